What follows belongs to an exercise in optimizing a design on an open flow for small area, a short achievable clock period and few clock cycles per item; a production flow would make more cautious choices. At most, simulation tests tie the RTL to the original design; equivalence was not proved. Runs are listed by start time; runs that overlapped did not see each other's results, and the first one shown may already differ from the original design. Some runs may be left out. An edit can pass the tests and still lose a function that they never use. No functional check of the RTL was part of runs 2 and 4. Power figures rest on the tool's default switching activity, not on a simulated workload.

==> config.mk <==
export PLATFORM = sky130hd
export DESIGN_NAME = delta_list_timer_queue
export DESIGN_NICKNAME = delta_list_timer_queue
export VERILOG_FILES = /design/flow/design.v
export SDC_FILE = /design/flow/constraint.sdc
export NUM_CORES = 4
export LEC_CHECK = 0
export ABC_CLOCK_PERIOD_IN_PS = 5000
export CAP_MARGIN = 20
export CORE_MARGIN = 2
export CORE_UTILIZATION = 40
export SETUP_SLACK_MARGIN = 4
export SLEW_MARGIN = 20
==> design.v <==
package dltq_pkg;
  localparam int MaxTimersDefault = 16;
  localparam int TimeBitsDefault  = 32;
  localparam int MaxExpiry        = 64;
  localparam int CntBits          = 7;
  localparam int InDataBits       = 72;
  localparam int OutDataBits      = 40;
  localparam logic [1:0] OP_ADD     = 2'd0;
  localparam logic [1:0] OP_REMOVE  = 2'd1;
  localparam logic [1:0] OP_ADVANCE = 2'd2;
  localparam logic [1:0] KIND_DONE   = 2'd0;
  localparam logic [1:0] KIND_FIRED  = 2'd1;
  localparam logic [1:0] KIND_REJECT = 2'd2;
  typedef enum logic [3:0] {
    CMD_NONE,
    CMD_LOAD,
    CMD_ADD_START,
    CMD_INS_START,
    CMD_INS_STEP,
    CMD_INS_FIN,
    CMD_REM_START,
    CMD_UNL_STEP,
    CMD_UNL_FIN,
    CMD_ADV_START,
    CMD_ADV_TRIM,
    CMD_ADV_POP,
    CMD_SET_OVR,
    CMD_SNAP,
    CMD_EMIT
  } cmd_op_t;
  typedef enum logic [1:0] {
    EMIT_REJ,
    EMIT_DONE,
    EMIT_PEND,
    EMIT_FIN
  } emit_sel_t;
  typedef struct packed {
    cmd_op_t   op;
    emit_sel_t sel;
  } cmd_t;
  typedef struct packed {
    logic [1:0] op;
    logic       id_bad;
    logic       act_id;
    logic       ins_more;
    logic       unl_more;
    logic       list_ne;
    logic       adv_trim;
    logic       cnt_full;
    logic       rep_head;
    logic       pend_valid;
    logic       out_free;
  } status_t;
endpackage
module delta_list_timer_queue #(
  parameter int MAX_TIMERS = dltq_pkg::MaxTimersDefault,
  parameter int TIME_BITS  = dltq_pkg::TimeBitsDefault
) (
  input  logic                             clk,
  input  logic                             rst,
  input  logic                             s_axis_tvalid,
  output logic                             s_axis_tready,
  input  logic [dltq_pkg::InDataBits-1:0]  s_axis_tdata,
  input  logic [1:0]                       s_axis_tuser,
  output logic                             m_axis_tvalid,
  input  logic                             m_axis_tready,
  output logic [dltq_pkg::OutDataBits-1:0] m_axis_tdata,
  output logic [1:0]                       m_axis_tuser,
  output logic                             m_axis_tlast
);
  localparam int N = 16;
  logic             req_v;
  logic [1:0]       req_op;
  logic [3:0]       req_id;
  logic [31:0]      req_val;     
  logic             req_rep;
  logic [N-1:0][32:0] dl;        
  logic [N-1:0][31:0] per;
  logic [N-1:0]       rpt;
  logic [N-1:0]       act;
  logic [N-1:0][3:0]  ord;       
  logic [N-1:0]       vm;        
  logic [32:0]      hd;
  logic [31:0]      hp;
  logic             hr;
  logic [32:0]      hx;
  logic [32:0]      tnow;
  logic [32:0]      tgt;
  logic             adv_busy;    
  logic [5:0]       cnt;         
  logic             pr_v;
  logic [1:0]       pr_kind;
  logic [3:0]       pr_id;
  logic             pr_last;
  logic             pr_ovr;
  logic             out_v;
  logic [37:0]      out_data;
  logic [1:0]       out_kind;
  logic             out_last;
  logic             sk_v;
  logic [37:0]      sk_data;
  logic [1:0]       sk_kind;
  logic             sk_last;
  function automatic logic lt32(input logic [31:0] a, input logic [31:0] b);
    logic [31:0] g, e;
    g = ~a & b;
    e = ~a | b;
    for (int w = 1; w < 32; w = w * 2)
      for (int i = 0; i < 32; i = i + 2 * w) begin
        g[i] = g[i+w] | (e[i+w] & g[i]);
        e[i] = e[i+w] & e[i];
      end
    lt32 = g[0];
  endfunction
  function automatic logic lessc(input logic [32:0] a, input logic [32:0] b);
    lessc = (a[32] ^ b[32]) ^ lt32(a[31:0], b[31:0]);
  endfunction
  logic exec_en, emit_go, start, fire, is_add, is_rem, is_adv;
  logic add_ok, rem_ok, fire_rep, fire_pop;
  logic [3:0]  h, o1;
  logic [32:0] do1, tsum, tgt_u, xin, ax, bx;
  logic [31:0] po1;
  logic        ro1;
  logic        due0, due_x, due_o1, next_due, cap, last;
  logic [N-1:0] lt;
  logic [N:0]   fpos;    
  logic [N-1:0] epos, bpos;
  assign exec_en = !pr_v || !sk_v;
  assign emit_go = pr_v && !sk_v;
  assign start   = req_v && !adv_busy && exec_en;
  assign s_axis_tready = !req_v || (!adv_busy && exec_en);
  assign is_add = start && (req_op == dltq_pkg::OP_ADD);
  assign is_rem = start && (req_op == dltq_pkg::OP_REMOVE);
  assign is_adv = start && (req_op == dltq_pkg::OP_ADVANCE);
  assign add_ok = is_add && !act[req_id];
  assign rem_ok = is_rem && act[req_id];
  assign h    = ord[0];
  assign o1   = ord[1];
  assign do1  = dl[o1];
  assign po1  = per[o1];
  assign ro1  = rpt[o1];
  assign tsum = tnow + {1'b0, req_val};
  assign tgt_u = adv_busy ? tgt : tsum;
  assign due0 = vm[0] && !lessc(tsum, hd);
  assign fire = (adv_busy && exec_en) || (is_adv && due0);
  assign fire_rep = fire && hr;
  assign fire_pop = fire && !hr;
  assign xin = (req_op == dltq_pkg::OP_ADD && !adv_busy) ? tsum : hx;
  assign ax = (req_op == dltq_pkg::OP_ADD && !adv_busy) ? (tsum + {1'b0, req_val})
                                                        : (hx + {1'b0, hp});
  assign bx = do1 + {1'b0, po1};
  always_comb begin
    for (int i = 0; i < N; i++) lt[i] = lessc(dl[i], xin);
    fpos[N] = 1'b0;
    for (int j = 0; j < N; j++) fpos[j] = vm[j] && lt[ord[j]];
    for (int j = 0; j < N; j++) epos[j] = vm[j] && (ord[j] == req_id);
    bpos[0] = epos[0];
    for (int j = 1; j < N; j++) bpos[j] = bpos[j-1] | epos[j];
  end
  assign due_x    = !lessc(tgt_u, hx);
  assign due_o1   = !lessc(tgt_u, do1);
  assign next_due = hr ? (fpos[1] ? due_o1 : due_x) : (vm[1] && due_o1);
  assign cap      = adv_busy && (cnt == 6'd62);
  assign last     = !next_due || cap;
  logic [31:0] nd;
  logic [37:0] res_data;
  assign nd       = vm[0] ? (hd[31:0] - tnow[31:0]) : 32'd0;
  assign res_data = {pr_ovr, nd, vm[0], pr_id};
  always_ff @(posedge clk) begin
    if (rst) begin
      req_v    <= 1'b0;
      act      <= '0;
      vm       <= '0;
      adv_busy <= 1'b0;
      pr_v     <= 1'b0;
      out_v    <= 1'b0;
      sk_v     <= 1'b0;
    end else begin
      if (s_axis_tready) begin
        req_v <= s_axis_tvalid;
        if (s_axis_tvalid) begin
          req_op  <= s_axis_tuser;
          req_id  <= s_axis_tdata[3:0];
          req_val <= (s_axis_tuser == dltq_pkg::OP_ADD) ? s_axis_tdata[35:4]
                                                        : s_axis_tdata[68:37];
          req_rep <= s_axis_tdata[36];
        end
      end
      for (int i = 0; i < N; i++) begin
        if ((add_ok && req_id == i) || (fire_rep && h == i)) dl[i] <= xin;
        if (add_ok && req_id == i) begin
          per[i] <= req_val;
          rpt[i] <= req_rep;
        end
        if (add_ok && req_id == i) act[i] <= 1'b1;
        else if ((rem_ok && req_id == i) || (fire_pop && h == i)) act[i] <= 1'b0;
      end
      if (add_ok) begin
        if (!fpos[0]) ord[0] <= req_id;
        for (int j = 1; j < N; j++) begin
          if (fpos[j]) ord[j] <= ord[j];
          else if (fpos[j-1]) ord[j] <= req_id;
          else ord[j] <= ord[j-1];
        end
        vm <= {vm[N-2:0], 1'b1};
      end else if (rem_ok) begin
        for (int j = 0; j < N - 1; j++)
          if (bpos[j]) ord[j] <= ord[j+1];
        vm <= {1'b0, vm[N-1:1]};
      end else if (fire_rep) begin
        ord[0] <= fpos[1] ? ord[1] : h;
        for (int j = 1; j < N - 1; j++) begin
          if (fpos[j+1]) ord[j] <= ord[j+1];
          else if (fpos[j]) ord[j] <= h;
        end
        if (fpos[N-1]) ord[N-1] <= h;
      end else if (fire_pop) begin
        for (int j = 0; j < N - 1; j++) ord[j] <= ord[j+1];
        vm <= {1'b0, vm[N-1:1]};
      end
      if ((add_ok && !fpos[0]) || (fire_rep && !fpos[1])) begin
        hd <= xin;
        hx <= ax;
      end else if ((rem_ok && epos[0]) || fire_pop || (fire_rep && fpos[1])) begin
        hd <= do1;
        hx <= bx;
      end
      if (add_ok && !fpos[0]) begin
        hp <= req_val;
        hr <= req_rep;
      end else if ((rem_ok && epos[0]) || fire_pop || (fire_rep && fpos[1])) begin
        hp <= po1;
        hr <= ro1;
      end
      if (is_adv) tgt <= tsum;
      if (is_adv && !due0) tnow <= tsum;
      if (fire) begin
        tnow     <= next_due ? hd : tgt_u;
        cnt      <= adv_busy ? cnt + 6'd1 : 6'd0;
        adv_busy <= !last;
      end
      if (start || fire) begin
        pr_v    <= 1'b1;
        pr_last <= !fire || last;
        pr_ovr  <= fire && next_due && cap;
        pr_id   <= fire ? h : req_id;
        if (fire) pr_kind <= dltq_pkg::KIND_FIRED;
        else if (add_ok || rem_ok || is_adv) pr_kind <= dltq_pkg::KIND_DONE;
        else pr_kind <= dltq_pkg::KIND_REJECT;
      end else if (emit_go) begin
        pr_v <= 1'b0;
      end
      if (!out_v || m_axis_tready) begin
        if (sk_v) begin
          out_v    <= 1'b1;
          out_data <= sk_data;
          out_kind <= sk_kind;
          out_last <= sk_last;
          sk_v     <= 1'b0;
        end else begin
          out_v    <= emit_go;
          out_data <= res_data;
          out_kind <= pr_kind;
          out_last <= pr_last;
        end
      end else if (emit_go) begin
        sk_v    <= 1'b1;
        sk_data <= res_data;
        sk_kind <= pr_kind;
        sk_last <= pr_last;
      end
    end
  end
  assign m_axis_tvalid = out_v;
  assign m_axis_tdata  = {2'b00, out_data};
  assign m_axis_tuser  = out_kind;
  assign m_axis_tlast  = out_last;
endmodule
==> constraint.sdc <==
create_clock -name core_clock -period 10.0 [get_ports {clk}]
set_input_delay 2.0000 -clock core_clock [delete_from_list [all_inputs] [get_ports {clk}]]
set_output_delay 2.0000 -clock core_clock [all_outputs]
set_load 0.01 [all_outputs]
==> run.sh <==
#!/bin/bash
# synth_recipe.tcl (not shown) runs the flow's synth.tcl, then flattens the netlist and writes it again
# the make line also repeats each setting of config.mk as NAME=value (left out here)
make -C /OpenROAD-flow-scripts/flow DESIGN_CONFIG=/design/flow/config.mk WORK_HOME=/design/flow/orfs CLKGATE_MAP_FILE= SYNTH_SCRIPT=/design/flow/synth_recipe.tcl finish
==> results of run 1 <==
-- power groups by stage --
stage          clock network, mW  registers, mW  logic (mW)
2_1_floorplan                  0           6.91       0.976
5_1_grt                     6.23           6.79        1.98
3_5_place_dp                   0           6.94        1.39
6_report                    5.95           6.79        1.88
4_1_cts                     5.99           6.79        1.70
3_3_place_gp                   0           6.94        1.37
-- state kept, by name, summed over array words and instances, names as in the netlist, 32 cells and up --
signal,flops
sk_data,38
ord,64
per,512
req_val,32
hx,33
hp,32
tnow,33
dl,528
out_data,38
tgt,33
hd,33
-- critical path: cells and delay by family, from the launching register on --
| family | cells | cell delay [ns] |
|---|---|---|
| xor gates and xnor gates | 1 | 0.15 |
| and+or+nand+nor | 5 | 0.91 |
| adders and majority gates | 1 | 0.29 |
| muxes | 1 | 0.57 |
| buffers and inverters | 10 | 1.69 |
| AOI/OAI and AO/OA | 11 | 2.61 |
| DFF | 1 | 0.40 |
-- cell type report --
cell class | instances | area share
sequential | 1457 | 0.4178
timing repair buffer | 878 | 0.1056
tap | 2688 | 0.03239
inverter | 287 | 0.01095
clock buffer | 188 | 0.03987
multi-input combinational | 4324 | 0.3835
timing repair inverter | 4 | 0.0001808
antenna | 1 | 0.00002410
clock inverter | 98 | 0.009652
-- per-layer routing --
metal,GRT usage,vias to the layer above,wire [µm]
met3,0.05200,815,30060
met1,0.3757,32432,118800
li1,-,27157,-
met2,0.4223,3838,134600
met5,0,-,0
met4,0.1298,0,16820
-- cell usage in the layout, fill, tap and decap left out, drive strengths merged, types with 137 or more instances in the layout --
master / instances
mux4: 377
buf: 740
nor2: 364
nand2: 506
inv: 281
nor3: 137
clkbuf: 204
ha: 160
a21oi: 295
edfxtp: 1420
o21ai: 310
nand3: 139
-- through the flow --
step | std cells | total power [mW] | hold slack [ns] | setup slack, ns
after global routing | 9925 | 15.00 | 0.4642 | 2.924
after detailed placement | 9042 | 8.327 | 0.4390 | 1.291
after CTS | 9774 | 14.48 | 0.4555 | 3.201
after global placement | 9042 | 8.306 | 0.4390 | 1.344
final | 9925 | 14.62 | 0.4553 | 3.008
after floorplan | 6485 | 7.885 | 0.4222 | 2.744
-- repair_timing --
action                                 CTS  global route
endpoints found under the hold margin    0             0
gates resized for setup                688           290
setup buffers                          345           130
cloned                                 101            20
pin swaps                              216           162
setup endpoints to repair              929           927
-- cell families (layout without fill, tap and decap cells) --
| kind of cell | after synthesis | count (layout) | synth area share |
|---|---|---|---|
| AOI/OAI and AO/OA | 1748 | 1757 | 0.1548 |
| xor gates and xnor gates | 217 | 218 | 0.02398 |
| adders and majority gates | 248 | 248 | 0.03601 |
| buffers and inverters | 719 | 1455 | 0.03809 |
| DFF | 1457 | 1457 | 0.5295 |
| muxes | 567 | 567 | 0.1287 |
| other | 1 | 3 | 0.00004578 |
| and+or+nand+nor | 1527 | 1532 | 0.08883 |
-- worst min path at each step --
stage / startpoint / slack, ns / to
after floorplan: pr_id[0] / 0.42 / sk_data[0]
after global placement: pr_id[0] / 0.44 / sk_data[0]
after detailed placement: pr_kind[1] / 0.44 / sk_kind[1]
after CTS: pr_kind[1] / 0.46 / sk_kind[1]
after global routing: pr_kind[1] / 0.46 / sk_kind[1]
final: pr_kind[1] / 0.46 / sk_kind[1]
==> notes.md, run 1 <==
run status=finished clean; sw frac=0.2540; WS Path Type=reg2reg; startpoint types=register; cell taking the most area after synthesis=edfxtp_1; die area=0.2084 mm²; Vias/cell=6.473; Warnings, synthesis=1; Post-Syn Area=0.08192 mm²; total number of vias=64242; Post-Syn Instances=6484; # DRC=0; Critical R2R Launch=req_val[11]; Flop pwr share=0.464; PD cells=140.8 mW/mm²; final setup vio count=0; row count=166; total wire length=300.3 mm; CTS tree=done; power share of the clock group=0.407; Crit. End Element=register; final slew viol count=0; VDD IR max=0.1651 mV; Max-Cap Viols=0; CP Launch Point=req_val[11]; share of cells above drive strength 1=0.3053; Synth top area share=0.5205; multi-input gate area in the final layout=0.03982 mm²; fmax=143.0 MHz; unrepaired setup endpoints after global routing=yes; worst min path class=reg2reg; hold buffers post-CTS=0; sequential element share of the synthesized area=0.5295; CTS Root Buffer Type=clkbuf_16; Post-Route Utilization=0.5086; Tmin final=6.992 ns; Avg WL per Cell=30.26 µm; placer congestion estimate=0.9220; dpl hpwl=176.6 mm; wire length of the first global-routing pass=424.7 mm; FILL cells=17112; Post-synth top flop=edfxtp_1; htree depth=4; Starting Density=0.4012; synth top area cells=edfxtp_1 52%, mux4_2 10%, ha_1 2.4%, nand2_1 2.3%, a21oi_1 1.7%; Layout area overhead=26.75%; most frequent cell after synthesis=edfxtp_1; worst reg2reg endpoint=hx[9]; Initial DRC Count=9507; max_slew headroom=0.2824; post-synth cell types=141; Comb pwr share=0.129; Fin Setup TNS=0 ns; global route overflow=0; number of global-route vias before repair=60807; Die X=456.6 µm; slew at the pin with the worst max-slew slack=1.074 ns; Synth Register Bits=1457; Worst EP arrival=7.49 ns; slowest stage delay, CP=0.57 ns; Design Area, Final=0.1038 mm²; Worst R2R Setup Slack=3.01 ns; CTS Buf Count=158; Avg Inst Size Synth=12.63 µm²; initial antenna violation count=4; async set-reset flop share out of synthesis=0; R2R cell count=29; switching pwr=3.713 mW; leakage power=35.54 nW; Internal Pwr Total=10.91 mW; number of synthesized flops with an enable pin=1420; Chip Height=456.6 µm; Setup Skew=0.03883 ns; Ports=123; Clock transition at path regs=0.06 ns; largest net degree at the start of global routing=82; Synth top cells by count=1420 x edfxtp_1, 503 x nand2_1, 376 x mux4_2; PortBufs=117; Register Area=0.04339 mm²; Clock Latency Late Sink=0.81 ns; DRT Pass-1 Iters=6; Hold Crit Depth=0; Core Box Area=0.2042 mm²; WP data required=10.50 ns; global-route usage over all layers=0.2747; final hold vios=0; nets@finish=7353; clk sinks=1457; Slowest cell on crit path=mux4_2; most used cell, CP=buf_4; post-placement cell area=0.08707 mm²; Final Cycle Share=0.6992; CP endpoint=hx[9]; Post-DRT Antenna Nets=0; Clock Path Buffers=3; Max FO, Critical Path=19
Testbench counts, summed over its fixed seeds: cycles 18,422, items 8,000.
==> inputs of run 2 (changes only) <==
--- a/design.v
+++ b/design.v
@@ -53,4 +53,91 @@
   } status_t;
 endpackage
+module dltq_cmp2 (
+  input  logic [1:0] a,
+  input  logic [1:0] b,
+  output logic       g,
+  output logic       p
+);
+  logic g1, p1, g0, p0;
+  assign g1 = ~a[1] & b[1];
+  assign p1 = ~a[1] | b[1];
+  assign g0 = ~a[0] & b[0];
+  assign p0 = ~a[0] | b[0];
+  assign g  = g1 | (p1 & g0);
+  assign p  = g1 | (p1 & p0);
+endmodule
+module dltq_cmpj (
+  input  logic gh,
+  input  logic ph,
+  input  logic gl,
+  input  logic pl,
+  output logic g,
+  output logic p
+);
+  assign g = gh | (ph & gl);
+  assign p = gh | (ph & pl);
+endmodule
+module dltq_lessc (
+  input  logic [32:0] a,
+  input  logic [32:0] b,
+  output logic        lt
+);
+  logic [15:0] g1, p1;
+  logic [7:0]  g2, p2;
+  logic [3:0]  g3, p3;
+  logic [1:0]  g4, p4;
+  logic        g5, p5;
+  for (genvar i = 0; i < 16; i++) begin : g_l1
+    dltq_cmp2 u (.a(a[2*i+1:2*i]), .b(b[2*i+1:2*i]), .g(g1[i]), .p(p1[i]));
+  end
+  for (genvar i = 0; i < 8; i++) begin : g_l2
+    dltq_cmpj u (.gh(g1[2*i+1]), .ph(p1[2*i+1]), .gl(g1[2*i]), .pl(p1[2*i]), .g(g2[i]), .p(p2[i]));
+  end
+  for (genvar i = 0; i < 4; i++) begin : g_l3
+    dltq_cmpj u (.gh(g2[2*i+1]), .ph(p2[2*i+1]), .gl(g2[2*i]), .pl(p2[2*i]), .g(g3[i]), .p(p3[i]));
+  end
+  for (genvar i = 0; i < 2; i++) begin : g_l4
+    dltq_cmpj u (.gh(g3[2*i+1]), .ph(p3[2*i+1]), .gl(g3[2*i]), .pl(p3[2*i]), .g(g4[i]), .p(p4[i]));
+  end
+  dltq_cmpj u_l5 (.gh(g4[1]), .ph(p4[1]), .gl(g4[0]), .pl(p4[0]), .g(g5), .p(p5));
+  assign lt = a[32] ^ b[32] ^ g5;
+endmodule
+module dltq_pfx (
+  input  logic gh,
+  input  logic ph,
+  input  logic gl,
+  input  logic pl,
+  output logic g,
+  output logic p
+);
+  assign g = gh | (ph & gl);
+  assign p = ph & pl;
+endmodule
+module dltq_add33 (
+  input  logic [32:0] a,
+  input  logic [32:0] b,
+  output logic [32:0] s
+);
+  localparam int W = 33;
+  logic [W-1:0] x;
+  logic [W-1:0] g [7];
+  logic [W-1:0] p [7];
+  assign x    = a ^ b;
+  assign g[0] = a & b;
+  assign p[0] = x;
+  for (genvar k = 0; k < 6; k++) begin : g_lvl
+    for (genvar i = 0; i < W; i++) begin : g_bit
+      if (i >= (1 << k)) begin : g_node
+        dltq_pfx u (.gh(g[k][i]), .ph(p[k][i]), .gl(g[k][i-(1<<k)]), .pl(p[k][i-(1<<k)]),
+                    .g(g[k+1][i]), .p(p[k+1][i]));
+      end else begin : g_pass
+        assign g[k+1][i] = g[k][i];
+        assign p[k+1][i] = p[k][i];
+      end
+    end
+  end
+  assign s[0] = x[0];
+  assign s[W-1:1] = x[W-1:1] ^ g[6][W-2:0];
+endmodule
 module delta_list_timer_queue #(
   parameter int MAX_TIMERS = dltq_pkg::MaxTimersDefault,
@@ -98,22 +185,4 @@
   logic [1:0]       out_kind;
   logic             out_last;
-  logic             sk_v;
-  logic [37:0]      sk_data;
-  logic [1:0]       sk_kind;
-  logic             sk_last;
-  function automatic logic lt32(input logic [31:0] a, input logic [31:0] b);
-    logic [31:0] g, e;
-    g = ~a & b;
-    e = ~a | b;
-    for (int w = 1; w < 32; w = w * 2)
-      for (int i = 0; i < 32; i = i + 2 * w) begin
-        g[i] = g[i+w] | (e[i+w] & g[i]);
-        e[i] = e[i+w] & e[i];
-      end
-    lt32 = g[0];
-  endfunction
-  function automatic logic lessc(input logic [32:0] a, input logic [32:0] b);
-    lessc = (a[32] ^ b[32]) ^ lt32(a[31:0], b[31:0]);
-  endfunction
   logic exec_en, emit_go, start, fire, is_add, is_rem, is_adv;
   logic add_ok, rem_ok, fire_rep, fire_pop;
@@ -126,6 +195,6 @@
   logic [N:0]   fpos;    
   logic [N-1:0] epos, bpos;
-  assign exec_en = !pr_v || !sk_v;
-  assign emit_go = pr_v && !sk_v;
+  assign exec_en = !pr_v || !out_v || m_axis_tready;
+  assign emit_go = pr_v && (!out_v || m_axis_tready);
   assign start   = req_v && !adv_busy && exec_en;
   assign s_axis_tready = !req_v || (!adv_busy && exec_en);
@@ -140,7 +209,9 @@
   assign po1  = per[o1];
   assign ro1  = rpt[o1];
-  assign tsum = tnow + {1'b0, req_val};
+  dltq_add33 u_tsum (.a(tnow), .b({1'b0, req_val}), .s(tsum));
   assign tgt_u = adv_busy ? tgt : tsum;
-  assign due0 = vm[0] && !lessc(tsum, hd);
+  logic c_due0, c_due_x, c_due_o1;
+  dltq_lessc u_due0 (.a(tsum), .b(hd), .lt(c_due0));
+  assign due0 = vm[0] && !c_due0;
   assign fire = (adv_busy && exec_en) || (is_adv && due0);
   assign fire_rep = fire && hr;
@@ -150,14 +221,23 @@
                                                         : (hx + {1'b0, hp});
   assign bx = do1 + {1'b0, po1};
+  logic c_h, c_o1;
+  dltq_lessc u_c_h (.a(hd), .b(xin), .lt(c_h));
+  dltq_lessc u_c_o1 (.a(do1), .b(xin), .lt(c_o1));
+  for (genvar i = 0; i < N; i++) begin : g_lt
+    dltq_lessc u_lt (.a(dl[i]), .b(xin), .lt(lt[i]));
+  end
   always_comb begin
-    for (int i = 0; i < N; i++) lt[i] = lessc(dl[i], xin);
     fpos[N] = 1'b0;
-    for (int j = 0; j < N; j++) fpos[j] = vm[j] && lt[ord[j]];
+    fpos[0] = vm[0] && c_h;
+    fpos[1] = vm[1] && c_o1;
+    for (int j = 2; j < N; j++) fpos[j] = vm[j] && lt[ord[j]];
     for (int j = 0; j < N; j++) epos[j] = vm[j] && (ord[j] == req_id);
     bpos[0] = epos[0];
     for (int j = 1; j < N; j++) bpos[j] = bpos[j-1] | epos[j];
   end
-  assign due_x    = !lessc(tgt_u, hx);
-  assign due_o1   = !lessc(tgt_u, do1);
+  dltq_lessc u_due_x (.a(tgt_u), .b(hx), .lt(c_due_x));
+  dltq_lessc u_due_o1 (.a(tgt_u), .b(do1), .lt(c_due_o1));
+  assign due_x    = !c_due_x;
+  assign due_o1   = !c_due_o1;
   assign next_due = hr ? (fpos[1] ? due_o1 : due_x) : (vm[1] && due_o1);
   assign cap      = adv_busy && (cnt == 6'd62);
@@ -175,5 +255,4 @@
       pr_v     <= 1'b0;
       out_v    <= 1'b0;
-      sk_v     <= 1'b0;
     end else begin
       if (s_axis_tready) begin
@@ -252,21 +331,8 @@
       end
       if (!out_v || m_axis_tready) begin
-        if (sk_v) begin
-          out_v    <= 1'b1;
-          out_data <= sk_data;
-          out_kind <= sk_kind;
-          out_last <= sk_last;
-          sk_v     <= 1'b0;
-        end else begin
-          out_v    <= emit_go;
-          out_data <= res_data;
-          out_kind <= pr_kind;
-          out_last <= pr_last;
-        end
-      end else if (emit_go) begin
-        sk_v    <= 1'b1;
-        sk_data <= res_data;
-        sk_kind <= pr_kind;
-        sk_last <= pr_last;
+        out_v    <= emit_go;
+        out_data <= res_data;
+        out_kind <= pr_kind;
+        out_last <= pr_last;
       end
     end
--- a/config.mk
+++ b/config.mk
@@ -6,8 +6,11 @@
 export NUM_CORES = 4
 export LEC_CHECK = 0
-export ABC_CLOCK_PERIOD_IN_PS = 5000
 export CAP_MARGIN = 20
 export CORE_MARGIN = 2
-export CORE_UTILIZATION = 40
-export SETUP_SLACK_MARGIN = 4
+export CORE_UTILIZATION = 55
+export PLACE_DENSITY = 0.7
+export SETUP_SLACK_MARGIN = 5
 export SLEW_MARGIN = 20
+export SYNTH_HIERARCHICAL = 1
+export SYNTH_MINIMUM_KEEP_SIZE = 0
+export TNS_END_PERCENT = 10
==> run 2 against run 1 <==
Effect of this change:
- first-iteration DRC count fell by 29%
- combinational power shrank 6%
- clock power rose by 2%
- non-clock buffer count shrank 526
- global-route usage rose by 3.5 points
- core utilization up 13 points
- register-to-register slack better by 0.52 ns
- critical path type unchanged
==> notes.md, run 2 <==
Clock transition at path regs=0.06 ns; Post-Syn Area=0.08533 mm²; Starting Density=0.5539; Post-DRT Antenna Nets=0; WS Path Type=reg2reg; largest reg by FF count=dl; PD cells=145.6 mW/mm²; Avg WL per Cell=27.77 µm; slew at the pin with the worst max-slew slack=1.154 ns; Max-Cap Viols=0; total wire length=252.8 mm; worst min path class=reg2reg; Crit path max-delay family=multiplexers; final hold vios=0; wire length on met3=21.75 mm; global route overflow=0; total number of vias=58432; Crit. End Element=register; startpoint types=register; initial antenna violation count=5; global-route usage over all layers=0.3102; final setup vio count=0; number of global-route vias before repair=56751; max FFs per register=528; VDD IR max=0.1919 mV; Core Box Area=0.1540 mm²; Slowest cell on crit path=mux4_2; Design Area, Final=0.09909 mm²; largest net degree at the start of global routing=115; commonest cells after routing, fill and taps aside=1379 x edfxtp_1, 716 x a21o_1, 651 x maj3_2; final slew viol count=0; Clock Latency Late Sink=0.84 ns; Max Used Layer=met5; commonest non-fill, non-tap cell in the layout=edfxtp_1; buffers and inverters on the worst path=4; slowest stage delay, CP=0.55 ns; CTS Buf Count=156; share of cells above drive strength 1=0.2850; Register Area=0.04213 mm²; row count=144; Post-Syn Instances=6643; Final Cycle Share=0.6473; nets@finish=7183; dpl hpwl=156.4 mm; post-placement cell area=0.09024 mm²; Fin Setup TNS=0 ns; max_slew headroom=0.2276; Initial DRC Count=6703; clk sinks=1415; leakage power=37.55 nW; fmax=154.5 MHz; PortBufs=117; FILL cells=11262; Layout area overhead=16.12%; ANT cells=0; DRT Pass-1 Iters=6; most used cell, CP=a21o_1; multi-input gate area in the final layout=0.04372 mm²; htree depth=4; placer congestion estimate=0.9576; # DRC=0; biggest regs=dl: 528 flops, per: 512 flops, ord: 64 flops; crit-path cells=ha_4 -> and2_1 -> and2_1 -> and2_1 -> a21o_1 -> buf_4 -> buf_4 -> xor2_4 -> nand2_4 -> buf_12 -> nand2_4 -> nor2b_1 -> maj3_2 -> a21o_1 -> a21o_1 -> a21o_1 -> a21o_1 -> xor3_2 -> mux4_2 -> mux4_2 -> a21oi_4 -> buf_4 -> mux2i_1 -> a21oi_1; Clock Path Buffers=3; Die X=397.9 µm; Setup Skew=0.04598 ns; run status=finished clean; WP data required=10.54 ns; unrepaired setup endpoints after global routing=yes; Ports=123; Avg Inst Size Synth=12.85 µm²; Warnings, synthesis=12; CTS Root Buffer Type=clkbuf_16; Tmin final=6.473 ns; wl on met1=102.3 mm; CTS tree=done; Vias/cell=6.417; Max FO, Critical Path=14; die area=0.1583 mm²; routed wl met2=117.6 mm; wire length of the first global-routing pass=364.7 mm; hold buffers post-CTS=0; Chip Height=397.9 µm; Worst EP arrival=7.02 ns
run 2: worst paths after layout:
path                       end       start  slack, ns  cells past startpoint
setup / recovery       ord[52]  req_val[8]       3.53                     24
hold / removal    out_data[37]      pr_ovr       0.42                      0
setup reg to reg       ord[52]  req_val[8]       3.53                     24
hold reg to reg   out_data[37]      pr_ovr       0.42                      0
run 2: timing repair:
item	in CTS	in global routing
gates cloned	25	13
endpoints found under the setup margin	930	930
setup buffers	93	42
resized for setup	222	107
pin swaps	88	54
run 2: layer usage:
metal,global-route usage,vias to the layer above
met1,0.4265,29632
met2,0.4895,2693
met5,0,-
met4,0.1307,4
met3,0.05314,499
li1,-,25604
run 2: power breakdown:
part	total, mW	internal [mW]	leakage, nW	switching, mW
combinational	1.76	0.775	22.2	0.986
sequential	6.59	6.55	12.8	0.0386
clock	6.08	3.55	2.61	2.53
run 2: cell type report:
type                            count  area share
Tap cell                         2044     0.02581
Inverter                          417     0.01583
Clock buffer                      175     0.04033
Timing Repair Buffer              352     0.03758
Multi-Input combinational cell   4598      0.4412
Sequential cell                  1415      0.4252
Clock inverter                    105     0.01402
run 2: through the flow:
stage	power, mW	cells	hold WS [ns]	utilization	setup slack (ns)
2_1_floorplan	7.844	6645	0.4003	-	4.443
3_3_place_gp	8.236	8650	0.4058	0.5857	2.689
3_5_place_dp	8.274	8651	0.4100	0.5858	2.589
4_1_cts	14.43	9049	0.4219	0.6361	3.635
5_1_grt	14.83	9106	0.4305	0.6432	3.437
6_report	14.43	9106	0.4230	0.6432	3.527
==> inputs of run 3 (changes only) <==
--- a/design.v
+++ b/design.v
@@ -161,4 +161,5 @@
   logic [3:0]       req_id;
   logic [31:0]      req_val;     
+  logic [32:0]      xr;          
   logic             req_rep;
   logic [N-1:0][32:0] dl;        
@@ -188,5 +189,6 @@
   logic add_ok, rem_ok, fire_rep, fire_pop;
   logic [3:0]  h, o1;
-  logic [32:0] do1, tsum, tgt_u, xin, ax, bx;
+  logic [32:0] do1, tsum, tgt_u, xin, ax, bx, xbase, xs_hd, xs_oth;
+  logic [31:0] vsel;
   logic [31:0] po1;
   logic        ro1;
@@ -209,5 +211,5 @@
   assign po1  = per[o1];
   assign ro1  = rpt[o1];
-  dltq_add33 u_tsum (.a(tnow), .b({1'b0, req_val}), .s(tsum));
+  assign tsum = xr;
   assign tgt_u = adv_busy ? tgt : tsum;
   logic c_due0, c_due_x, c_due_o1;
@@ -242,4 +244,9 @@
   assign next_due = hr ? (fpos[1] ? due_o1 : due_x) : (vm[1] && due_o1);
   assign cap      = adv_busy && (cnt == 6'd62);
+  assign vsel  = !s_axis_tready ? req_val :
+                 (s_axis_tuser == dltq_pkg::OP_ADD) ? s_axis_tdata[35:4] : s_axis_tdata[68:37];
+  assign xbase = (adv_busy && exec_en) ? tgt : (is_adv ? xr : tnow);
+  dltq_add33 u_xs_oth (.a(xbase), .b({1'b0, vsel}), .s(xs_oth));
+  dltq_add33 u_xs_hd (.a(hd), .b({1'b0, vsel}), .s(xs_hd));
   assign last     = !next_due || cap;
   logic [31:0] nd;
@@ -256,4 +263,5 @@
       out_v    <= 1'b0;
     end else begin
+      xr <= (fire && next_due) ? xs_hd : xs_oth;
       if (s_axis_tready) begin
         req_v <= s_axis_tvalid;
==> run 3 against run 2 <==
Effect of this change:
- still clean
- synthesized area is 5.5% higher
- clock skew is 0.0038 ns lower
- clock power down 2%
- critical endpoint is now ord[59]
==> notes.md, run 3 <==
Crit. End Element=register; nets@finish=7773; biggest regs=dl: 528 flops, per: 512 flops, ord: 64 flops; startpoint types=register; global route overflow=0; htree depth=4; # DRC=0; number of global-route vias before repair=61865; CTS Buf Count=158; global-route usage over all layers=0.3409; ANT cells=0; FILL cells=12070; clk sinks=1448; Final Cycle Share=0.5637; PD cells=147.6 mW/mm²; run status=finished clean; Clock Path Buffers=3; final hold vios=0; slew at the pin with the worst max-slew slack=1.109 ns; Clock transition at path regs=0.06 ns; VDD IR max=0.2084 mV; Clock Latency Late Sink=0.84 ns; Initial DRC Count=8402; Starting Density=0.5536; PortBufs=117; Core Box Area=0.1626 mm²; Die X=408.5 µm; Tmin final=5.637 ns; Fin Setup TNS=0 ns; placer congestion estimate=0.9892; commonest cells after routing, fill and taps aside=1412 x edfxtp_1, 832 x a21o_1, 651 x maj3_2; unrepaired setup endpoints after global routing=yes; CTS tree=done; commonest non-fill, non-tap cell in the layout=edfxtp_1; max FFs per register=528; final setup vio count=0; Worst EP arrival=6.24 ns; WP data required=10.60 ns; fmax=177.4 MHz; DRT Pass-1 Iters=6; Warnings, synthesis=12; max_slew headroom=0.2607; Setup Skew=0.04219 ns; leakage power=40.89 nW; row count=148; share of cells above drive strength 1=0.2804; largest reg by FF count=dl; total wire length=295.1 mm; Post-DRT Antenna Nets=0; Avg Inst Size Synth=12.58 µm²; final slew viol count=0; largest net degree at the start of global routing=89; Post-Syn Instances=7156; wire length of the first global-routing pass=417.9 mm; Vias/cell=6.594; Fin Hold WS=0.4135 ns; Avg WL per Cell=30.13 µm; Max-Cap Viols=0; worst min path class=reg2reg; Max FO, Critical Path=8; Ports=123; WS Path Type=reg2reg; dpl hpwl=179.3 mm; Chip Height=408.5 µm; initial antenna violation count=9; Layout area overhead=16.70%; CTS Root Buffer Type=clkbuf_16; hold buffers post-CTS=0; die area=0.1669 mm²; total number of vias=64571; Post-Syn Area=0.09001 mm²
-- run 3: timing repair --
action                                  CTS  global route
gates cloned                             75            15
endpoints found under the setup margin  920           880
pin swaps                                69            75
resized for setup                       404           161
setup buffers                            84            61
-- run 3: cell type report --
class,count,area [µm²],area share
Sequential cell,1448,43130,0.4106
Clock inverter,92,1001,0.009530
Multi-Input combinational cell,5082,47880,0.4559
Inverter,416,1565,0.01490
Timing Repair Buffer,392,4588,0.04368
Tap cell,2175,2721,0.02591
Clock buffer,188,4151,0.03953
-- run 3: metrics by stage --
step | setup WS (ns) | std cells | cell area, µm² | power [mW] | utilization
2_1_floorplan | 4.466 | 7159 | 90360 | 8.579 | -
3_3_place_gp | 2.614 | 9278 | 94310 | 9.204 | 0.5801
3_5_place_dp | 2.539 | 9278 | 94310 | 9.258 | 0.5801
4_1_cts | 4.520 | 9717 | 103400 | 15.39 | 0.6358
5_1_grt | 4.280 | 9793 | 105000 | 15.90 | 0.6460
6_report | 4.363 | 9793 | 105000 | 15.50 | 0.6460
-- run 3: critical path: stages (launching register included) --
cell,delay (ns)
edfxtp_1,0.40
or3_4,0.53
buf_16,0.24
nand2_8,0.15
buf_6,0.15
nand2_8,0.08
nand2b_4,0.16
maj3_2,0.29
a21o_1,0.18
a21o_4,0.25
a21o_4,0.25
a21o_4,0.26
xor3_4,0.57
buf_6,0.17
mux4_2,0.43
mux4_2,0.53
a21oi_4,0.27
nand2_1,0.09
o21ai_0,0.12
a211oi_2,0.07
buf_4,0.18
-- run 3: routing by layer --
metal	track usage	wire length (µm)	vias to the layer above	part of all wire
met3	0.06019	28000	787	0.095
met2	0.5388	135900	3623	0.46
met1	0.4559	113400	32468	0.38
met4	0.1687	17700	6	0.060
li1	-	-	27687	-
met5	0	39	-	0.00013
-- run 3: final timing paths --
| check | cells after the start | endpoint | slack (ns) | from |
|---|---|---|---|---|
| worst max register to register | 20 | ord[59] | 4.36 | req_op[1] |
| worst min register to register | 0 | out_kind[0] | 0.41 | pr_kind[0] |
| worst min-delay path | 0 | out_kind[0] | 0.41 | pr_kind[0] |
| worst max-delay path | 20 | ord[59] | 4.36 | req_op[1] |
-- run 3: power breakdown --
part	total, mW	switching [mW]	internal (mW)
Sequential	6.93	0.152	6.78
Clock	5.95	2.52	3.43
Combinational	2.62	1.47	1.15
Testbench counts for the RTL of run 3, summed over its fixed seeds: cycles 18,422, items 8,000.
==> inputs of run 4 (changes only) <==
--- a/design.v
+++ b/design.v
@@ -161,5 +161,6 @@
   logic [3:0]       req_id;
   logic [31:0]      req_val;     
-  logic [32:0]      xr;          
+  logic [32:0]      xr;
+  logic             xadd;        
   logic             req_rep;
   logic [N-1:0][32:0] dl;        
@@ -174,5 +175,4 @@
   logic [32:0]      hx;
   logic [32:0]      tnow;
-  logic [32:0]      tgt;
   logic             adv_busy;    
   logic [5:0]       cnt;         
@@ -186,4 +186,8 @@
   logic [1:0]       out_kind;
   logic             out_last;
+  logic             sk_v;
+  logic [37:0]      sk_data;
+  logic [1:0]       sk_kind;
+  logic             sk_last;
   logic exec_en, emit_go, start, fire, is_add, is_rem, is_adv;
   logic add_ok, rem_ok, fire_rep, fire_pop;
@@ -197,6 +201,6 @@
   logic [N:0]   fpos;    
   logic [N-1:0] epos, bpos;
-  assign exec_en = !pr_v || !out_v || m_axis_tready;
-  assign emit_go = pr_v && (!out_v || m_axis_tready);
+  assign exec_en = !pr_v || !sk_v;
+  assign emit_go = pr_v && !sk_v;
   assign start   = req_v && !adv_busy && exec_en;
   assign s_axis_tready = !req_v || (!adv_busy && exec_en);
@@ -212,5 +216,5 @@
   assign ro1  = rpt[o1];
   assign tsum = xr;
-  assign tgt_u = adv_busy ? tgt : tsum;
+  assign tgt_u = xr;
   logic c_due0, c_due_x, c_due_o1;
   dltq_lessc u_due0 (.a(tsum), .b(hd), .lt(c_due0));
@@ -219,6 +223,6 @@
   assign fire_rep = fire && hr;
   assign fire_pop = fire && !hr;
-  assign xin = (req_op == dltq_pkg::OP_ADD && !adv_busy) ? tsum : hx;
-  assign ax = (req_op == dltq_pkg::OP_ADD && !adv_busy) ? (tsum + {1'b0, req_val})
+  assign xin = xadd ? tsum : hx;
+  assign ax = xadd ? (tsum + {1'b0, req_val})
                                                         : (hx + {1'b0, hp});
   assign bx = do1 + {1'b0, po1};
@@ -246,5 +250,5 @@
   assign vsel  = !s_axis_tready ? req_val :
                  (s_axis_tuser == dltq_pkg::OP_ADD) ? s_axis_tdata[35:4] : s_axis_tdata[68:37];
-  assign xbase = (adv_busy && exec_en) ? tgt : (is_adv ? xr : tnow);
+  assign xbase = (adv_busy || is_adv) ? xr : tnow;
   dltq_add33 u_xs_oth (.a(xbase), .b({1'b0, vsel}), .s(xs_oth));
   dltq_add33 u_xs_hd (.a(hd), .b({1'b0, vsel}), .s(xs_hd));
@@ -262,6 +266,10 @@
       pr_v     <= 1'b0;
       out_v    <= 1'b0;
+      sk_v     <= 1'b0;
     end else begin
-      xr <= (fire && next_due) ? xs_hd : xs_oth;
+      if (!(fire ? !last : adv_busy)) xr <= (fire && next_due) ? xs_hd : xs_oth;
+      xadd <= ((s_axis_tready && s_axis_tvalid) ? (s_axis_tuser == dltq_pkg::OP_ADD)
+                                                 : (req_op == dltq_pkg::OP_ADD))
+              && !(fire ? !last : adv_busy);
       if (s_axis_tready) begin
         req_v <= s_axis_tvalid;
@@ -320,5 +328,4 @@
         hr <= ro1;
       end
-      if (is_adv) tgt <= tsum;
       if (is_adv && !due0) tnow <= tsum;
       if (fire) begin
@@ -339,8 +346,21 @@
       end
       if (!out_v || m_axis_tready) begin
-        out_v    <= emit_go;
-        out_data <= res_data;
-        out_kind <= pr_kind;
-        out_last <= pr_last;
+        if (sk_v) begin
+          out_v    <= 1'b1;
+          out_data <= sk_data;
+          out_kind <= sk_kind;
+          out_last <= sk_last;
+          sk_v     <= 1'b0;
+        end else begin
+          out_v    <= emit_go;
+          out_data <= res_data;
+          out_kind <= pr_kind;
+          out_last <= pr_last;
+        end
+      end else if (emit_go) begin
+        sk_v    <= 1'b1;
+        sk_data <= res_data;
+        sk_kind <= pr_kind;
+        sk_last <= pr_last;
       end
     end
==> run 4 against run 3 <==
Effect of this change:
- sequential cell count rose by 10
- clock skew grew 0.033 ns
- sequential share of layout area up 1.6 points
- register-to-register slack gained 0.29 ns
- critical path depth fell by 1
- worst hold slack better by 0.040 ns
- maximum frequency grew 5.4%
- die area about the same
- largest power group unchanged
- critical endpoint is now xr[28]
- sequential power about the same
- global-route usage down 2.6 points
- final cell count fell by 3.4%
==> notes.md, run 4 <==
run status=finished clean; Clock transition at path regs=0.06 ns; Max Used Layer=met5; wl on met1=107.8 mm; WP data required=10.51 ns; Min-Delay Endpoint=sk_data[2]; Post-Syn Area=0.08995 mm²; Setup Skew=0.07489 ns; number of global-route vias before repair=59816; global route overflow=0; commonest non-fill, non-tap cell in the layout=edfxtp_1; final setup vio count=0; Critical R2R Launch=ord[5]; Ports=123; final slew viol count=0; worst min path class=reg2reg; Warnings, synthesis=12; buffers and inverters on the worst path=5; Core Box Area=0.1626 mm²; worst reg2reg endpoint=xr[28]; Layout area overhead=13.23%; Fin Setup TNS=0 ns; DRT Pass-1 Iters=6; most used cell, CP=a21o_1; Clock Path Buffers=3; Vias/cell=6.381; Worst EP arrival=5.86 ns; Max FO, Critical Path=66; total number of vias=60369; Worst R2R Setup Slack=4.65 ns; Final Cycle Share=0.5351; PD cells=151.0 mW/mm²; Clock Latency Late Sink=0.86 ns; crit-path cells=buf_12 -> buf_16 -> mux4_2 -> mux4_2 -> nand2b_4 -> maj3_2 -> a21o_1 -> a21o_1 -> a21o_1 -> a21o_1 -> xor3_1 -> nand3b_1 -> o21ai_4 -> buf_6 -> nand3_2 -> nand2_2 -> nor2_4 -> buf_12 -> bufbuf_16; Post-Syn Instances=6897; startpoint types=register; Crit path max-delay family=multiplexers; placer congestion estimate=0.9671; VDD IR max=0.1985 mV; total power=15.38 mW; slowest stage delay, CP=0.65 ns; die area=0.1668 mm²; routed wl met2=123.7 mm; fmax=186.9 MHz; Starting Density=0.5533; max FFs per register=528; biggest regs=dl: 528 flops, per: 512 flops, ord: 64 flops; Slowest cell on crit path=mux4_2; post-placement cell area=0.09397 mm²; Max-Cap Viols=0; commonest cells after routing, fill and taps aside=1421 x edfxtp_1, 848 x a21o_1, 651 x maj3_2; PortBufs=117; Hold Crit Depth=0; Tmin final=5.351 ns; largest reg by FF count=dl; final hold vios=0; Design Area, Final=0.1019 mm²; Avg WL per Cell=28.14 µm; CTS Root Buffer Type=clkbuf_16; dpl hpwl=173.4 mm; R2R cell count=19; Crit. End Element=register; Chip Height=408.4 µm; Die X=408.4 µm; max_slew headroom=0.2707; wire length of the first global-routing pass=389.1 mm; unrepaired setup endpoints after global routing=yes; htree depth=4; CTS tree=done; initial antenna violation count=8; leakage power=39.14 nW; total wire length=266.3 mm; wire length on met3=23.60 mm; Initial DRC Count=6522; WS Path Type=reg2reg; share of cells above drive strength 1=0.2684; row count=148; Hold Crit Start=pr_id[2]; nets@finish=7432; CTS Buf Count=162; hold buffers post-CTS=0; slew at the pin with the worst max-slew slack=1.094 ns; largest net degree at the start of global routing=67; # DRC=0; Avg Inst Size Synth=13.04 µm²; Post-DRT Antenna Nets=0; clk sinks=1458; global-route usage over all layers=0.3145
## run 4: cell types whose count changed in the layout (fill, tap and decap cells not counted), sizes merged, moves of 52 or more
cell / delta
nand2: -273
mux2: +102
buf: -57
nor2b: +57
o21ai: -56
mux2i: -52
## run 4: what timing repair did
action,4_1_cts,5_1_grt
cloned,23,1
resized for setup,162,39
setup buffers,72,28
endpoints found under the setup margin,921,870
pin swaps,22,4
## run 4: final cells by class
cell class | instances | area (µm²)
fill | 12241 | 60740
multi-input combinational | 4776 | 45000
sequential | 1458 | 43410
clock buffer | 197 | 4205
timing repair buffer | 333 | 3746
tap | 2175 | 2721
inverter | 426 | 1607
clock inverter | 95 | 1160
antenna | 1 | 2.502
## run 4: power by group
group / internal (mW) / switching [mW] / leakage [nW]
clock network: 3.45 / 2.63 / 2.58
logic: 1.09 / 1.28 / 23.4
registers: 6.80 / 0.128 / 13.2
## run 4: per-stage QoR
step	setup slack (ns)	cells	hold WS, ns	utilization
final	4.649	9461	0.4531	0.6264
after global routing	4.572	9460	0.4827	0.6264
after CTS	4.653	9429	0.4590	0.6235
after detailed placement	3.253	9042	0.4428	0.5779
after global placement	3.328	9042	0.4433	0.5779
after floorplan	4.375	6900	0.4222	-
## run 4: worst reg2reg max path, delay by kind of cell (launching register included)
family	cells	cell delay, ns
adder cells (fa/ha/maj)	1	0.29
flip-flops	1	0.40
XOR/XNOR	1	0.19
multiplexers	2	1.38
AO/OA/AOI/OAI	5	1.02
AND/OR/NAND/NOR	5	0.70
buffers and inverters	5	1.03
## run 4: worst max path at each step
stage / from / endpoint / slack, ns / cells past startpoint
6_report: ord[5] / xr[28] / 4.65 / 19
5_1_grt: xadd / ord[30] / 4.57 / 16
4_1_cts: xadd / ord[45] / 4.65 / 15
3_5_place_dp: s_axis_tuser[1] / xr[32] / 3.25 / 13
3_3_place_gp: s_axis_tuser[1] / xr[32] / 3.33 / 13
2_1_floorplan: hd[22] / dl[396] / 4.37 / 15
## run 4: metal layers
metal  GRT usage  vias to the layer above
met5           0                        -
met4      0.1294                        6
met3     0.05906                      520
met2      0.4968                     2687
met1      0.4292                    30473
li1            -                    26683
==> inputs of run 5 (changes only) <==
--- a/design.v
+++ b/design.v
@@ -53,28 +53,34 @@
   } status_t;
 endpackage
-module dltq_cmp2 (
-  input  logic [1:0] a,
-  input  logic [1:0] b,
-  output logic       g,
-  output logic       p
-);
-  logic g1, p1, g0, p0;
-  assign g1 = ~a[1] & b[1];
-  assign p1 = ~a[1] | b[1];
-  assign g0 = ~a[0] & b[0];
-  assign p0 = ~a[0] | b[0];
-  assign g  = g1 | (p1 & g0);
-  assign p  = g1 | (p1 & p0);
+module dltq_cmp1 (
+  input  logic a,
+  input  logic b,
+  output logic g,
+  output logic p
+);
+  assign g = ~a & b;
+  assign p = ~a | b;
 endmodule
-module dltq_cmpj (
+module dltq_jn (
   input  logic gh,
   input  logic ph,
   input  logic gl,
   input  logic pl,
+  output logic ng,
+  output logic np
+);
+  assign ng = ~(gh | (ph & gl));
+  assign np = ~(gh | (ph & pl));
+endmodule
+module dltq_jp (
+  input  logic ngh,
+  input  logic nph,
+  input  logic ngl,
+  input  logic npl,
   output logic g,
   output logic p
 );
-  assign g = gh | (ph & gl);
-  assign p = gh | (ph & pl);
+  assign g = ~(ngh & (nph | ngl));
+  assign p = ~(ngh & (nph | npl));
 endmodule
 module dltq_lessc (
@@ -83,4 +89,5 @@
   output logic        lt
 );
+  logic [31:0] g0, p0;
   logic [15:0] g1, p1;
   logic [7:0]  g2, p2;
@@ -88,29 +95,43 @@
   logic [1:0]  g4, p4;
   logic        g5, p5;
+  for (genvar i = 0; i < 32; i++) begin : g_l0
+    dltq_cmp1 u (.a(a[i]), .b(b[i]), .g(g0[i]), .p(p0[i]));
+  end
   for (genvar i = 0; i < 16; i++) begin : g_l1
-    dltq_cmp2 u (.a(a[2*i+1:2*i]), .b(b[2*i+1:2*i]), .g(g1[i]), .p(p1[i]));
+    dltq_jn u (.gh(g0[2*i+1]), .ph(p0[2*i+1]), .gl(g0[2*i]), .pl(p0[2*i]), .ng(g1[i]), .np(p1[i]));
   end
   for (genvar i = 0; i < 8; i++) begin : g_l2
-    dltq_cmpj u (.gh(g1[2*i+1]), .ph(p1[2*i+1]), .gl(g1[2*i]), .pl(p1[2*i]), .g(g2[i]), .p(p2[i]));
+    dltq_jp u (.ngh(g1[2*i+1]), .nph(p1[2*i+1]), .ngl(g1[2*i]), .npl(p1[2*i]), .g(g2[i]), .p(p2[i]));
   end
   for (genvar i = 0; i < 4; i++) begin : g_l3
-    dltq_cmpj u (.gh(g2[2*i+1]), .ph(p2[2*i+1]), .gl(g2[2*i]), .pl(p2[2*i]), .g(g3[i]), .p(p3[i]));
+    dltq_jn u (.gh(g2[2*i+1]), .ph(p2[2*i+1]), .gl(g2[2*i]), .pl(p2[2*i]), .ng(g3[i]), .np(p3[i]));
   end
   for (genvar i = 0; i < 2; i++) begin : g_l4
-    dltq_cmpj u (.gh(g3[2*i+1]), .ph(p3[2*i+1]), .gl(g3[2*i]), .pl(p3[2*i]), .g(g4[i]), .p(p4[i]));
+    dltq_jp u (.ngh(g3[2*i+1]), .nph(p3[2*i+1]), .ngl(g3[2*i]), .npl(p3[2*i]), .g(g4[i]), .p(p4[i]));
   end
-  dltq_cmpj u_l5 (.gh(g4[1]), .ph(p4[1]), .gl(g4[0]), .pl(p4[0]), .g(g5), .p(p5));
-  assign lt = a[32] ^ b[32] ^ g5;
+  dltq_jn u_l5 (.gh(g4[1]), .ph(p4[1]), .gl(g4[0]), .pl(p4[0]), .ng(g5), .np(p5));
+  assign lt = ~(a[32] ^ b[32] ^ g5);
 endmodule
-module dltq_pfx (
+module dltq_pn (
   input  logic gh,
   input  logic ph,
   input  logic gl,
   input  logic pl,
+  output logic ng,
+  output logic np
+);
+  assign ng = ~(gh | (ph & gl));
+  assign np = ~(ph & pl);
+endmodule
+module dltq_pp (
+  input  logic ngh,
+  input  logic nph,
+  input  logic ngl,
+  input  logic npl,
   output logic g,
   output logic p
 );
-  assign g = gh | (ph & gl);
-  assign p = ph & pl;
+  assign g = ~(ngh & (nph | ngl));
+  assign p = ~(nph | npl);
 endmodule
 module dltq_add33 (
@@ -129,9 +150,14 @@
     for (genvar i = 0; i < W; i++) begin : g_bit
       if (i >= (1 << k)) begin : g_node
-        dltq_pfx u (.gh(g[k][i]), .ph(p[k][i]), .gl(g[k][i-(1<<k)]), .pl(p[k][i-(1<<k)]),
-                    .g(g[k+1][i]), .p(p[k+1][i]));
+        if (k % 2 == 0) begin : g_n
+          dltq_pn u (.gh(g[k][i]), .ph(p[k][i]), .gl(g[k][i-(1<<k)]), .pl(p[k][i-(1<<k)]),
+                     .ng(g[k+1][i]), .np(p[k+1][i]));
+        end else begin : g_p
+          dltq_pp u (.ngh(g[k][i]), .nph(p[k][i]), .ngl(g[k][i-(1<<k)]), .npl(p[k][i-(1<<k)]),
+                     .g(g[k+1][i]), .p(p[k+1][i]));
+        end
       end else begin : g_pass
-        assign g[k+1][i] = g[k][i];
-        assign p[k+1][i] = p[k][i];
+        assign g[k+1][i] = ~g[k][i];
+        assign p[k+1][i] = ~p[k][i];
       end
     end
==> run 5 against run 4 <==
Effect of this change:
- first-iteration DRC count grew 6.6%
- core utilization up 1.4 points
- non-clock buffer count rose by 52
- die area up 0.62%
- clock power rose by 3%
- via count is 5.9% higher
- maximum frequency grew 4.1%
- highest routed layer unchanged
- total power up 2.6%
- synthesized cell count increased by 4.5%
- worst hold slack lost 0.0040 ns
- final area is 2.6% higher
- critical endpoint is now hx[32]
==> notes.md, run 5 <==
Chip Height=409.7 µm; Max-Cap Viols=0; global route overflow=0; CTS Root Buffer Type=clkbuf_16; Clock Path Buffers=3; max_slew headroom=0.2631; run status=finished clean; Clock transition at path regs=0.06 ns; R2R cell count=16; Setup Skew=0.04563 ns; unrepaired setup endpoints after global routing=yes; wire length of the first global-routing pass=392.5 mm; Tmin final=5.139 ns; dpl hpwl=178.0 mm; fmax=194.6 MHz; WP data required=10.66 ns; row count=148; sw frac=0.2704; hold buffers post-CTS=0; CP Depth=16; final setup vio count=0; Avg WL per Cell=28.02 µm; DRT Pass-1 Iters=6; # DRC=0; largest net degree at the start of global routing=114; commonest cells after routing, fill and taps aside=1421 x edfxtp_1, 674 x nand2b_1, 673 x nor2b_2; Hold Crit Depth=0; Avg Inst Size Synth=12.56 µm²; slowest stage delay, CP=0.63 ns; share of cells above drive strength 1=0.3672; Final Cycle Share=0.5139; Crit path max-delay family=compound AO/OA/AOI/OAI gates; Worst EP arrival=5.80 ns; Worst R2R Setup Slack=4.86 ns; Fin Setup TNS=0 ns; largest reg by FF count=dl; worst min path class=reg2reg; power share of the clock group=0.396; Post-DRT Antenna Nets=0; PD cells=151.1 mW/mm²; clk sinks=1458; CTS Buf Count=161; Die X=409.7 µm; die area=0.1678 mm²; initial antenna violation count=3; CTS tree=done; slew at the pin with the worst max-slew slack=1.105 ns; Design Area, Final=0.1045 mm²; Clock Latency Late Sink=0.84 ns; commonest non-fill, non-tap cell in the layout=edfxtp_1; Fin Hold WS=0.4491 ns; Layout area overhead=15.40%; biggest regs=dl: 528 flops, per: 512 flops, ord: 64 flops; total power=15.78 mW; Crit. End Element=register; Starting Density=0.5548; Slowest cell on crit path=mux4_2; final slew viol count=0; post-placement cell area=0.09467 mm²; WS Path Type=reg2reg; crit-path cells=buf_12 -> buf_16 -> buf_16 -> mux4_2 -> mux4_2 -> ha_4 -> and4_1 -> nand3_1 -> a2111o_1 -> o211a_1 -> o21a_1 -> o21a_4 -> o311ai_4 -> a21oi_1 -> xor2_1 -> a221oi_2; Ports=123; leakage power=35.16 nW; total wire length=276.3 mm; nets@finish=7822; Initial DRC Count=6952; switching pwr=4.267 mW; Core Box Area=0.1631 mm²; number of global-route vias before repair=62095; placer congestion estimate=0.9987; Post-Syn Area=0.09051 mm²; Max FO, Critical Path=10; max FFs per register=528; startpoint types=register; final hold vios=0; Internal Pwr Total=11.52 mW; total number of vias=63925; htree depth=4; Warnings, synthesis=12; Vias/cell=6.483; Cells after DPL=9376; PortBufs=117; VDD IR max=0.1780 mV; Post-Syn Instances=7207; Flop pwr share=0.440; global-route usage over all layers=0.3129; Comb pwr share=0.164; buffers and inverters on the worst path=3; post-layout instance count excluding filler cells=9861
-- run 5: stage by stage --
| stage | util | worst slack [ns] |
|---|---|---|
| 6_report | 0.6403 | 4.861 |
| 4_1_cts | 0.6261 | 4.755 |
| 5_1_grt | 0.6402 | 4.805 |
| 2_1_floorplan | - | 4.503 |
| 3_5_place_dp | 0.5803 | 3.130 |
| 3_3_place_gp | 0.5801 | 3.191 |
-- run 5: final cells by class --
class | count | area [µm²]
fillers | 11958 | 58690
multi-input cells | 5435 | 47870
flip-flops and latches | 1458 | 43410
repair buffers | 385 | 4492
clock buffers | 188 | 4194
well taps | 2175 | 2721
clock inverters | 110 | 1353
inverters | 104 | 391.6
diodes | 6 | 15.01
-- run 5: final timing paths --
| path | from | endpoint |
|---|---|---|
| worst max-delay path | ord[4] | hx[32] |
| worst min-delay path | pr_id[0] | sk_data[0] |
| worst max register to register | ord[4] | hx[32] |
| worst min register to register | pr_id[0] | sk_data[0] |
-- run 5: per-layer routing --
metal	global-route usage	part of all wire	up-vias
li1	-	-	28244
met1	0.4167	0.40	32244
met2	0.5169	0.48	2935
met3	0.05245	0.086	500
met4	0.1141	0.037	2
met5	0	0.000047	-
-- run 5: power by group through the flow --
stage          registers, mW  clock network [mW]  logic (mW)
2_1_floorplan           7.02                   0        1.69
3_3_place_gp            7.07                   0        2.22
3_5_place_dp            7.08                   0        2.28
4_1_cts                 6.95                6.31        2.38
5_1_grt                 6.95                6.53        2.76
6_report                6.95                6.24        2.59
-- run 5: what timing repair did --
action / in CTS / in global routing
gates resized for setup: 153 / 243
pin swaps: 24 / 36
cloned: 30 / 20
setup buffers: 35 / 96
setup endpoints to repair: 812 / 843
Testbench counts for the RTL of run 5, summed over its fixed seeds: cycles 18,422, items 8,000.
==> inputs of run 6 (changes only) <==
--- a/design.v
+++ b/design.v
@@ -196,4 +196,5 @@
   logic [N-1:0][3:0]  ord;       
   logic [N-1:0]       vm;        
+  logic [N-1:0]       o1oh;      
   logic [32:0]      hd;
   logic [31:0]      hp;
@@ -212,8 +213,4 @@
   logic [1:0]       out_kind;
   logic             out_last;
-  logic             sk_v;
-  logic [37:0]      sk_data;
-  logic [1:0]       sk_kind;
-  logic             sk_last;
   logic exec_en, emit_go, start, fire, is_add, is_rem, is_adv;
   logic add_ok, rem_ok, fire_rep, fire_pop;
@@ -227,6 +224,6 @@
   logic [N:0]   fpos;    
   logic [N-1:0] epos, bpos;
-  assign exec_en = !pr_v || !sk_v;
-  assign emit_go = pr_v && !sk_v;
+  assign exec_en = !pr_v || !out_v || m_axis_tready;
+  assign emit_go = pr_v && (!out_v || m_axis_tready);
   assign start   = req_v && !adv_busy && exec_en;
   assign s_axis_tready = !req_v || (!adv_busy && exec_en);
@@ -238,7 +235,14 @@
   assign h    = ord[0];
   assign o1   = ord[1];
-  assign do1  = dl[o1];
-  assign po1  = per[o1];
-  assign ro1  = rpt[o1];
+  always_comb begin
+    do1 = '0;
+    po1 = '0;
+    ro1 = 1'b0;
+    for (int i = 0; i < N; i++) begin
+      do1 = do1 | (dl[i] & {33{o1oh[i]}});
+      po1 = po1 | (per[i] & {32{o1oh[i]}});
+      ro1 = ro1 | (rpt[i] & o1oh[i]);
+    end
+  end
   assign tsum = xr;
   assign tgt_u = xr;
@@ -292,5 +296,4 @@
       pr_v     <= 1'b0;
       out_v    <= 1'b0;
-      sk_v     <= 1'b0;
     end else begin
       if (!(fire ? !last : adv_busy)) xr <= (fire && next_due) ? xs_hd : xs_oth;
@@ -340,4 +343,14 @@
         vm <= {1'b0, vm[N-1:1]};
       end
+      if (add_ok) begin
+        if (!fpos[1]) o1oh <= fpos[0] ? (N'(1) << req_id) : (N'(1) << ord[0]);
+      end else if (rem_ok) begin
+        if (bpos[1]) o1oh <= N'(1) << ord[2];
+      end else if (fire_rep) begin
+        if (fpos[2]) o1oh <= N'(1) << ord[2];
+        else if (fpos[1]) o1oh <= N'(1) << h;
+      end else if (fire_pop) begin
+        o1oh <= N'(1) << ord[2];
+      end
       if ((add_ok && !fpos[0]) || (fire_rep && !fpos[1])) begin
         hd <= xin;
@@ -372,21 +385,8 @@
       end
       if (!out_v || m_axis_tready) begin
-        if (sk_v) begin
-          out_v    <= 1'b1;
-          out_data <= sk_data;
-          out_kind <= sk_kind;
-          out_last <= sk_last;
-          sk_v     <= 1'b0;
-        end else begin
-          out_v    <= emit_go;
-          out_data <= res_data;
-          out_kind <= pr_kind;
-          out_last <= pr_last;
-        end
-      end else if (emit_go) begin
-        sk_v    <= 1'b1;
-        sk_data <= res_data;
-        sk_kind <= pr_kind;
-        sk_last <= pr_last;
+        out_v    <= emit_go;
+        out_data <= res_data;
+        out_kind <= pr_kind;
+        out_last <= pr_last;
       end
     end
==> run 6 against run 5 <==
Effect of this change:
- first-iteration DRC count grew 41%
- final cell count rose by 4.1%
- still clean on timing, DRC and antenna
- global-route usage is 5.5 points higher
- largest cell class unchanged
- sequential power shrank 2%
- highest routed layer is now met4
==> notes.md, run 6 <==
Avg Inst Size Synth=11.47 µm²; # DRC=0; Layout area overhead=18.53%; Worst R2R Setup Slack=4.67 ns; Fin Setup TNS=0 ns; initial antenna violation count=2; share of cells above drive strength 1=0.3517; Post-DRT Antenna Nets=0; Final Worst Setup Slack=4.667 ns; Post-Route Utilization=0.6563; largest net degree at the start of global routing=75; Post-Syn Instances=7647; CTS Root Buffer Type=clkbuf_16; Initial DRC Count=9793; commonest non-fill, non-tap cell in the layout=edfxtp_1; Post-Syn Area=0.08770 mm²; total power=15.49 mW; die area=0.1627 mm²; htree depth=4; Setup Skew=0.08706 ns; FILL cells=11623; row count=146; Max-Cap Viols=0; Tmin final=5.333 ns; hold buffers post-CTS=0; nets@finish=8345; R2R cell count=17; Vias/cell=6.879; Clock Latency Late Sink=0.86 ns; CP Launch Point=xadd; number of global-route vias before repair=66108; total wire length=317.9 mm; DRT Pass-1 Iters=7; unrepaired setup endpoints after global routing=yes; slew at the pin with the worst max-slew slack=1.304 ns; Ports=123; commonest cells after routing, fill and taps aside=1396 x edfxtp_1, 665 x nor2b_2, 644 x nand2b_1; Worst EP arrival=5.88 ns; largest reg by FF count=dl; dpl hpwl=194.4 mm; max_slew headroom=0.1268; run status=finished clean; Starting Density=0.5537; global-route usage over all layers=0.3674; final slew viol count=0; startpoint types=register; max FFs per register=528; leakage power=34.55 nW; worst min path class=reg2reg; Warnings, synthesis=12; VDD IR max=0.1419 mV; Final Cycle Share=0.5333; Avg WL per Cell=30.96 µm; WS Path Type=reg2reg; PD cells=149.0 mW/mm²; WP data required=10.54 ns; Chip Height=403.3 µm; final hold vios=0; CTS Buf Count=156; wire length of the first global-routing pass=440.7 mm; Crit. End Element=register; final setup vio count=0; CTS tree=done; fmax=187.5 MHz; global route overflow=0; worst reg2reg endpoint=ord[48]; Core Box Area=0.1584 mm²; Clock transition at path regs=0.06 ns; PortBufs=117; biggest regs=dl: 528 flops, per: 512 flops, ord: 64 flops; Die X=403.3 µm; worst slack, placed=2.716 ns; Clock Path Buffers=3; placer congestion estimate=0.9821; Critical R2R Launch=xadd; clk sinks=1432; Max FO, Critical Path=53; CP endpoint=ord[48]; total number of vias=70628
==> run 6: report_power, final <==
group          leakage [nW]  total, mW  internal [mW]  switching [mW]
logic                  19.2       2.71           1.10            1.61
registers              12.9       6.81           6.69           0.114
clock network          2.49       5.97           3.35            2.63
==> run 6: area by class of cell <==
| cell class | count | area, µm² | share of cell area |
|---|---|---|---|
| repair buffers | 532 | 5544 | 0.05333 |
| clock inverters | 94 | 1202 | 0.01157 |
| diodes | 4 | 10.01 | 0.00009629 |
| inverters | 99 | 371.6 | 0.003575 |
| multi-input cells | 5847 | 47550 | 0.4574 |
| flip-flops and latches | 1432 | 42640 | 0.4102 |
| well taps | 2072 | 2592 | 0.02494 |
| clock buffers | 187 | 4041 | 0.03888 |
==> run 6: worst max-delay path, stage by stage (launching register included) <==
cell      delay (ns)
edfxtp_1        0.39
buf_12          0.17
buf_16          0.20
mux2_2          0.36
buf_6           0.22
nand2b_1        0.25
a21oi_2         0.22
o21ai_2         0.13
a21oi_2         0.27
o21ai_1         0.16
a21oi_4         0.26
xnor3_2         0.44
buf_6           0.18
mux4_2          0.45
mux4_2          0.57
a21oi_4         0.30
mux2i_2         0.28
a21oi_1         0.10
==> run 6: routing by layer <==
| metal | part of all wire | vias to the layer above | wire length [µm] | GRT usage |
|---|---|---|---|---|
| li1 | - | 30111 | - | - |
| met1 | 0.38 | 34876 | 120900 | 0.5093 |
| met2 | 0.43 | 4734 | 138100 | 0.5491 |
| met3 | 0.13 | 907 | 39950 | 0.07925 |
| met4 | 0.059 | 0 | 18870 | 0.1791 |
| met5 | 0 | - | 0 | 0 |
==> run 6: repair_timing <==
item,in CTS,in global routing
setup endpoints to repair,657,1287
cloned,23,28
setup buffers,159,78
pin swaps,102,172
gates resized for setup,404,423
==> run 6: how the worst min path moves through the flow <==
stage	start	endpoint	slack [ns]	cells after the start
4_1_cts	pr_id[0]	out_data[0]	0.42	0
2_1_floorplan	pr_id[0]	out_data[0]	0.40	0
6_report	pr_id[0]	out_data[0]	0.42	0
3_5_place_dp	pr_kind[1]	out_kind[1]	0.41	0
3_3_place_gp	pr_ovr	out_data[37]	0.41	0
5_1_grt	pr_id[1]	out_data[1]	0.43	0
==> run 6: stage by stage <==
stage	cell area [µm²]	hold WS [ns]	instances
after floorplan	87740	0.4003	7650
after global placement	91980	0.4067	9692
after detailed placement	92010	0.4052	9693
after CTS	100900	0.4203	10156
after global routing	103900	0.4315	10263
final	104000	0.4224	10267
Testbench counts for the RTL of run 6, summed over its fixed seeds: cycles 18,422, items 8,000.
==> inputs of run 7 (changes only) <==
--- a/design.v
+++ b/design.v
@@ -279,5 +279,5 @@
   assign cap      = adv_busy && (cnt == 6'd62);
   assign vsel  = !s_axis_tready ? req_val :
-                 (s_axis_tuser == dltq_pkg::OP_ADD) ? s_axis_tdata[35:4] : s_axis_tdata[68:37];
+                 s_axis_tuser[1] ? s_axis_tdata[68:37] : s_axis_tdata[35:4];
   assign xbase = (adv_busy || is_adv) ? xr : tnow;
   dltq_add33 u_xs_oth (.a(xbase), .b({1'b0, vsel}), .s(xs_oth));
@@ -306,6 +306,5 @@
           req_op  <= s_axis_tuser;
           req_id  <= s_axis_tdata[3:0];
-          req_val <= (s_axis_tuser == dltq_pkg::OP_ADD) ? s_axis_tdata[35:4]
-                                                        : s_axis_tdata[68:37];
+          req_val <= s_axis_tuser[1] ? s_axis_tdata[68:37] : s_axis_tdata[35:4];
           req_rep <= s_axis_tdata[36];
         end
--- a/config.mk
+++ b/config.mk
@@ -8,9 +8,9 @@
 export CAP_MARGIN = 20
 export CORE_MARGIN = 2
-export CORE_UTILIZATION = 55
-export PLACE_DENSITY = 0.7
+export CORE_UTILIZATION = 65
+export PLACE_DENSITY = 0.75
 export SETUP_SLACK_MARGIN = 5
 export SLEW_MARGIN = 20
 export SYNTH_HIERARCHICAL = 1
 export SYNTH_MINIMUM_KEEP_SIZE = 0
-export TNS_END_PERCENT = 10
+export TNS_END_PERCENT = 5
==> run 7 against run 6 <==
Effect of this change:
- still clean on timing, DRC and antenna
- final area is 1.5% lower
- clock skew is 0.029 ns lower
- clock-buffer cell count stayed put
- sequential power hardly changed
- global-route usage is 5.8 points higher
- critical path depth stayed put
- first-iteration DRC count is 13% higher
- sequential cell count stayed put
- setup slack better by 0.033 ns
- critical path type unchanged
- largest power group unchanged
- highest routed layer is now met5
==> notes.md, run 7 <==
Layout area overhead=16.86%; htree depth=4; Clock Latency Late Sink=0.85 ns; number of global-route vias before repair=66160; dpl hpwl=190.2 mm; CTS tree=done; PD cells=146.4 mW/mm²; hold buffers post-CTS=0; Post-Syn Instances=7618; Avg Inst Size Synth=11.50 µm²; startpoint types=register; total number of vias=71295; global-route usage over all layers=0.4251; wire length of the first global-routing pass=428.5 mm; # DRC=0; Internal Pwr Total=10.80 mW; Fin Hold WS=0.4188 ns; Worst EP arrival=5.78 ns; Max FO, Critical Path=10; WS Path Type=reg2reg; unrepaired setup endpoints after global routing=yes; Ports=123; Setup Skew=0.05831 ns; clk sinks=1432; Clock Path Buffers=3; global route overflow=0; total wire length=319.0 mm; Post-DRT Antenna Nets=0; Fin Setup TNS=0 ns; final setup vio count=0; final hold vios=0; sw frac=0.2795; nets@finish=8284; commonest cells after routing, fill and taps aside=1396 x edfxtp_1, 670 x nor2b_2, 628 x a21oi_2; Hold Crit Start=pr_id[1]; Chip Height=371.1 µm; Starting Density=0.6554; final slew viol count=0; Max-Cap Viols=0; biggest regs=dl: 528 flops, per: 512 flops, ord: 64 flops; Worst R2R Setup Slack=4.70 ns; commonest non-fill, non-tap cell in the layout=edfxtp_1; WP data required=10.48 ns; largest net degree at the start of global routing=88; switching pwr=4.188 mW; largest reg by FF count=dl; Vias/cell=7.202; max FFs per register=528; Warnings, synthesis=12; Comb pwr share=0.166; Tmin final=5.300 ns; Clock transition at path regs=0.06 ns; initial antenna violation count=9; total power=14.98 mW; DRT Pass-1 Iters=9; Crit. End Element=register; fmax=188.7 MHz; Avg WL per Cell=32.23 µm; share of cells above drive strength 1=0.3384; Post-Syn Area=0.08758 mm²; row count=134; Initial DRC Count=11073; placer congestion estimate=0.9935; FILL cells=8541; post-placement cell area=0.09140 mm²; Final Cycle Share=0.5300; CTS Buf Count=154; PortBufs=117; worst reg2reg endpoint=ord[30]; Min-Delay Endpoint=out_data[1]; run status=finished clean; max_slew headroom=0.2191; Critical R2R Launch=xadd; power share of the clock group=0.380; Die X=371.1 µm; VDD IR max=0.1411 mV; Flop pwr share=0.453; Design Area, Final=0.1024 mm²; worst min path class=reg2reg; leakage power=34.13 nW; die area=0.1377 mm²; Core Box Area=0.1336 mm²; Hold Crit Depth=0; slew at the pin with the worst max-slew slack=1.171 ns; CTS Root Buffer Type=clkbuf_16; R2R cell count=17
[run 7: critical path, cell delays in order (launching register included)]
cell and delay [ns]:
edfxtp_1 0.42, buf_12 0.20, buf_16 0.18, buf_12 0.18, mux2_4 0.40, nor2b_2 0.19, a21oi_1 0.11, o21ai_1 0.17
a21oi_2 0.33, o21ai_4 0.15, a21oi_2 0.26, xnor3_4 0.43, buf_4 0.20, mux4_2 0.45, mux4_2 0.58, nand2_4 0.13
nor2_1 0.07, a2111oi_4 0.45
[run 7: cell type report]
class,count,area (µm²),share of cell area
Antenna cell,3,7.507,0.00007335
Sequential cell,1432,42640,0.4166
Multi-Input combinational cell,5843,47220,0.4614
Clock buffer,187,4018,0.03925
Clock inverter,91,924.6,0.009034
Inverter,90,340.3,0.003325
Tap cell,1768,2212,0.02161
Timing Repair Buffer,486,4986,0.04871
[run 7: timing repair]
item,in CTS,in global routing
resized for setup,256,449
cloned,13,47
pin swaps,58,97
endpoints found under the setup margin,955,1433
setup buffers,136,79
[run 7: through the flow]
stage,instances,setup slack (ns),utilization
after floorplan,7621,4.580,-
after global placement,9343,3.035,0.6838
after detailed placement,9344,2.922,0.6840
after CTS,9771,4.754,0.7392
after global routing,9897,4.674,0.7659
final,9900,4.700,0.7660
[run 7: how the worst max path moves through the flow]
stage,from,end,slack [ns],depth (start not counted)
2_1_floorplan,m_axis_tready,xr[32],4.58,14
3_3_place_gp,xadd,o1oh[15],3.03,16
3_5_place_dp,xadd,o1oh[2],2.92,16
4_1_cts,xadd,ord[50],4.75,16
5_1_grt,o1oh[11],hx[28],4.67,17
6_report,xadd,ord[30],4.70,17
[run 7: routing by layer]
metal | vias up | GRT usage | part of all wire
li1 | 30059 | - | -
met1 | 34815 | 0.5914 | 0.36
met2 | 5310 | 0.6328 | 0.43
met3 | 1105 | 0.1070 | 0.14
met4 | 6 | 0.1872 | 0.063
met5 | - | 0 | 0.00019
[run 7: power by group through the flow]
| stage | Combinational (mW) | Clock, mW | Sequential (mW) |
|---|---|---|---|
| 2_1_floorplan | 1.44 | 0 | 6.88 |
| 3_3_place_gp | 1.99 | 0 | 6.90 |
| 3_5_place_dp | 2.03 | 0 | 6.91 |
| 4_1_cts | 2.15 | 5.68 | 6.78 |
| 5_1_grt | 2.59 | 5.90 | 6.79 |
| 6_report | 2.49 | 5.70 | 6.79 |
Testbench counts for the RTL of run 7, summed over its fixed seeds: cycles 18,422, items 8,000.
==> inputs of run 8 (changes only) <==
--- a/design.v
+++ b/design.v
@@ -196,5 +196,4 @@
   logic [N-1:0][3:0]  ord;       
   logic [N-1:0]       vm;        
-  logic [N-1:0]       o1oh;      
   logic [32:0]      hd;
   logic [31:0]      hp;
@@ -213,4 +212,8 @@
   logic [1:0]       out_kind;
   logic             out_last;
+  logic             sk_v;
+  logic [37:0]      sk_data;
+  logic [1:0]       sk_kind;
+  logic             sk_last;
   logic exec_en, emit_go, start, fire, is_add, is_rem, is_adv;
   logic add_ok, rem_ok, fire_rep, fire_pop;
@@ -224,6 +227,6 @@
   logic [N:0]   fpos;    
   logic [N-1:0] epos, bpos;
-  assign exec_en = !pr_v || !out_v || m_axis_tready;
-  assign emit_go = pr_v && (!out_v || m_axis_tready);
+  assign exec_en = !pr_v || !sk_v;
+  assign emit_go = pr_v && !sk_v;
   assign start   = req_v && !adv_busy && exec_en;
   assign s_axis_tready = !req_v || (!adv_busy && exec_en);
@@ -235,14 +238,7 @@
   assign h    = ord[0];
   assign o1   = ord[1];
-  always_comb begin
-    do1 = '0;
-    po1 = '0;
-    ro1 = 1'b0;
-    for (int i = 0; i < N; i++) begin
-      do1 = do1 | (dl[i] & {33{o1oh[i]}});
-      po1 = po1 | (per[i] & {32{o1oh[i]}});
-      ro1 = ro1 | (rpt[i] & o1oh[i]);
-    end
-  end
+  assign do1  = dl[o1];
+  assign po1  = per[o1];
+  assign ro1  = rpt[o1];
   assign tsum = xr;
   assign tgt_u = xr;
@@ -254,6 +250,5 @@
   assign fire_pop = fire && !hr;
   assign xin = xadd ? tsum : hx;
-  assign ax = xadd ? (tsum + {1'b0, req_val})
-                                                        : (hx + {1'b0, hp});
+  assign ax = xadd ? (tsum + {1'b0, req_val}) : (hx + {1'b0, hp});
   assign bx = do1 + {1'b0, po1};
   logic c_h, c_o1;
@@ -296,4 +291,5 @@
       pr_v     <= 1'b0;
       out_v    <= 1'b0;
+      sk_v     <= 1'b0;
     end else begin
       if (!(fire ? !last : adv_busy)) xr <= (fire && next_due) ? xs_hd : xs_oth;
@@ -342,14 +338,4 @@
         vm <= {1'b0, vm[N-1:1]};
       end
-      if (add_ok) begin
-        if (!fpos[1]) o1oh <= fpos[0] ? (N'(1) << req_id) : (N'(1) << ord[0]);
-      end else if (rem_ok) begin
-        if (bpos[1]) o1oh <= N'(1) << ord[2];
-      end else if (fire_rep) begin
-        if (fpos[2]) o1oh <= N'(1) << ord[2];
-        else if (fpos[1]) o1oh <= N'(1) << h;
-      end else if (fire_pop) begin
-        o1oh <= N'(1) << ord[2];
-      end
       if ((add_ok && !fpos[0]) || (fire_rep && !fpos[1])) begin
         hd <= xin;
@@ -384,8 +370,21 @@
       end
       if (!out_v || m_axis_tready) begin
-        out_v    <= emit_go;
-        out_data <= res_data;
-        out_kind <= pr_kind;
-        out_last <= pr_last;
+        if (sk_v) begin
+          out_v    <= 1'b1;
+          out_data <= sk_data;
+          out_kind <= sk_kind;
+          out_last <= sk_last;
+          sk_v     <= 1'b0;
+        end else begin
+          out_v    <= emit_go;
+          out_data <= res_data;
+          out_kind <= pr_kind;
+          out_last <= pr_last;
+        end
+      end else if (emit_go) begin
+        sk_v    <= 1'b1;
+        sk_data <= res_data;
+        sk_kind <= pr_kind;
+        sk_last <= pr_last;
       end
     end
==> run 8 against run 7 <==
Effect of this change:
- final cell count decreased by 2.6%
- clock skew rose by 0.011 ns
- largest cell class unchanged
- register-to-register slack lost 0.02 ns
- non-clock buffer count fell by 122
- sequential cell count up 26
- setup slack got worse by 0.025 ns
- first-iteration DRC count is 11% lower
- core utilization decreased by 1.4 points
- die area grew 3.8%
- worst hold slack better by 0.040 ns
- total power rose by 5.3%
==> notes.md, run 8 <==
number of global-route vias before repair=65696; met3 usage=0.1011; worst reg2reg endpoint=ord[13]; met1 Resource Use GR=0.5553; Avg Inst Size Synth=12.44 µm²; Critical R2R Launch=xadd; Tmin final=5.325 ns; final setup vio count=0; CTS Root Buffer Type=clkbuf_16; Comb pwr share=0.179; Vias/cell=7.087; largest net degree at the start of global routing=95; power share of the clock group=0.380; Crit. End Element=register; PD cells=150.8 mW/mm²; Design Area, Final=0.1046 mm²; final slew viol count=0; # DRC=0; Worst EP arrival=5.85 ns; slew at the pin with the worst max-slew slack=1.211 ns; CTS tree=done; startpoint types=register; Fin Setup TNS=0 ns; Post-Syn Instances=7311; Core Box Area=0.1392 mm²; global route overflow=0; global-route usage over all layers=0.4257; die area=0.1429 mm²; Layout area overhead=15.10%; Worst R2R Setup Slack=4.67 ns; leakage power=35.12 nW; Setup Skew=0.06967 ns; htree depth=4; post-placement cell area=0.09434 mm²; row count=137; Register Area=0.04341 mm²; most used cell, CP=a21oi_4; Ports=123; run status=finished clean; fmax=187.8 MHz; Avg WL per Cell=32.30 µm; biggest regs=dl: 528 flops, per: 512 flops, ord: 64 flops; wire length of the first global-routing pass=440.5 mm; total number of vias=68366; Clock transition at path regs=0.06 ns; Clock Path Buffers=3; final hold vios=0; Clock Latency Late Sink=0.84 ns; Hold Crit Depth=0; Post-DRT Antenna Nets=0; initial antenna violation count=17; share of cells above drive strength 1=0.3671; nets@finish=7917; dpl hpwl=187.8 mm; PortBufs=117; Initial DRC Count=9908; gr busiest metal=met2; crit-path cells=buf_12 -> buf_16 -> mux2_4 -> nand2b_1 -> a21oi_1 -> o21ai_1 -> a21oi_4 -> o21ai_4 -> a21oi_4 -> buf_12 -> xnor3_2 -> buf_4 -> mux4_2 -> mux4_2 -> a21oi_4 -> mux2i_1 -> a21oi_1; WS Path Type=reg2reg; Post-Syn Area=0.09091 mm²; unrepaired setup endpoints after global routing=yes; commonest cells after routing, fill and taps aside=1421 x edfxtp_1, 672 x nor2b_2, 663 x nand2b_1; Chip Height=378.0 µm; clk sinks=1458; Flop pwr share=0.441; DRT Pass-1 Iters=6; Internal Pwr Total=11.29 mW; Final Cycle Share=0.5325; R2R cell count=17; CTS Buf Count=157; max_slew headroom=0.1927; total wire length=311.6 mm; switching pwr=4.484 mW; slowest stage delay, CP=0.54 ns; Die X=378.0 µm; commonest non-fill, non-tap cell in the layout=edfxtp_1; placer congestion estimate=1.003; VDD IR max=0.1618 mV; Hold Crit Start=pr_id[0]; Warnings, synthesis=12; multi-input gate area in the final layout=0.04897 mm²; max FFs per register=528; met2 GRT Util=0.6585; Max FO, Critical Path=13; worst min path class=reg2reg; largest reg by FF count=dl; sw frac=0.2842; Slowest cell on crit path=mux4_2; Starting Density=0.6532; Min-Delay Endpoint=sk_data[0]; WP data required=10.53 ns; FILL cells=8838; Max-Cap Viols=0
[run 8: worst max path at each step]
| stage | depth (start not counted) | start | end |
|---|---|---|---|
| 2_1_floorplan | 16 | hd[31] | dl[396] |
| 3_3_place_gp | 17 | ord[4] | xr[6] |
| 3_5_place_dp | 17 | ord[4] | tnow[2] |
| 4_1_cts | 16 | xadd | ord[40] |
| 5_1_grt | 18 | xadd | ord[20] |
| 6_report | 17 | xadd | ord[13] |
[run 8: repair_timing]
| item | 4_1_cts | 5_1_grt |
|---|---|---|
| setup buffers | 114 | 21 |
| gates cloned | 63 | 14 |
| resized for setup | 352 | 79 |
| hold buffers | 0 | 0 |
| pin swaps | 71 | 29 |
| endpoints found under the hold margin | 0 | 0 |
| endpoints found under the setup margin | 952 | 898 |
[run 8: cell type report]
type	instances	area share
flip-flops and latches	1458	0.4149
inverters	108	0.003934
multi-input cells	5551	0.4679
repair buffers	364	0.04074
clock buffers	195	0.03929
diodes	7	0.0001674
well taps	1876	0.02243
clock inverters	88	0.01061
[run 8: worst max-delay path, delay by kind of cell (launching register included)]
kind / cells / cell delay [ns]
flip-flops: 1 / 0.42
buffers and inverters: 4 / 0.72
AO/OA/AOI/OAI: 7 / 1.51
multiplexers: 4 / 1.71
AND/OR/NAND/NOR: 1 / 0.25
XOR/XNOR: 1 / 0.41
[run 8: through the flow]
stage	hold WS [ns]	worst slack, ns	cells	util	total power [mW]
3_3_place_gp	0.4305	3.239	9144	0.6777	9.361
3_5_place_dp	0.4306	3.102	9144	0.6778	9.423
4_1_cts	0.4535	4.884	9604	0.7452	15.59
2_1_floorplan	0.4222	4.450	7314	-	8.728
5_1_grt	0.4707	4.592	9642	0.7517	16.12
6_report	0.4583	4.675	9647	0.7518	15.78
[run 8: power by group through the flow]
stage	clock network, mW	registers, mW	logic (mW)
6_report	6.00	6.96	2.82
2_1_floorplan	0	7.02	1.71
3_5_place_dp	0	7.09	2.33
4_1_cts	5.99	6.96	2.64
3_3_place_gp	0	7.08	2.28
5_1_grt	6.21	6.96	2.94
[run 8: layer usage]
| layer | share of wire | wire [µm] |
|---|---|---|
| met4 | 0.070 | 21910 |
| met2 | 0.45 | 140700 |
| met3 | 0.12 | 37620 |
| met1 | 0.36 | 111300 |
| met5 | 0.00030 | 95 |
Testbench counts for the RTL of run 8, summed over its fixed seeds: cycles 18,422, items 8,000.
==> inputs of run 9 (changes only) <==
--- a/design.v
+++ b/design.v
@@ -200,4 +200,9 @@
   logic             hr;
   logic [32:0]      hx;
+  logic [32:0]      d1;
+  logic [31:0]      p1;
+  logic             r1;
+  logic [32:0]      x1;
+  logic [32:0]      xq;
   logic [32:0]      tnow;
   logic             adv_busy;    
@@ -218,9 +223,9 @@
   logic exec_en, emit_go, start, fire, is_add, is_rem, is_adv;
   logic add_ok, rem_ok, fire_rep, fire_pop;
-  logic [3:0]  h, o1;
-  logic [32:0] do1, tsum, tgt_u, xin, ax, bx, xbase, xs_hd, xs_oth;
+  logic [3:0]  h, o2;
+  logic [32:0] do2, tsum, tgt_u, xin, ax, bx2, xbase, xs_hd, xs_oth;
   logic [31:0] vsel;
-  logic [31:0] po1;
-  logic        ro1;
+  logic [31:0] po2;
+  logic        ro2;
   logic        due0, due_x, due_o1, next_due, cap, last;
   logic [N-1:0] lt;
@@ -237,8 +242,8 @@
   assign rem_ok = is_rem && act[req_id];
   assign h    = ord[0];
-  assign o1   = ord[1];
-  assign do1  = dl[o1];
-  assign po1  = per[o1];
-  assign ro1  = rpt[o1];
+  assign o2   = ord[2];
+  assign do2  = dl[o2];
+  assign po2  = per[o2];
+  assign ro2  = rpt[o2];
   assign tsum = xr;
   assign tgt_u = xr;
@@ -249,10 +254,10 @@
   assign fire_rep = fire && hr;
   assign fire_pop = fire && !hr;
-  assign xin = xadd ? tsum : hx;
+  assign xin = xq;
   assign ax = xadd ? (tsum + {1'b0, req_val}) : (hx + {1'b0, hp});
-  assign bx = do1 + {1'b0, po1};
+  assign bx2 = do2 + {1'b0, po2};
   logic c_h, c_o1;
   dltq_lessc u_c_h (.a(hd), .b(xin), .lt(c_h));
-  dltq_lessc u_c_o1 (.a(do1), .b(xin), .lt(c_o1));
+  dltq_lessc u_c_o1 (.a(d1), .b(xin), .lt(c_o1));
   for (genvar i = 0; i < N; i++) begin : g_lt
     dltq_lessc u_lt (.a(dl[i]), .b(xin), .lt(lt[i]));
@@ -268,5 +273,5 @@
   end
   dltq_lessc u_due_x (.a(tgt_u), .b(hx), .lt(c_due_x));
-  dltq_lessc u_due_o1 (.a(tgt_u), .b(do1), .lt(c_due_o1));
+  dltq_lessc u_due_o1 (.a(tgt_u), .b(d1), .lt(c_due_o1));
   assign due_x    = !c_due_x;
   assign due_o1   = !c_due_o1;
@@ -279,4 +284,14 @@
   dltq_add33 u_xs_hd (.a(hd), .b({1'b0, vsel}), .s(xs_hd));
   assign last     = !next_due || cap;
+  logic [32:0] xr_n, hx_n;
+  logic        busy_n, xadd_n, hsel_new, hsel_o1;
+  assign busy_n   = fire ? !last : adv_busy;
+  assign xr_n     = busy_n ? xr : ((fire && next_due) ? xs_hd : xs_oth);
+  assign xadd_n   = ((s_axis_tready && s_axis_tvalid) ? (s_axis_tuser == dltq_pkg::OP_ADD)
+                                                       : (req_op == dltq_pkg::OP_ADD))
+                    && !busy_n;
+  assign hsel_new = (add_ok && !fpos[0]) || (fire_rep && !fpos[1]);
+  assign hsel_o1  = (rem_ok && epos[0]) || fire_pop || (fire_rep && fpos[1]);
+  assign hx_n     = hsel_new ? ax : (hsel_o1 ? x1 : hx);
   logic [31:0] nd;
   logic [37:0] res_data;
@@ -293,8 +308,8 @@
       sk_v     <= 1'b0;
     end else begin
-      if (!(fire ? !last : adv_busy)) xr <= (fire && next_due) ? xs_hd : xs_oth;
-      xadd <= ((s_axis_tready && s_axis_tvalid) ? (s_axis_tuser == dltq_pkg::OP_ADD)
-                                                 : (req_op == dltq_pkg::OP_ADD))
-              && !(fire ? !last : adv_busy);
+      xr   <= xr_n;
+      xadd <= xadd_n;
+      hx   <= hx_n;
+      xq   <= xadd_n ? xr_n : hx_n;
       if (s_axis_tready) begin
         req_v <= s_axis_tvalid;
@@ -338,17 +353,35 @@
         vm <= {1'b0, vm[N-1:1]};
       end
-      if ((add_ok && !fpos[0]) || (fire_rep && !fpos[1])) begin
-        hd <= xin;
-        hx <= ax;
-      end else if ((rem_ok && epos[0]) || fire_pop || (fire_rep && fpos[1])) begin
-        hd <= do1;
-        hx <= bx;
-      end
+      if (hsel_new) hd <= xin;
+      else if (hsel_o1) hd <= d1;
       if (add_ok && !fpos[0]) begin
         hp <= req_val;
         hr <= req_rep;
-      end else if ((rem_ok && epos[0]) || fire_pop || (fire_rep && fpos[1])) begin
-        hp <= po1;
-        hr <= ro1;
+      end else if (hsel_o1) begin
+        hp <= p1;
+        hr <= r1;
+      end
+      if (add_ok) begin
+        if (!fpos[0]) begin
+          d1 <= hd;
+          p1 <= hp;
+          r1 <= hr;
+          x1 <= hx;
+        end else if (!fpos[1]) begin
+          d1 <= xin;
+          p1 <= req_val;
+          r1 <= req_rep;
+          x1 <= ax;
+        end
+      end else if ((rem_ok && bpos[1]) || fire_pop || (fire_rep && fpos[2])) begin
+        d1 <= do2;
+        p1 <= po2;
+        r1 <= ro2;
+        x1 <= bx2;
+      end else if (fire_rep && fpos[1]) begin
+        d1 <= xin;
+        p1 <= hp;
+        r1 <= hr;
+        x1 <= ax;
       end
       if (is_adv && !due0) tnow <= tsum;
--- a/config.mk
+++ b/config.mk
@@ -8,9 +8,9 @@
 export CAP_MARGIN = 20
 export CORE_MARGIN = 2
-export CORE_UTILIZATION = 65
-export PLACE_DENSITY = 0.75
+export CORE_UTILIZATION = 55
+export PLACE_DENSITY = 0.7
 export SETUP_SLACK_MARGIN = 5
 export SLEW_MARGIN = 20
 export SYNTH_HIERARCHICAL = 1
 export SYNTH_MINIMUM_KEEP_SIZE = 0
-export TNS_END_PERCENT = 5
+export TNS_END_PERCENT = 10
==> run 9 against run 8 <==
Effect of this change:
- clock power is 8.7% higher
- setup slack better by 0.18 ns
- maximum frequency up 3.5%
- routed wire length decreased by 2.3%
- sequential cell count increased by 132
- final area up 5.6%
- register-to-register slack improved by 0.18 ns
- sequential power rose by 9.5%
- global-route usage decreased by 9.4 points
- final cell count is 13% higher
==> notes.md, run 9 <==
total number of vias=70378; Die X=424.6 µm; leakage power=37.10 nW; Min-Delay Endpoint=sk_data[3]; Worst EP arrival=5.62 ns; Avg WL per Cell=28.03 µm; Tmin final=5.147 ns; CTS Root Buffer Type=clkbuf_16; met2 GRT Util=0.5295; fmax=194.3 MHz; row count=154; sw frac=0.2775; max_slew headroom=0.2061; number of global-route vias before repair=68630; Post-Syn Area=0.09730 mm²; Setup Skew=0.06783 ns; Hold Crit Depth=0; Max FO, Critical Path=36; biggest regs=dl: 528 flops, per: 512 flops, ord: 64 flops; final setup vio count=0; Final Worst Setup Slack=4.853 ns; max FFs per register=528; met1 Resource Use GR=0.4454; largest net degree at the start of global routing=115; htree depth=4; worst slack, placed=2.868 ns; worst min path class=reg2reg; post-layout instance count excluding filler cells=10863; Clock transition at path regs=0.06 ns; total power=16.99 mW; Layout area overhead=13.57%; commonest cells after routing, fill and taps aside=1553 x edfxtp_1, 680 x nand2b_1, 656 x nor2b_2; share of cells above drive strength 1=0.3208; Initial DRC Count=8003; FILL cells=13243; R2R cell count=14; placer congestion estimate=1.009; Post-DRT Antenna Nets=0; die area=0.1803 mm²; Clock Path Buffers=3; PD cells=153.7 mW/mm²; dpl hpwl=206.9 mm; VDD IR max=0.1951 mV; Post-Route Utilization=0.6282; Critical R2R Launch=xq[14]; Clock Latency Late Sink=0.88 ns; run status=finished clean; final slew viol count=0; global-route usage over all layers=0.3321; Post-Syn Instances=8076; Core Box Area=0.1759 mm²; Comb pwr share=0.167; clk sinks=1590; # DRC=0; Internal Pwr Total=12.28 mW; power share of the clock group=0.384; final hold vios=0; switching pwr=4.714 mW; global route overflow=0; WS Path Type=reg2reg; Vias/cell=6.479; commonest non-fill, non-tap cell in the layout=edfxtp_1; total wire length=304.5 mm; Hold Crit Start=pr_id[3]; Ports=123; met3 usage=0.05519; Starting Density=0.5531; slew at the pin with the worst max-slew slack=1.191 ns; Final Cycle Share=0.5147; largest reg by FF count=dl; WP data required=10.48 ns; Fin Setup TNS=0 ns; Flop pwr share=0.449; wire length of the first global-routing pass=443.8 mm; Worst R2R Setup Slack=4.85 ns; unrepaired setup endpoints after global routing=yes; multi-input gate area in the final layout=0.04970 mm²; Cells after DPL=10424; Crit. End Element=register; DRT Pass-1 Iters=8; CTS tree=done; worst reg2reg endpoint=hd[4]; initial antenna violation count=11; nets@finish=8645; PortBufs=117; gr busiest metal=met2; Avg Inst Size Synth=12.05 µm²; Max-Cap Viols=0; CTS Buf Count=172; Register Area=0.04738 mm²; Warnings, synthesis=12; startpoint types=register; Chip Height=424.6 µm
-- run 9: worst max-delay path, cell delays in order, from the launching register on --
cell and delay, ns:
edfxtp_1 0.57, buf_4 0.24, nor2b_2 0.14, a21oi_1 0.22, o21ai_1 0.14, a21oi_2 0.14
o21ai_1 0.18, a21oi_1 0.42, xnor3_1 0.32, and2_1 0.17, buf_4 0.28, nor2_8 0.77
a21oi_4 0.22, a21oi_4 0.28, buf_4 0.50
-- run 9: how the worst max path moves through the flow --
stage	cells after the start	slack (ns)	start	end
floorplan	16	4.07	xq[13]	d1[0]
global placement	19	2.97	xq[1]	x1[1]
global route	23	4.84	xq[30]	p1[9]
CTS	17	4.81	xq[7]	xq[30]
detailed placement	19	2.87	xq[1]	x1[1]
finish	14	4.85	xq[14]	hd[4]
-- run 9: area by class of cell --
type	instances	share of cell area
inverters	92	0.003181
well taps	2340	0.02649
repair inverters	1	0.00004529
flip-flops and latches	1590	0.4287
repair buffers	420	0.03957
clock inverters	112	0.01139
clock buffers	207	0.04070
diodes	10	0.0002264
multi-input cells	6091	0.4497
-- run 9: stage by stage --
| stage | hold slack, ns | cell area, µm² |
|---|---|---|
| final | 0.4504 | 110500 |
| after global routing | 0.4587 | 110500 |
| after CTS | 0.4506 | 109900 |
| after detailed placement | 0.4364 | 102400 |
| after global placement | 0.4312 | 102400 |
| after floorplan | 0.4222 | 97500 |
-- run 9: metal layers --
| layer | wire (µm) | share of wire |
|---|---|---|
| met1 | 120300 | 0.39 |
| met2 | 141900 | 0.47 |
| met3 | 26620 | 0.087 |
| met4 | 15780 | 0.052 |
| met5 | 11 | 0.000036 |
-- run 9: power by group through the flow --
stage	sequential, mW	clock, mW	combinational, mW
after floorplan	7.80	0	1.80
after global placement	7.77	0	2.58
after detailed placement	7.77	0	2.64
after CTS	7.61	6.59	2.75
after global routing	7.62	6.85	3.04
final	7.62	6.52	2.85
-- run 9: timing repair --
action / 4_1_cts / 5_1_grt
pin swaps: 31 / 15
resized for setup: 152 / 90
setup buffers: 74 / 14
setup endpoints to repair: 1231 / 963
hold buffers: 0 / 0
cloned: 17 / 5
Testbench counts for the RTL of run 9, summed over its fixed seeds: cycles 18,422, items 8,000.
==> inputs of run 10 (changes only) <==
==> design.v: back to that of run 5 <==
--- a/config.mk
+++ b/config.mk
@@ -9,4 +9,6 @@
 export CORE_MARGIN = 2
 export CORE_UTILIZATION = 55
+export CTS_CLUSTER_DIAMETER = 80
+export CTS_CLUSTER_SIZE = 20
 export PLACE_DENSITY = 0.7
 export SETUP_SLACK_MARGIN = 5
==> run 10 against run 9 <==
Effect of this change:
- still clean on timing, DRC and antenna
- clock skew fell by 0.033 ns
- total power is 19% lower
- sequential cell count shrank 132
- global-route usage decreased by 2.5 points
- critical path depth is the same
- synthesized area shrank 7.0%
- synthesized cell count shrank 11%
- core utilization shrank 0.37 points
- maximum frequency fell by 0.12%
- register-to-register slack about the same
- critical endpoint is now xr[29]
==> notes.md, run 10 <==
Hold Crit Depth=0; Final Cycle Share=0.5153; Clock Latency Late Sink=0.77 ns; # DRC=0; Warnings, synthesis=12; global-route usage over all layers=0.3074; WP data required=10.50 ns; crit-path cells=clkdlybuf4s50_1 -> nor2_4 -> buf_12 -> buf_8 -> mux2_2 -> mux2_2 -> ha_1 -> nand2_1 -> nor2_1 -> nand2_1 -> o21ai_2 -> a21oi_2 -> xnor2_1 -> mux2_2; max_slew headroom=0.2485; largest net degree at the start of global routing=114; dpl hpwl=178.0 mm; Chip Height=409.7 µm; PortBufs=117; run status=finished clean; Initial DRC Count=6890; Cells after DPL=9376; Max-Cap Viols=0; Design Area, Final=0.1019 mm²; Worst EP arrival=5.66 ns; Core Box Area=0.1631 mm²; Max FO, Critical Path=16; Avg Inst Size Synth=12.56 µm²; global route overflow=0; Crit. End Element=register; final hold vios=0; Tmin final=5.153 ns; Slowest cell on crit path=clkdlybuf4s50_1; clk sinks=1458; buffers and inverters on the worst path=3; Crit path max-delay family=multiplexers; Clock Path Buffers=3; Hold Crit Start=pr_kind[0]; Avg WL per Cell=28.17 µm; WS Path Type=in2reg; biggest regs=dl: 528 flops, per: 512 flops, ord: 64 flops; commonest non-fill, non-tap cell in the layout=edfxtp_1; DRT Pass-1 Iters=7; CTS tree=done; Layout area overhead=12.56%; unrepaired setup endpoints after global routing=yes; post-layout instance count excluding filler cells=9688; leakage power=33.88 nW; multi-input gate area in the final layout=0.04780 mm²; total wire length=273.0 mm; R2R cell count=21; post-placement cell area=0.09467 mm²; CP Launch Point=s_axis_tuser[0]; Post-Syn Area=0.09051 mm²; Worst R2R Setup Slack=4.85 ns; slowest stage delay, CP=0.46 ns; final setup vio count=0; Fin Setup TNS=0 ns; max FFs per register=528; placer congestion estimate=0.9987; Register Area=0.04341 mm²; commonest cells after routing, fill and taps aside=1421 x edfxtp_1, 679 x nand2b_1, 673 x nor2b_2; initial antenna violation count=4; most used cell, CP=mux2_2; worst min path class=reg2reg; Ports=123; worst slack, placed=3.130 ns; Final Worst Setup Slack=4.847 ns; CP endpoint=xr[29]; Vias/cell=6.513; wire length of the first global-routing pass=387.1 mm; slew at the pin with the worst max-slew slack=1.127 ns; number of global-route vias before repair=61279; Die X=409.7 µm; worst reg2reg endpoint=xr[31]; nets@finish=7731; total number of vias=63099; Critical R2R Launch=ord[4]; Starting Density=0.5548; CTS Buf Count=101; largest reg by FF count=dl; fmax=194.1 MHz; VDD IR max=0.1600 mV; CTS Root Buffer Type=clkbuf_16; row count=148; CP Depth=14; total power=13.83 mW; FILL cells=12265; final slew viol count=0; PD cells=135.8 mW/mm²; share of cells above drive strength 1=0.3575; Clock transition at path regs=0.08 ns; Post-DRT Antenna Nets=0; Setup Skew=0.03463 ns; startpoint types=input pin; Post-Syn Instances=7207; die area=0.1678 mm²; htree depth=3
## run 10: layout make-up
type,instances,share of cell area
multi-input cells,5435,0.4692
repair buffers,354,0.04258
clock inverters,53,0.005907
clock buffers,107,0.02554
inverters,104,0.003881
flip-flops and latches,1458,0.4261
well taps,2175,0.02671
diodes,2,0.00004912
## run 10: routing by layer
layer	up-vias	GRT usage	routed length, µm
met2	2778	0.5085	129700
met3	517	0.04742	22650
li1	28016	-	-
met5	-	0.001724	13
met4	2	0.1066	12100
met1	31786	0.4139	108500
## run 10: where the power goes
| group | switching (mW) | total [mW] | internal [mW] |
|---|---|---|---|
| clock | 2.31 | 4.34 | 2.03 |
| combinational | 1.46 | 2.55 | 1.09 |
| sequential | 0.147 | 6.95 | 6.80 |
| total | 3.92 | 13.8 | 9.92 |
## run 10: metrics by stage
step,hold slack [ns],utilization
after floorplan,0.4222,-
after global placement,0.4310,0.5801
after detailed placement,0.4382,0.5803
after CTS,0.4512,0.6131
after global routing,0.4611,0.6245
final,0.4510,0.6245
## run 10: worst register-to-register path, delay by kind of cell (launching register included)
kind	cells	cell delay (ns)
xor gates and xnor gates	1	0.31
muxes	3	1.57
and+or+nand+nor	4	0.51
buffers and inverters	7	1.35
AOI/OAI and AO/OA	6	0.74
DFF	1	0.42
## run 10: worst min-delay path by stage
stage	slack, ns	end
floorplan	0.42	sk_data[0]
global placement	0.43	sk_data[0]
detailed placement	0.44	sk_kind[1]
CTS	0.45	sk_kind[1]
global route	0.46	sk_kind[0]
finish	0.45	sk_kind[0]
## run 10: timing repair
item | in CTS | in global routing
hold buffers | 0 | 0
pin swaps | 28 | 40
cloned | 34 | 25
setup endpoints to repair | 816 | 847
setup buffers | 39 | 52
gates resized for setup | 184 | 209
Testbench counts for the RTL of run 10, summed over its fixed seeds: cycles 18,422, items 8,000.
==> inputs of run 11 (changes only) <==
--- a/design.v
+++ b/design.v
@@ -200,4 +200,8 @@
   logic             hr;
   logic [32:0]      hx;
+  logic [32:0]      d1;
+  logic [31:0]      p1;
+  logic             r1;
+  logic [32:0]      xq;
   logic [32:0]      tnow;
   logic             adv_busy;    
@@ -218,9 +222,9 @@
   logic exec_en, emit_go, start, fire, is_add, is_rem, is_adv;
   logic add_ok, rem_ok, fire_rep, fire_pop;
-  logic [3:0]  h, o1;
-  logic [32:0] do1, tsum, tgt_u, xin, ax, bx, xbase, xs_hd, xs_oth;
+  logic [3:0]  h, o2;
+  logic [32:0] do2, tsum, tgt_u, xin, ax, bx, xbase, xs_hd, xs_oth;
   logic [31:0] vsel;
-  logic [31:0] po1;
-  logic        ro1;
+  logic [31:0] po2;
+  logic        ro2;
   logic        due0, due_x, due_o1, next_due, cap, last;
   logic [N-1:0] lt;
@@ -237,8 +241,8 @@
   assign rem_ok = is_rem && act[req_id];
   assign h    = ord[0];
-  assign o1   = ord[1];
-  assign do1  = dl[o1];
-  assign po1  = per[o1];
-  assign ro1  = rpt[o1];
+  assign o2   = ord[2];
+  assign do2  = dl[o2];
+  assign po2  = per[o2];
+  assign ro2  = rpt[o2];
   assign tsum = xr;
   assign tgt_u = xr;
@@ -249,11 +253,10 @@
   assign fire_rep = fire && hr;
   assign fire_pop = fire && !hr;
-  assign xin = xadd ? tsum : hx;
-  assign ax = xadd ? (tsum + {1'b0, req_val})
-                                                        : (hx + {1'b0, hp});
-  assign bx = do1 + {1'b0, po1};
+  assign xin = xq;
+  assign ax = xadd ? (tsum + {1'b0, req_val}) : (hx + {1'b0, hp});
+  assign bx = d1 + {1'b0, p1};
   logic c_h, c_o1;
   dltq_lessc u_c_h (.a(hd), .b(xin), .lt(c_h));
-  dltq_lessc u_c_o1 (.a(do1), .b(xin), .lt(c_o1));
+  dltq_lessc u_c_o1 (.a(d1), .b(xin), .lt(c_o1));
   for (genvar i = 0; i < N; i++) begin : g_lt
     dltq_lessc u_lt (.a(dl[i]), .b(xin), .lt(lt[i]));
@@ -269,5 +272,5 @@
   end
   dltq_lessc u_due_x (.a(tgt_u), .b(hx), .lt(c_due_x));
-  dltq_lessc u_due_o1 (.a(tgt_u), .b(do1), .lt(c_due_o1));
+  dltq_lessc u_due_o1 (.a(tgt_u), .b(d1), .lt(c_due_o1));
   assign due_x    = !c_due_x;
   assign due_o1   = !c_due_o1;
@@ -275,9 +278,19 @@
   assign cap      = adv_busy && (cnt == 6'd62);
   assign vsel  = !s_axis_tready ? req_val :
-                 (s_axis_tuser == dltq_pkg::OP_ADD) ? s_axis_tdata[35:4] : s_axis_tdata[68:37];
+                 s_axis_tuser[1] ? s_axis_tdata[68:37] : s_axis_tdata[35:4];
   assign xbase = (adv_busy || is_adv) ? xr : tnow;
   dltq_add33 u_xs_oth (.a(xbase), .b({1'b0, vsel}), .s(xs_oth));
   dltq_add33 u_xs_hd (.a(hd), .b({1'b0, vsel}), .s(xs_hd));
   assign last     = !next_due || cap;
+  logic [32:0] xr_n, hx_n;
+  logic        busy_n, xadd_n, hsel_new, hsel_o1;
+  assign busy_n   = fire ? !last : adv_busy;
+  assign xr_n     = busy_n ? xr : ((fire && next_due) ? xs_hd : xs_oth);
+  assign xadd_n   = ((s_axis_tready && s_axis_tvalid) ? (s_axis_tuser == dltq_pkg::OP_ADD)
+                                                       : (req_op == dltq_pkg::OP_ADD))
+                    && !busy_n;
+  assign hsel_new = (add_ok && !fpos[0]) || (fire_rep && !fpos[1]);
+  assign hsel_o1  = (rem_ok && epos[0]) || fire_pop || (fire_rep && fpos[1]);
+  assign hx_n     = hsel_new ? ax : (hsel_o1 ? bx : hx);
   logic [31:0] nd;
   logic [37:0] res_data;
@@ -294,8 +307,8 @@
       sk_v     <= 1'b0;
     end else begin
-      if (!(fire ? !last : adv_busy)) xr <= (fire && next_due) ? xs_hd : xs_oth;
-      xadd <= ((s_axis_tready && s_axis_tvalid) ? (s_axis_tuser == dltq_pkg::OP_ADD)
-                                                 : (req_op == dltq_pkg::OP_ADD))
-              && !(fire ? !last : adv_busy);
+      xr   <= xr_n;
+      xadd <= xadd_n;
+      hx   <= hx_n;
+      xq   <= xadd_n ? xr_n : hx_n;
       if (s_axis_tready) begin
         req_v <= s_axis_tvalid;
@@ -303,6 +316,5 @@
           req_op  <= s_axis_tuser;
           req_id  <= s_axis_tdata[3:0];
-          req_val <= (s_axis_tuser == dltq_pkg::OP_ADD) ? s_axis_tdata[35:4]
-                                                        : s_axis_tdata[68:37];
+          req_val <= s_axis_tuser[1] ? s_axis_tdata[68:37] : s_axis_tdata[35:4];
           req_rep <= s_axis_tdata[36];
         end
@@ -340,17 +352,31 @@
         vm <= {1'b0, vm[N-1:1]};
       end
-      if ((add_ok && !fpos[0]) || (fire_rep && !fpos[1])) begin
-        hd <= xin;
-        hx <= ax;
-      end else if ((rem_ok && epos[0]) || fire_pop || (fire_rep && fpos[1])) begin
-        hd <= do1;
-        hx <= bx;
-      end
+      if (hsel_new) hd <= xin;
+      else if (hsel_o1) hd <= d1;
       if (add_ok && !fpos[0]) begin
         hp <= req_val;
         hr <= req_rep;
-      end else if ((rem_ok && epos[0]) || fire_pop || (fire_rep && fpos[1])) begin
-        hp <= po1;
-        hr <= ro1;
+      end else if (hsel_o1) begin
+        hp <= p1;
+        hr <= r1;
+      end
+      if (add_ok) begin
+        if (!fpos[0]) begin
+          d1 <= hd;
+          p1 <= hp;
+          r1 <= hr;
+        end else if (!fpos[1]) begin
+          d1 <= xin;
+          p1 <= req_val;
+          r1 <= req_rep;
+        end
+      end else if ((rem_ok && bpos[1]) || fire_pop || (fire_rep && fpos[2])) begin
+        d1 <= do2;
+        p1 <= po2;
+        r1 <= ro2;
+      end else if (fire_rep && fpos[1]) begin
+        d1 <= xin;
+        p1 <= hp;
+        r1 <= hr;
       end
       if (is_adv && !due0) tnow <= tsum;
==> run 11 against run 10 <==
Effect of this change:
- still clean on timing, DRC and antenna
- register-to-register slack better by 0.07 ns
- core utilization is 1.9 points lower
- first-iteration DRC count is 13% higher
- synthesized cell count is 9.5% higher
- setup slack worse by 0.043 ns
- final cell count is 8.2% higher
- synthesized area is 5.6% higher
- via count is 6.1% higher
- critical endpoint is now xq[32]
- largest power group unchanged
==> notes.md, run 11 <==
Post-Syn Area=0.09561 mm²; Starting Density=0.5519; final slew viol count=0; Design Area, Final=0.1050 mm²; Max-Cap Viols=0; crit-path cells=buf_2 -> buf_6 -> mux2_2 -> mux2_2 -> ha_1 -> a21oi_2 -> o21ai_2 -> a21oi_4 -> o21ai_2 -> a21oi_2 -> xnor3_1 -> mux2i_1 -> o21ai_1 -> mux2i_1 -> a31oi_1; worst min path class=reg2reg; Crit. End Element=register; Warnings, synthesis=12; PD cells=143.4 mW/mm²; max FFs per register=528; Crit path max-delay family=compound AO/OA/AOI/OAI gates; final hold vios=0; total number of vias=66920; startpoint types=input pin; VDD IR max=0.1335 mV; Initial DRC Count=7788; biggest regs=dl: 528 flops, per: 512 flops, ord: 64 flops; slowest stage delay, CP=0.47 ns; PortBufs=117; clk sinks=1557; Avg Inst Size Synth=12.11 µm²; Final Cycle Share=0.5196; Post-Syn Instances=7893; FILL cells=13558; total wire length=280.7 mm; Fin Setup TNS=0 ns; row count=153; Ports=123; number of global-route vias before repair=65239; Layout area overhead=9.806%; Final Worst Setup Slack=4.804 ns; largest net degree at the start of global routing=109; global route overflow=0; Slowest cell on crit path=mux2_2; Clock Path Buffers=3; placer congestion estimate=1.002; Tmin final=5.196 ns; Avg WL per Cell=26.78 µm; largest reg by FF count=dl; Setup Skew=0.04149 ns; worst slack, placed=3.388 ns; # DRC=0; CTS tree=done; Vias/cell=6.384; slew at the pin with the worst max-slew slack=1.291 ns; Max FO, Critical Path=34; WP data required=10.51 ns; CTS Root Buffer Type=clkbuf_16; nets@finish=8363; final setup vio count=0; DRT Pass-1 Iters=6; run status=finished clean; WS Path Type=in2reg; Die X=420.9 µm; buffers and inverters on the worst path=2; Post-DRT Antenna Nets=0; Clock Latency Late Sink=0.80 ns; global-route usage over all layers=0.3084; Worst EP arrival=5.71 ns; max_slew headroom=0.1326; fmax=192.4 MHz; Chip Height=420.9 µm; CTS Buf Count=110; die area=0.1772 mm²; dpl hpwl=196.2 mm; share of cells above drive strength 1=0.3066; leakage power=34.58 nW; Core Box Area=0.1732 mm²; post-placement cell area=0.09985 mm²; initial antenna violation count=8; unrepaired setup endpoints after global routing=yes; Clock transition at path regs=0.09 ns; commonest cells after routing, fill and taps aside=1520 x edfxtp_1, 677 x nand2b_1, 674 x nor2b_2; htree depth=3; commonest non-fill, non-tap cell in the layout=edfxtp_1; wire length of the first global-routing pass=413.3 mm
## run 11: layer usage
metal,GRT usage,up-vias,wire [µm]
li1,-,30245,-
met5,0,-,12
met4,0.1242,2,12400
met1,0.4236,33595,116000
met2,0.4955,2636,131900
met3,0.04416,442,20400
## run 11: final timing paths
| check | startpoint | end | slack (ns) | depth (start not counted) |
|---|---|---|---|---|
| setup / recovery | s_axis_tuser[1] | xq[32] | 4.80 | 15 |
| hold / removal | pr_kind[1] | sk_kind[1] | 0.46 | 0 |
| setup reg to reg | xq[31] | p1[15] | 4.92 | 18 |
| hold reg to reg | pr_kind[1] | sk_kind[1] | 0.46 | 0 |
## run 11: power breakdown
| group | internal (mW) | switching, mW |
|---|---|---|
| Sequential | 7.30 | 0.150 |
| Combinational | 1.15 | 1.61 |
| Clock | 2.32 | 2.53 |
## run 11: area by class of cell
type                       instances  area, µm²  share of cell area
multi-input combinational       5918      48170              0.4588
sequential                      1557      46380              0.4418
timing repair buffer             384       3437             0.03274
tap                             2325       2909             0.02771
clock buffer                     118       2846             0.02711
clock inverter                    60      784.5            0.007472
inverter                         115      441.7            0.004207
antenna                            5      12.51           0.0001192
## run 11: metrics by stage
step / cells / util / power (mW) / hold slack, ns
floorplan: 7896 / - / 9.424 / 0.4064
global placement: 10156 / 0.5763 / 10.13 / 0.4325
detailed placement: 10156 / 0.5763 / 10.19 / 0.4407
CTS: 10364 / 0.6005 / 15.02 / 0.4580
global route: 10478 / 0.6059 / 15.55 / 0.4724
finish: 10482 / 0.6060 / 15.06 / 0.4641
## run 11: repair_timing
action,CTS,global route
hold endpoints to repair,0,0
hold buffers,0,0
pin swaps,9,0
setup buffers,27,110
cloned,3,0
endpoints found under the setup margin,938,739
gates resized for setup,82,13
Testbench counts for the RTL of run 11, summed over its fixed seeds: cycles 18,422, items 8,000.
==> inputs of run 12 (changes only) <==
--- a/design.v
+++ b/design.v
@@ -200,8 +200,4 @@
   logic             hr;
   logic [32:0]      hx;
-  logic [32:0]      d1;
-  logic [31:0]      p1;
-  logic             r1;
-  logic [32:0]      xq;
   logic [32:0]      tnow;
   logic             adv_busy;    
@@ -222,9 +218,9 @@
   logic exec_en, emit_go, start, fire, is_add, is_rem, is_adv;
   logic add_ok, rem_ok, fire_rep, fire_pop;
-  logic [3:0]  h, o2;
-  logic [32:0] do2, tsum, tgt_u, xin, ax, bx, xbase, xs_hd, xs_oth;
+  logic [3:0]  h, o1;
+  logic [32:0] do1, tsum, tgt_u, xin, ax, bx, xbase, xs_hd, xs_oth;
   logic [31:0] vsel;
-  logic [31:0] po2;
-  logic        ro2;
+  logic [31:0] po1;
+  logic        ro1;
   logic        due0, due_x, due_o1, next_due, cap, last;
   logic [N-1:0] lt;
@@ -241,8 +237,8 @@
   assign rem_ok = is_rem && act[req_id];
   assign h    = ord[0];
-  assign o2   = ord[2];
-  assign do2  = dl[o2];
-  assign po2  = per[o2];
-  assign ro2  = rpt[o2];
+  assign o1   = ord[1];
+  assign do1  = dl[o1];
+  assign po1  = per[o1];
+  assign ro1  = rpt[o1];
   assign tsum = xr;
   assign tgt_u = xr;
@@ -253,10 +249,12 @@
   assign fire_rep = fire && hr;
   assign fire_pop = fire && !hr;
-  assign xin = xq;
+  assign xin = xadd ? tsum : hx;
+  logic [32:0] wdl;
+  assign wdl = (!adv_busy && req_op == dltq_pkg::OP_ADD) ? tsum : hx;
   assign ax = xadd ? (tsum + {1'b0, req_val}) : (hx + {1'b0, hp});
-  assign bx = d1 + {1'b0, p1};
+  assign bx = do1 + {1'b0, po1};
   logic c_h, c_o1;
   dltq_lessc u_c_h (.a(hd), .b(xin), .lt(c_h));
-  dltq_lessc u_c_o1 (.a(d1), .b(xin), .lt(c_o1));
+  dltq_lessc u_c_o1 (.a(do1), .b(xin), .lt(c_o1));
   for (genvar i = 0; i < N; i++) begin : g_lt
     dltq_lessc u_lt (.a(dl[i]), .b(xin), .lt(lt[i]));
@@ -272,5 +270,5 @@
   end
   dltq_lessc u_due_x (.a(tgt_u), .b(hx), .lt(c_due_x));
-  dltq_lessc u_due_o1 (.a(tgt_u), .b(d1), .lt(c_due_o1));
+  dltq_lessc u_due_o1 (.a(tgt_u), .b(do1), .lt(c_due_o1));
   assign due_x    = !c_due_x;
   assign due_o1   = !c_due_o1;
@@ -283,14 +281,4 @@
   dltq_add33 u_xs_hd (.a(hd), .b({1'b0, vsel}), .s(xs_hd));
   assign last     = !next_due || cap;
-  logic [32:0] xr_n, hx_n;
-  logic        busy_n, xadd_n, hsel_new, hsel_o1;
-  assign busy_n   = fire ? !last : adv_busy;
-  assign xr_n     = busy_n ? xr : ((fire && next_due) ? xs_hd : xs_oth);
-  assign xadd_n   = ((s_axis_tready && s_axis_tvalid) ? (s_axis_tuser == dltq_pkg::OP_ADD)
-                                                       : (req_op == dltq_pkg::OP_ADD))
-                    && !busy_n;
-  assign hsel_new = (add_ok && !fpos[0]) || (fire_rep && !fpos[1]);
-  assign hsel_o1  = (rem_ok && epos[0]) || fire_pop || (fire_rep && fpos[1]);
-  assign hx_n     = hsel_new ? ax : (hsel_o1 ? bx : hx);
   logic [31:0] nd;
   logic [37:0] res_data;
@@ -307,8 +295,8 @@
       sk_v     <= 1'b0;
     end else begin
-      xr   <= xr_n;
-      xadd <= xadd_n;
-      hx   <= hx_n;
-      xq   <= xadd_n ? xr_n : hx_n;
+      if (!(fire ? !last : adv_busy)) xr <= (fire && next_due) ? xs_hd : xs_oth;
+      xadd <= ((s_axis_tready && s_axis_tvalid) ? (s_axis_tuser == dltq_pkg::OP_ADD)
+                                                 : (req_op == dltq_pkg::OP_ADD))
+              && !(fire ? !last : adv_busy);
       if (s_axis_tready) begin
         req_v <= s_axis_tvalid;
@@ -321,5 +309,5 @@
       end
       for (int i = 0; i < N; i++) begin
-        if ((add_ok && req_id == i) || (fire_rep && h == i)) dl[i] <= xin;
+        if ((add_ok && req_id == i) || (fire_rep && h == i)) dl[i] <= wdl;
         if (add_ok && req_id == i) begin
           per[i] <= req_val;
@@ -352,31 +340,17 @@
         vm <= {1'b0, vm[N-1:1]};
       end
-      if (hsel_new) hd <= xin;
-      else if (hsel_o1) hd <= d1;
+      if ((add_ok && !fpos[0]) || (fire_rep && !fpos[1])) begin
+        hd <= xin;
+        hx <= ax;
+      end else if ((rem_ok && epos[0]) || fire_pop || (fire_rep && fpos[1])) begin
+        hd <= do1;
+        hx <= bx;
+      end
       if (add_ok && !fpos[0]) begin
         hp <= req_val;
         hr <= req_rep;
-      end else if (hsel_o1) begin
-        hp <= p1;
-        hr <= r1;
-      end
-      if (add_ok) begin
-        if (!fpos[0]) begin
-          d1 <= hd;
-          p1 <= hp;
-          r1 <= hr;
-        end else if (!fpos[1]) begin
-          d1 <= xin;
-          p1 <= req_val;
-          r1 <= req_rep;
-        end
-      end else if ((rem_ok && bpos[1]) || fire_pop || (fire_rep && fpos[2])) begin
-        d1 <= do2;
-        p1 <= po2;
-        r1 <= ro2;
-      end else if (fire_rep && fpos[1]) begin
-        d1 <= xin;
-        p1 <= hp;
-        r1 <= hr;
+      end else if ((rem_ok && epos[0]) || fire_pop || (fire_rep && fpos[1])) begin
+        hp <= po1;
+        hr <= ro1;
       end
       if (is_adv && !due0) tnow <= tsum;
==> run 12 against run 11 <==
Effect of this change:
- critical path depth grew 3
- first-iteration DRC count grew 4.0%
- clock power shrank 9.9%
- worst hold slack lost 0.011 ns
- clock-buffer cell count grew 6
- routed wire length grew 9.2%
- clock skew grew 0.049 ns
- final cell count shrank 6.6%
- largest power group unchanged
==> notes.md, run 12 <==
Design Area, Final=0.1024 mm²; CTS tree=done; Crit. End Element=register; Post-Syn Instances=7264; CTS Root Buffer Type=clkbuf_16; biggest regs=dl: 528 flops, per: 512 flops, ord: 64 flops; R2R cell count=18; Worst EP arrival=5.83 ns; Clock Path Buffers=3; Ports=123; startpoint types=register; CTS Buf Count=97; Vias/cell=6.765; Layout area overhead=12.95%; leakage power=33.74 nW; Post-Route Utilization=0.6276; Crit path max-delay family=compound AO/OA/AOI/OAI gates; slew at the pin with the worst max-slew slack=1.137 ns; Avg WL per Cell=31.33 µm; unrepaired setup endpoints after global routing=yes; row count=148; buffers and inverters on the worst path=5; htree depth=3; Fin Hold WS=0.4535 ns; slowest stage delay, CP=0.69 ns; die area=0.1681 mm²; PortBufs=117; Max-Cap Viols=0; crit-path cells=buf_12 -> buf_8 -> buf_16 -> bufbuf_16 -> buf_12 -> mux4_2 -> mux4_2 -> ha_4 -> a211oi_2 -> o211ai_1 -> a221oi_2 -> a21o_1 -> a21oi_4 -> a221o_1 -> or3b_4 -> a31oi_4 -> xor2_1 -> a221oi_2; Tmin final=5.301 ns; Warnings, synthesis=12; largest reg by FF count=dl; DRT Pass-1 Iters=7; clk sinks=1458; Avg Inst Size Synth=12.48 µm²; Core Box Area=0.1631 mm²; VDD IR max=0.1848 mV; worst reg2reg endpoint=hx[32]; run status=finished clean; total wire length=306.6 mm; Final Cycle Share=0.5301; nets@finish=7813; CP Depth=18; Cells after DPL=9416; max_slew headroom=0.2406; placer congestion estimate=0.9926; Setup Skew=0.09070 ns; global route overflow=0; Starting Density=0.5556; largest net degree at the start of global routing=72; WS Path Type=reg2reg; Worst R2R Setup Slack=4.70 ns; total power=14.11 mW; post-layout instance count excluding filler cells=9787; Clock transition at path regs=0.09 ns; Clock Latency Late Sink=0.80 ns; initial antenna violation count=10; Fin Setup TNS=0 ns; Final Worst Setup Slack=4.699 ns; Hold Crit Depth=0; commonest cells after routing, fill and taps aside=1421 x edfxtp_1, 677 x nand2b_1, 673 x nor2b_2; max FFs per register=528; global-route usage over all layers=0.3331; fmax=188.6 MHz; Post-DRT Antenna Nets=0; wire length of the first global-routing pass=413.6 mm; PD cells=137.8 mW/mm²; total number of vias=66207; WP data required=10.53 ns; worst min path class=reg2reg; worst slack, placed=2.699 ns; final hold vios=0; number of global-route vias before repair=62695; Critical R2R Launch=ord[4]; Die X=410.0 µm; CP Launch Point=ord[4]; Chip Height=410.0 µm; Max FO, Critical Path=7; Slowest cell on crit path=mux4_2; final slew viol count=0; dpl hpwl=189.3 mm; post-placement cell area=0.09479 mm²; Initial DRC Count=8096; CP endpoint=hx[32]; # DRC=0; share of cells above drive strength 1=0.3666; commonest non-fill, non-tap cell in the layout=edfxtp_1; final setup vio count=0; Post-Syn Area=0.09065 mm²
run 12: metal layers:
| layer | vias up | part of all wire | GRT usage |
|---|---|---|---|
| met2 | 4043 | 0.46 | 0.5313 |
| met3 | 983 | 0.10 | 0.06000 |
| met1 | 32892 | 0.38 | 0.4508 |
| met5 | - | 0.00015 | 0 |
| met4 | 6 | 0.063 | 0.1394 |
| li1 | 28283 | - | - |
run 12: worst reg2reg max path: cells and delay by family, from the launching register on:
family / cells / cell delay [ns]
AO/OA/AOI/OAI: 8 / 1.69
multiplexers: 2 / 1.18
buffers and inverters: 5 / 0.87
AND/OR/NAND/NOR: 1 / 0.40
flip-flops: 1 / 0.39
adder cells (fa/ha/maj): 1 / 0.28
XOR/XNOR: 1 / 0.23
run 12: final cells by class:
cell class / instances / area, µm²
inverter: 98 / 380.4
fill: 12236 / 60750
timing repair buffer: 352 / 3996
tap: 2175 / 2721
clock buffer: 124 / 2539
antenna: 5 / 12.51
sequential: 1458 / 43410
clock inverter: 46 / 700.7
multi-input combinational: 5529 / 48630
run 12: report_power, final:
part | switching [mW] | internal [mW] | leakage, nW
combinational | 1.73 | 1.15 | 19.0
sequential | 0.0894 | 6.77 | 13.2
clock | 2.33 | 2.04 | 1.55
run 12: how the worst min path moves through the flow:
stage                      end        from  slack, ns
detailed placement  sk_kind[1]  pr_kind[1]       0.44
floorplan           sk_data[0]    pr_id[0]       0.42
finish              sk_kind[1]  pr_kind[1]       0.45
global placement    sk_kind[0]  pr_kind[0]       0.44
CTS                 sk_kind[1]  pr_kind[1]       0.45
global route        sk_kind[1]  pr_kind[1]       0.48
run 12: what timing repair did:
action,CTS,global route
cloned,30,62
resized for setup,203,219
hold buffers,0,0
pin swaps,39,30
setup buffers,76,26
endpoints found under the setup margin,952,936
Testbench counts for the RTL of run 12, summed over its fixed seeds: cycles 18,422, items 8,000.
==> inputs of run 13 (changes only) <==
--- a/design.v
+++ b/design.v
@@ -250,7 +250,6 @@
   assign fire_pop = fire && !hr;
   assign xin = xadd ? tsum : hx;
-  logic [32:0] wdl;
-  assign wdl = (!adv_busy && req_op == dltq_pkg::OP_ADD) ? tsum : hx;
-  assign ax = xadd ? (tsum + {1'b0, req_val}) : (hx + {1'b0, hp});
+  assign ax = xadd ? (tsum + {1'b0, req_val})
+                                                        : (hx + {1'b0, hp});
   assign bx = do1 + {1'b0, po1};
   logic c_h, c_o1;
@@ -276,5 +275,5 @@
   assign cap      = adv_busy && (cnt == 6'd62);
   assign vsel  = !s_axis_tready ? req_val :
-                 s_axis_tuser[1] ? s_axis_tdata[68:37] : s_axis_tdata[35:4];
+                 (s_axis_tuser == dltq_pkg::OP_ADD) ? s_axis_tdata[35:4] : s_axis_tdata[68:37];
   assign xbase = (adv_busy || is_adv) ? xr : tnow;
   dltq_add33 u_xs_oth (.a(xbase), .b({1'b0, vsel}), .s(xs_oth));
@@ -304,10 +303,11 @@
           req_op  <= s_axis_tuser;
           req_id  <= s_axis_tdata[3:0];
-          req_val <= s_axis_tuser[1] ? s_axis_tdata[68:37] : s_axis_tdata[35:4];
+          req_val <= (s_axis_tuser == dltq_pkg::OP_ADD) ? s_axis_tdata[35:4]
+                                                        : s_axis_tdata[68:37];
           req_rep <= s_axis_tdata[36];
         end
       end
       for (int i = 0; i < N; i++) begin
-        if ((add_ok && req_id == i) || (fire_rep && h == i)) dl[i] <= wdl;
+        if ((add_ok && req_id == i) || (fire_rep && h == i)) dl[i] <= xin;
         if (add_ok && req_id == i) begin
           per[i] <= req_val;
--- a/config.mk
+++ b/config.mk
@@ -9,6 +9,6 @@
 export CORE_MARGIN = 2
 export CORE_UTILIZATION = 55
-export CTS_CLUSTER_DIAMETER = 80
-export CTS_CLUSTER_SIZE = 20
+export CTS_CLUSTER_DIAMETER = 90
+export CTS_CLUSTER_SIZE = 24
 export PLACE_DENSITY = 0.7
 export SETUP_SLACK_MARGIN = 5
==> run 13 against run 12 <==
Effect of this change:
- worst hold slack improved by 0.0099 ns
- clock-buffer cell count fell by 27
- sequential power rose by 1%
- total power down 3.4%
- final cell count is 0.19% lower
- clock power decreased by 9.4%
- non-clock buffer count is 89 higher
- clock skew fell by 0.032 ns
- sequential cell count is the same
- first-iteration DRC count decreased by 17%
- register-to-register slack improved by 0.12 ns
- critical path depth shrank 1
==> notes.md, run 13 <==
run status=finished clean; placer congestion estimate=0.9987; initial antenna violation count=5; # DRC=0; Cells after DPL=9376; share of cells above drive strength 1=0.3889; FILL cells=12090; VDD IR max=0.1298 mV; biggest regs=dl: 528 flops, per: 512 flops, ord: 64 flops; Worst R2R Setup Slack=4.82 ns; total wire length=279.6 mm; Post-Syn Area=0.09051 mm²; Chip Height=409.7 µm; wire length of the first global-routing pass=391.7 mm; post-placement cell area=0.09467 mm²; Layout area overhead=14.74%; Setup Skew=0.05899 ns; final setup vio count=0; worst slack, placed=3.130 ns; Tmin final=5.176 ns; Avg Inst Size Synth=12.56 µm²; Fin Setup TNS=0 ns; largest net degree at the start of global routing=114; Post-Syn Instances=7207; Core Box Area=0.1631 mm²; max_slew headroom=0.2642; Worst EP arrival=5.77 ns; Post-DRT Antenna Nets=0; max FFs per register=528; nets@finish=7815; final slew viol count=0; startpoint types=register; Max-Cap Viols=0; die area=0.1678 mm²; unrepaired setup endpoints after global routing=yes; commonest cells after routing, fill and taps aside=1421 x edfxtp_1, 663 x nor2b_2, 628 x nand2b_1; CTS Root Buffer Type=clkbuf_16; DRT Pass-1 Iters=8; PortBufs=117; Die X=409.7 µm; Starting Density=0.5548; Warnings, synthesis=12; Post-Route Utilization=0.6366; Initial DRC Count=6753; final hold vios=0; global route overflow=0; Design Area, Final=0.1039 mm²; global-route usage over all layers=0.3117; post-layout instance count excluding filler cells=9768; worst min path class=reg2reg; Clock Path Buffers=3; Final Cycle Share=0.5176; dpl hpwl=178.0 mm; Clock Latency Late Sink=0.76 ns; htree depth=3; CTS Buf Count=84; Max FO, Critical Path=8; Crit. End Element=register; Ports=123; CTS tree=done; leakage power=34.80 nW; total number of vias=63905; number of global-route vias before repair=61666; largest reg by FF count=dl; Avg WL per Cell=28.63 µm; Vias/cell=6.542; Clock transition at path regs=0.12 ns; commonest non-fill, non-tap cell in the layout=edfxtp_1; slew at the pin with the worst max-slew slack=1.104 ns; row count=148; Final Worst Setup Slack=4.824 ns; WS Path Type=reg2reg; clk sinks=1458; fmax=193.2 MHz; WP data required=10.60 ns; PD cells=131.3 mW/mm²
==> run 13: cell type report <==
| type | count | area [µm²] | share of cell area |
|---|---|---|---|
| Antenna cell | 5 | 12.51 | 0.0001205 |
| Clock buffer | 97 | 2151 | 0.02071 |
| Clock inverter | 39 | 575.6 | 0.005542 |
| Inverter | 104 | 392.9 | 0.003783 |
| Multi-Input combinational cell | 5449 | 49290 | 0.4746 |
| Sequential cell | 1458 | 43410 | 0.4180 |
| Tap cell | 2175 | 2721 | 0.02620 |
| Timing Repair Buffer | 441 | 5301 | 0.05105 |
==> run 13: critical path: stages, from the launching register on <==
cell and delay (ns):
edfxtp_1 0.42, buf_12 0.19, buf_16 0.20, buf_16 0.17, mux4_2 0.59, mux4_2 0.60, buf_4 0.20, ha_4 0.27
and4_4 0.21, nand3_1 0.11, a2111o_1 0.49, o211a_1 0.17, o21a_1 0.25, o21a_4 0.24, o311ai_4 0.31, a21oi_2 0.10
xor2_1 0.17, a221oi_2 0.26
==> run 13: final timing paths <==
path | end | from | depth (start not counted)
min reg2reg | sk_data[0] | pr_id[0] | 0
max reg2reg | hx[32] | ord[4] | 17
max | hx[32] | ord[4] | 17
min | sk_data[0] | pr_id[0] | 0
==> run 13: report_power, final <==
| group | switching [mW] | internal, mW | total [mW] | leakage [nW] |
|---|---|---|---|---|
| clock network | 2.28 | 1.68 | 3.96 | 1.32 |
| logic | 1.55 | 1.18 | 2.73 | 20.3 |
| registers | 0.146 | 6.80 | 6.95 | 13.2 |
| total | 3.98 | 9.66 | 13.6 | 34.8 |
==> run 13: metrics by stage <==
step / hold slack (ns) / power, mW
2_1_floorplan: 0.4222 / 8.710
3_3_place_gp: 0.4310 / 9.288
3_5_place_dp: 0.4382 / 9.354
4_1_cts: 0.4624 / 13.39
5_1_grt: 0.4669 / 14.03
6_report: 0.4634 / 13.63
==> run 13: what timing repair did <==
item / 4_1_cts / 5_1_grt
resized for setup: 292 / 375
setup buffers: 72 / 97
pin swaps: 46 / 123
setup endpoints to repair: 840 / 794
hold endpoints to repair: 0 / 0
gates cloned: 39 / 43
hold buffers: 0 / 0
==> run 13: routing by layer <==
layer,track usage,up-vias,part of all wire
met5,0.002299,-,0.00013
met4,0.1105,2,0.039
met3,0.05023,462,0.091
met2,0.5161,2927,0.48
met1,0.4167,32335,0.39
li1,-,28179,-
Testbench counts for the RTL of run 13, summed over its fixed seeds: cycles 18,422, items 8,000.

-- separate check: timing with driven ports --
The flow's constraints put no driver on any port. The routed layouts listed below were extracted and timed again, unchanged, in two steps. Step 1 sets driving cells, clkbuf_16 on the clock port and buf_2 on the other inputs (assumed; they add their load-dependent delay and slew). Step 2 times the ports against the registers' clock, not the clock port: input delays grow and output delays shrink by t, the midpoint of the rising clock arrivals with the driver on. a / b / c = no drivers / after step 1 / after step 2; a / b = the first two.
| run | t (ns) | setup slack, ns | worst slew at a driven data input, ns |
|---|---|---|---|
| run 1 | 0.881 | 3.008 / 3.008 / 3.008 | 0.04 |
| run 2 | 0.907 | 3.527 / 3.527 / 3.527 | 0.05 |
| run 3 | 0.903 | 4.363 / 4.363 / 3.939 | 0.08 |
| run 4 | 0.908 | 4.649 / 4.633 / 3.897 | 0.04 |
| run 5 | 0.907 | 4.861 / 4.861 / 4.031 | 0.08 |
| run 6 | 0.907 | 4.667 / 4.667 / 4.118 | 0.04 |
| run 7 | 0.908 | 4.700 / 4.700 / 3.980 | 0.06 |
| run 8 | 0.893 | 4.675 / 4.675 / 3.999 | 0.05 |
| run 9 | 0.930 | 4.853 / 4.853 / 4.117 | 0.05 |
| run 10 | 0.828 | 4.847 / 4.855 / 4.069 | 0.08 |
| run 11 | 0.862 | 4.804 / 4.862 / 4.000 | 0.04 |
| run 12 | 0.841 | 4.699 / 4.699 / 4.252 | 0.13 |
| run 13 | 0.821 | 4.824 / 4.824 / 4.171 | 0.08 |
After both steps setup and hold are still met in every run listed. For run 5, which loses most, drivers alone change the setup slack by 0.000 ns; drivers and shift together by -0.830 ns.
